What follows belongs to an exercise in optimizing a design on an open flow for small area; a production flow would make more cautious choices.
RTL that was checked went through simulation tests only; none was proved equivalent to the original.
Order is by start time. A run may have started before the one above it ended, and the first run may already hold edits.
The series may have gaps, and a smaller design here may also do less where the tests do not look.
No functional check of the RTL was part of run 2.
Power figures rest on the tool's default switching activity, not on a simulated workload.

### flow/run.sh
#!/bin/bash
# synth_recipe.tcl (not shown) runs the flow's synth.tcl, then flattens the netlist and writes it again
# the make line also repeats each setting of config.mk as NAME=value (left out here)
make -C /OpenROAD-flow-scripts/flow DESIGN_CONFIG=/design/flow/config.mk WORK_HOME=/design/flow/orfs CLKGATE_MAP_FILE= SYNTH_SCRIPT=/design/flow/synth_recipe.tcl finish
### flow/config.mk
export PLATFORM = sky130hd
export DESIGN_NAME = lc4_processor_ss
export DESIGN_NICKNAME = lc4_processor_ss
export VERILOG_FILES = /design/flow/design.v
export SDC_FILE = /design/flow/constraint.sdc
export NUM_CORES = 4
export LEC_CHECK = 0
export CAP_MARGIN = 20
export CORE_MARGIN = 2
export CORE_UTILIZATION = 40
export SLEW_MARGIN = 20
### flow/constraint.sdc
create_clock -name core_clock -period 8.0 [get_ports {gwe}]
set_input_delay 1.6000 -clock core_clock [delete_from_list [all_inputs] [get_ports {gwe}]]
set_output_delay 1.6000 -clock core_clock [all_outputs]
set_load 0.01 [all_outputs]
### flow/design.v
module lc4_decoder (
    input  logic [15:0] i_insn,
    output logic        o_rs_re,     
    output logic        o_rt_re,     
    output logic        o_rd_we,     
    output logic        o_is_load,
    output logic        o_is_store,
    output logic        o_is_const
);
    logic arith, logic_and;
    assign arith      = (i_insn[15:12] == 4'h1) && (i_insn[5] || !i_insn[3]);
    assign logic_and  = (i_insn[15:12] == 4'h5) && (i_insn[5:3] == 3'b000);
    assign o_is_load  = (i_insn[15:12] == 4'h6);
    assign o_is_store = (i_insn[15:12] == 4'h7);
    assign o_is_const = (i_insn[15:12] == 4'h9);
    assign o_rs_re    = arith || logic_and || o_is_load || o_is_store;
    assign o_rt_re    = (arith && !i_insn[5]) || logic_and;
    assign o_rd_we    = arith || logic_and || o_is_load || o_is_const;
endmodule
module lc4_alu (
    input  logic [15:0] i_insn,
    input  logic [15:0] i_rs,       
    input  logic [15:0] i_rt,
    output logic [15:0] o_result
);
    logic        use_rt, sub;
    logic [15:0] imm, b;
    assign use_rt = !i_insn[15] && !i_insn[14] && !i_insn[5];
    assign sub    = use_rt && i_insn[4];
    always_comb begin
        if (i_insn[15])      imm = {{7{i_insn[8]}}, i_insn[8:0]};
        else if (i_insn[14]) imm = {{10{i_insn[5]}}, i_insn[5:0]};
        else                 imm = {{11{i_insn[4]}}, i_insn[4:0]};
        b = use_rt ? (i_rt ^ {16{sub}}) : imm;
        if (!i_insn[15] && i_insn[14] && !i_insn[13]) o_result = i_rs & i_rt;    
        else                                           o_result = i_rs + b + {15'd0, sub};
    end
endmodule
module lc4_regfile_ss (
    input  logic         gwe,
    input  logic         i_rst_n,
    input  logic         i_we_a,
    input  logic [2:0]   i_rd_a,
    input  logic [15:0]  i_wdata_a,
    input  logic         i_we_b,
    input  logic [2:0]   i_rd_b,
    input  logic [15:0]  i_wdata_b,
    output logic [127:0] o_regs,
    output logic [7:0]   o_valid
);
    logic [15:0] regs [8];
    logic [7:0]  valid;
    logic [7:0]  we_a, we_b;
    always_comb begin
        for (int i = 0; i < 8; i++) begin
            we_a[i] = i_we_a && i_rd_a == 3'(i);
            we_b[i] = i_we_b && i_rd_b == 3'(i);
        end
    end
    always_ff @(posedge gwe or negedge i_rst_n) begin
        if (!i_rst_n) valid <= 8'd0;
        else          valid <= valid | we_a | we_b;
    end
    always_ff @(posedge gwe) begin
        for (int i = 0; i < 8; i++) begin
            if (we_b[i])      regs[i] <= i_wdata_b;
            else if (we_a[i]) regs[i] <= i_wdata_a;
        end
    end
    always_comb begin
        for (int i = 0; i < 8; i++) o_regs[i*16 +: 16] = regs[i];
    end
    assign o_valid = valid;
endmodule
module lc4_issue #(
    parameter logic [15:0] PC_RESET = 16'h8200
) (
    input  logic        gwe,
    input  logic        i_rst_n,
    input  logic [15:0] i_insn_a,
    input  logic [15:0] i_insn_b,
    input  logic        i_xa_valid,
    input  logic [15:0] i_xa_insn,
    input  logic        i_xb_valid,
    input  logic [15:0] i_xb_insn,
    output logic [15:0] o_pc,
    output logic        o_a_valid,
    output logic [15:0] o_a_insn,
    output logic        o_b_valid,
    output logic [15:0] o_b_insn
);
    logic [15:0] pc_q;
    logic        d_valid;     
    logic [15:0] da_insn, db_insn;
    logic ca_rs_re, ca_rt_re, ca_rd_we, ca_ld, ca_st, ca_cst;
    logic cb_rs_re, cb_rt_re, cb_rd_we, cb_ld, cb_st, cb_cst;
    logic xa_rs_re, xa_rt_re, xa_rd_we, xa_ld, xa_st, xa_cst;
    logic xb_rs_re, xb_rt_re, xb_rd_we, xb_ld, xb_st, xb_cst;
    logic [2:0] cb_rt;
    logic ldu_a, ldu_b, b_needs_a, both_mem, split;
    lc4_decoder u_dec_a (.i_insn(da_insn), .o_rs_re(ca_rs_re), .o_rt_re(ca_rt_re),
        .o_rd_we(ca_rd_we), .o_is_load(ca_ld), .o_is_store(ca_st), .o_is_const(ca_cst));
    lc4_decoder u_dec_b (.i_insn(db_insn), .o_rs_re(cb_rs_re), .o_rt_re(cb_rt_re),
        .o_rd_we(cb_rd_we), .o_is_load(cb_ld), .o_is_store(cb_st), .o_is_const(cb_cst));
    lc4_decoder u_dec_xa (.i_insn(i_xa_insn), .o_rs_re(xa_rs_re), .o_rt_re(xa_rt_re),
        .o_rd_we(xa_rd_we), .o_is_load(xa_ld), .o_is_store(xa_st), .o_is_const(xa_cst));
    lc4_decoder u_dec_xb (.i_insn(i_xb_insn), .o_rs_re(xb_rs_re), .o_rt_re(xb_rt_re),
        .o_rd_we(xb_rd_we), .o_is_load(xb_ld), .o_is_store(xb_st), .o_is_const(xb_cst));
    function automatic load_use(input xv, input xld, input [2:0] xrd,
                                input rs_re, input rt_re, input [15:0] insn);
        load_use = xv && xld && ((rs_re && insn[8:6] == xrd) || (rt_re && insn[2:0] == xrd));
    endfunction
    assign ldu_a = d_valid &&
        (load_use(i_xa_valid, xa_ld, i_xa_insn[11:9], ca_rs_re, ca_rt_re, da_insn) ||
         load_use(i_xb_valid, xb_ld, i_xb_insn[11:9], ca_rs_re, ca_rt_re, da_insn));
    assign ldu_b =
        load_use(i_xa_valid, xa_ld, i_xa_insn[11:9], cb_rs_re, cb_rt_re, db_insn) ||
        load_use(i_xb_valid, xb_ld, i_xb_insn[11:9], cb_rs_re, cb_rt_re, db_insn);
    assign cb_rt     = cb_st ? db_insn[11:9] : db_insn[2:0];
    assign b_needs_a = ca_rd_we &&
                       ((cb_rs_re && db_insn[8:6] == da_insn[11:9]) ||
                        ((cb_rt_re || cb_st) && cb_rt == da_insn[11:9]));
    assign both_mem  = (ca_ld || ca_st) && (cb_ld || cb_st);
    assign split     = d_valid && (b_needs_a || both_mem || ldu_b);
    assign o_pc      = pc_q;
    assign o_a_valid = d_valid && !ldu_a;
    assign o_a_insn  = da_insn;
    assign o_b_valid = d_valid && !ldu_a && !split;
    assign o_b_insn  = db_insn;
    always_ff @(posedge gwe or negedge i_rst_n) begin
        if (!i_rst_n) begin
            pc_q    <= PC_RESET;
            d_valid <= 1'b0;
        end else begin
            d_valid <= 1'b1;
            if (!ldu_a) pc_q <= pc_q + (split ? 16'd1 : 16'd2);
        end
    end
    always_ff @(posedge gwe) begin
        if (ldu_a) begin
        end else if (split) begin
            da_insn <= db_insn;
            db_insn <= i_insn_a;
        end else begin
            da_insn <= i_insn_a;
            db_insn <= i_insn_b;
        end
    end
endmodule
module lc4_lane (
    input  logic        gwe,
    input  logic        i_rst_n,
    input  logic        i_valid,
    input  logic [15:0] i_insn,
    input  logic [127:0] i_regs,
    input  logic [7:0]   i_rf_valid,
    input  logic        i_mb_en,
    input  logic [2:0]  i_mb_rd,
    input  logic [15:0] i_mb_data,
    input  logic        i_ma_en,
    input  logic [2:0]  i_ma_rd,
    input  logic [15:0] i_ma_data,
    input  logic [15:0] i_mem_rdata,
    output logic        o_x_valid,
    output logic [15:0] o_x_insn,
    output logic [15:0] o_x_st_data,    
    output logic        o_m_valid,
    output logic [15:0] o_m_insn,
    output logic        o_m_en,
    output logic [2:0]  o_m_rd,
    output logic [15:0] o_m_data,
    output logic [15:0] o_m_result,
    output logic        o_w_valid,
    output logic [15:0] o_w_insn,
    output logic        o_ret_rd_we,
    output logic [15:0] o_ret_wdata,
    output logic        o_ret_dmem_we
);
    logic        x_valid, m_valid, w_valid;
    logic [15:0] x_insn, m_insn, w_insn;
    logic [15:0] m_result, w_data;
    logic [15:0] x_rs_v, x_rt_v, x_alu;
    logic        m_rd_we, m_ld, w_rd_we, w_st;
    logic        n0, n1, n2, n3, n4, n5, n6, n7;
    function automatic [15:0] rd_op(input [2:0] sel, input en);
        logic hb, ha;
        rd_op = 16'd0;
        hb = i_mb_en && i_mb_rd == sel;
        ha = i_ma_en && i_ma_rd == sel && !hb;
        for (int i = 0; i < 8; i++)
            rd_op = rd_op | (i_regs[i*16 +: 16] &
                             {16{en && !hb && !ha && sel == 3'(i) && i_rf_valid[i]}});
        rd_op = rd_op | (i_mb_data & {16{en && hb}}) | (i_ma_data & {16{en && ha}});
    endfunction
    assign x_rs_v = rd_op(x_insn[8:6], !x_insn[15]);
    assign x_rt_v = rd_op((x_insn[13] && x_insn[12]) ? x_insn[11:9] : x_insn[2:0], 1'b1);
    assign o_x_st_data = x_rt_v;
    lc4_alu u_alu (.i_insn(x_insn), .i_rs(x_rs_v), .i_rt(x_rt_v), .o_result(x_alu));
    lc4_decoder u_dec_m (.i_insn(m_insn), .o_rs_re(n0), .o_rt_re(n1), .o_rd_we(m_rd_we),
        .o_is_load(m_ld), .o_is_store(n2), .o_is_const(n3));
    lc4_decoder u_dec_w (.i_insn(w_insn), .o_rs_re(n4), .o_rt_re(n5), .o_rd_we(w_rd_we),
        .o_is_load(n6), .o_is_store(w_st), .o_is_const(n7));
    always_ff @(posedge gwe or negedge i_rst_n) begin
        if (!i_rst_n) begin
            x_valid <= 1'b0;
            m_valid <= 1'b0;
            w_valid <= 1'b0;
        end else begin
            x_valid <= i_valid;
            m_valid <= x_valid;
            w_valid <= m_valid;
        end
    end
    always_ff @(posedge gwe) begin
        x_insn   <= i_insn;
        m_insn   <= x_insn;
        m_result <= x_alu;
        w_insn   <= m_insn;
        w_data   <= o_m_data;
    end
    assign o_x_valid  = x_valid;
    assign o_x_insn   = x_insn;
    assign o_m_valid  = m_valid;
    assign o_m_insn   = m_insn;
    assign o_m_en     = m_valid && m_rd_we;
    assign o_m_rd     = m_insn[11:9];
    assign o_m_data   = m_ld ? i_mem_rdata : m_result;
    assign o_m_result = m_result;
    assign o_w_valid     = w_valid;
    assign o_w_insn      = w_insn;
    assign o_ret_rd_we   = w_rd_we;
    assign o_ret_wdata   = w_data;
    assign o_ret_dmem_we = w_st;
endmodule
module lc4_dmem_arbiter (
    input  logic        i_valid_a,
    input  logic [15:0] i_insn_a,
    input  logic [15:0] i_addr_a,
    input  logic        i_valid_b,
    input  logic [15:0] i_insn_b,
    input  logic [15:0] i_addr_b,
    output logic [15:0] o_addr,
    output logic        o_we
);
    logic mem_a;
    assign mem_a    = (i_insn_a[15:13] == 3'b011);
    assign o_addr   = mem_a ? i_addr_a : i_addr_b;
    assign o_we     = (i_valid_a && i_insn_a[15:12] == 4'h7) ||
                      (i_valid_b && i_insn_b[15:12] == 4'h7);
endmodule
module lc4_processor_ss #(
    parameter logic [15:0] PC_RESET = 16'h8200
) (
    input  logic        gwe,
    input  logic        i_rst_n,
    output logic [15:0] o_cur_pc,
    input  logic [15:0] i_cur_insn_a,     
    input  logic [15:0] i_cur_insn_b,     
    output logic [15:0] o_dmem_addr,
    output logic        o_dmem_we,
    output logic [15:0] o_dmem_towrite,
    input  logic [15:0] i_dmem_rdata,
    output logic        o_retire_a_valid,
    output logic [15:0] o_retire_a_pc,
    output logic [15:0] o_retire_a_insn,
    output logic        o_retire_a_rd_we,
    output logic [2:0]  o_retire_a_rd,
    output logic [15:0] o_retire_a_wdata,
    output logic        o_retire_a_dmem_we,
    output logic [15:0] o_retire_a_dmem_addr,
    output logic        o_retire_b_valid,
    output logic [15:0] o_retire_b_pc,
    output logic [15:0] o_retire_b_insn,
    output logic        o_retire_b_rd_we,
    output logic [2:0]  o_retire_b_rd,
    output logic [15:0] o_retire_b_wdata,
    output logic        o_retire_b_dmem_we,
    output logic [15:0] o_retire_b_dmem_addr
);
    logic        a_valid, b_valid, xa_valid, xb_valid, ma_valid, mb_valid;
    logic [15:0] a_insn, b_insn, xa_insn, xb_insn, ma_insn, mb_insn;
    logic [127:0] regs;
    logic [7:0]   rf_valid;
    logic [15:0]  xa_sd, xb_sd, m_sd;
    logic        ma_en, mb_en;
    logic [2:0]  ma_rd, mb_rd;
    logic [15:0] ma_data, mb_data, ma_res, mb_res;
    logic [15:0] w_addr;
    logic [3:0]  n_flight;
    lc4_issue #(.PC_RESET(PC_RESET)) u_issue (
        .gwe(gwe), .i_rst_n(i_rst_n),
        .i_insn_a(i_cur_insn_a), .i_insn_b(i_cur_insn_b),
        .i_xa_valid(xa_valid), .i_xa_insn(xa_insn),
        .i_xb_valid(xb_valid), .i_xb_insn(xb_insn),
        .o_pc(o_cur_pc),
        .o_a_valid(a_valid), .o_a_insn(a_insn),
        .o_b_valid(b_valid), .o_b_insn(b_insn)
    );
    lc4_regfile_ss u_regfile (
        .gwe(gwe), .i_rst_n(i_rst_n),
        .i_we_a(ma_en), .i_rd_a(ma_rd), .i_wdata_a(ma_data),
        .i_we_b(mb_en), .i_rd_b(mb_rd), .i_wdata_b(mb_data),
        .o_regs(regs), .o_valid(rf_valid)
    );
    lc4_lane u_lane_a (
        .gwe(gwe), .i_rst_n(i_rst_n),
        .i_valid(a_valid), .i_insn(a_insn),
        .i_regs(regs), .i_rf_valid(rf_valid),
        .i_mb_en(mb_en), .i_mb_rd(mb_rd), .i_mb_data(mb_data),
        .i_ma_en(ma_en), .i_ma_rd(ma_rd), .i_ma_data(ma_data),
        .i_mem_rdata(i_dmem_rdata),
        .o_x_valid(xa_valid), .o_x_insn(xa_insn), .o_x_st_data(xa_sd),
        .o_m_valid(ma_valid), .o_m_insn(ma_insn),
        .o_m_en(ma_en), .o_m_rd(ma_rd), .o_m_data(ma_data), .o_m_result(ma_res),
        .o_w_valid(o_retire_a_valid), .o_w_insn(o_retire_a_insn),
        .o_ret_rd_we(o_retire_a_rd_we), .o_ret_wdata(o_retire_a_wdata),
        .o_ret_dmem_we(o_retire_a_dmem_we)
    );
    lc4_lane u_lane_b (
        .gwe(gwe), .i_rst_n(i_rst_n),
        .i_valid(b_valid), .i_insn(b_insn),
        .i_regs(regs), .i_rf_valid(rf_valid),
        .i_mb_en(mb_en), .i_mb_rd(mb_rd), .i_mb_data(mb_data),
        .i_ma_en(ma_en), .i_ma_rd(ma_rd), .i_ma_data(ma_data),
        .i_mem_rdata(i_dmem_rdata),
        .o_x_valid(xb_valid), .o_x_insn(xb_insn), .o_x_st_data(xb_sd),
        .o_m_valid(mb_valid), .o_m_insn(mb_insn),
        .o_m_en(mb_en), .o_m_rd(mb_rd), .o_m_data(mb_data), .o_m_result(mb_res),
        .o_w_valid(o_retire_b_valid), .o_w_insn(o_retire_b_insn),
        .o_ret_rd_we(o_retire_b_rd_we), .o_ret_wdata(o_retire_b_wdata),
        .o_ret_dmem_we(o_retire_b_dmem_we)
    );
    lc4_dmem_arbiter u_dmem_arb (
        .i_valid_a(ma_valid), .i_insn_a(ma_insn), .i_addr_a(ma_res),
        .i_valid_b(mb_valid), .i_insn_b(mb_insn), .i_addr_b(mb_res),
        .o_addr(o_dmem_addr), .o_we(o_dmem_we)
    );
    always_ff @(posedge gwe) m_sd <= (xa_insn[15:12] == 4'h7) ? xa_sd : xb_sd;
    assign o_dmem_towrite = m_sd;
    always_ff @(posedge gwe) w_addr <= o_dmem_addr;
    assign o_retire_a_rd        = o_retire_a_insn[11:9];
    assign o_retire_b_rd        = o_retire_b_insn[11:9];
    assign o_retire_a_dmem_addr = w_addr;
    assign o_retire_b_dmem_addr = w_addr;
    assign n_flight = 4'd2 + 4'(xa_valid) + 4'(xb_valid) + 4'(ma_valid) + 4'(mb_valid)
                    + 4'(o_retire_a_valid) + 4'(o_retire_b_valid);
    logic [4:0]  lo_a, lo_b;
    logic [11:0] hi_dec;
    assign lo_a   = {1'b0, o_cur_pc[3:0]} - {1'b0, n_flight};
    assign lo_b   = {1'b0, o_cur_pc[3:0]} - {1'b0, n_flight - 4'd1};
    assign hi_dec = o_cur_pc[15:4] - 12'd1;
    assign o_retire_a_pc = {lo_a[4] ? hi_dec : o_cur_pc[15:4], lo_a[3:0]};
    assign o_retire_b_pc = {lo_b[4] ? hi_dec : o_cur_pc[15:4], lo_b[3:0]};
endmodule
==> impl_results.md, run 1 <==
* Setup Fix Bufs, Post-CTS at 0
* Die Height at between 200 and 250 um
* Top cell type's share of synthesized area at between 20% and 30%
* Maximum number of pins on one net before global-route repair at between 40 and 50
* Clock H-tree levels at 2
* Critical Path Fanout Max at 6
* Total Routing Usage GR at 34.7%
* Vias in the first global route at 19800
* EDFF count, synth at 160
* Final WL at 99400 um
* Setup ws final at 0.924 ns
* Initial antenna violation count at 4
* Largest area contributor in the netlist: edfxtp_1
* Post-Synthesis Cells at 2300
* GPL Wtd Cong at between 1 and 1.5
* Diode count at 0
* HP Class: flip-flop to flip-flop
* Clk sink count at 383
* Root buffer cell: clkbuf_16
* Run status: no timing/DRC/antenna violations
* Placed Instances at between 3000 and 4000
* Critical path launch point type: flip-flop
* Area contributors post-synth: edfxtp_1 22%, dfxtp_1 18%, a21oi_1 4.7%
* WL per Instance at around 31 um
* Post-synth top flop: dfxtp_1
* Core area at ~54000 um2
* Mapped cell area at between 20000 and 25000 um2
* GR Overflow Total at 0
* Async SR Flop Fraction at just over 8%
* Clock transition at path regs at approximately 0.06 ns
* Most frequent cells in the layout: 240 x nor2_1, 238 x clkdlybuf4s50_1, 205 x a21oi_1
* Worst Setup Slack post-DPL at 1.22 ns
* Die Wd at roughly 240 um
* Antenna Violating Nets Remaining at 0
* Num ports at 239
* Commonest non-fill, non-tap cell in the layout: nor2_1
* Yosys reg bits at about 380
* Rows at 85
* Final Hold Viols at 0
* Number of gates resized after CTS at 0
* Via-to-Cell Ratio at between 6 and 7
* Worst slew pin tran at between 1 and 1.5 ns
* Worst EP required at around 6.4 ns
* Starting Density at 40.4%
* Hold_buf cts at 0
* Nets@finish at approximately 2600
* Residual DRC at 0
* Final Setup Violations at 0
* Area Growth Syn to Fin at 22.3%
* Share of cells above drive strength 1 at between 10% and 20%
* RSZ-0062 raised after global routing: no
* Port bufs at ~240
* Die ar. at ~56000 um2
* Library cells used by synthesis at 90
* FILL cells at approximately 5000
* Top achievable clock speed at around 140 MHz
* Origin of the critical flop-to-flop path: u_lane_a.m_insn[15]$_DFF_P_
* Post-synth net total at 2405
* Clock Latency Late Sink at between 0.6 and 0.7 ns
* P per Cell Area at between 200 and 300 nW/um2
* Initial drt markers at 3385
* Min-delay src: u_lane_b.m_insn[6]$_DFF_P_
* Pwr Total at between 7 and 8 mW
* Final non-filler cell total at ~3200
* Worst setup EP type: output pin
* CTS tree: built
* Setup Skew at ~0.018 ns
* Post-Syn Area per Cell at 9.44 um2
* First-pass DRT Iterations at 12
* TNS Setup at 0 ns
* Setup Crit Path Kind: flip-flop to output pin
* Max Cap Viol at 0
* Leakage at ~10 nW
* Post-layout min period at around 7.1 ns
* Max Slew Vio Count at 0
* VDD IR max at 164 uV
* Crit path from: u_lane_a.m_valid$_DFF_PN0_
* Vias at roughly 21000
* Final period utilization at 88.5%
* Synth warnings at 6
* First-pass GRT wire length at about 140000 um
* Clock Path Buffers at 3
* WP data arrival at 5.48 ns
* Total CTS buffers at 44
* Register area share after synthesis at approximately 43%
* HPWL Detailed at about 70000 um
* Post-layout util at between 40 and 50%
* Slew HR at 18.3%
## logic make-up (layout without fill, tap and decap cells)
kind of cell | Yosys count | after routing | synth area share (%)
xor+xnor | 131 | 131 | 5.32
mux | 121 | 121 | 6.13
buf+inv | 249 | 498 | 4.98
flops | 383 | 383 | 43.4
simple gates | 737 | 737 | 16.7
fa+ha+maj | 55 | 55 | 3.52
compound gates | 623 | 623 | 19.9
other cells | 1 | 1 | 0.0173
## state kept, by name (all words and copies together) (netlist names), 8 cells and up
name and flops:
u_lane_b.x_insn 16, u_issue.pc_q 16, u_regfile.regs 128, u_issue.db_insn 16, u_regfile.valid 8, u_lane_b.m_result 16, u_lane_a.w_data 16, u_lane_a.w_insn 16
u_lane_b.w_insn 16, u_lane_a.x_insn 16, w_addr 16, u_lane_b.w_data 16, u_issue.da_insn 16, u_lane_a.m_result 16, u_lane_b.m_insn 16, m_sd 16
u_lane_a.m_insn 16
## metal layers
layer | global-route usage [%] | share of wire (%) | up-vias
met5 | 1.56 | 0.14 | -
li1 | - | - | 8979
met4 | 12.9 | 4.1 | 4
met2 | 49.9 | 41 | 1544
met3 | 13.7 | 14 | 274
met1 | 46.7 | 40 | 10200
## stage by stage
stage	hold WS, ns	instance area (um2)
2_1_floorplan	0.310	21700
6_report	0.322	26600
3_3_place_gp	0.311	25000
4_1_cts	0.309	26500
5_1_grt	0.326	26600
3_5_place_dp	0.313	25000
## layout make-up
type / count / area (um2) / area share, %
clock inverter: 30 / 347 / 1.30
timing repair buffer: 332 / 3090 / 11.6
sequential: 383 / 9430 / 35.5
inverter: 84 / 315 / 1.19
clock buffer: 52 / 1160 / 4.37
multi-input combinational: 1668 / 11400 / 42.7
tap: 696 / 871 / 3.28
## synth_stat cells (10+ instances only)
| cell type | n |
|---|---|
| a222oi_1 | 58 |
| a21o_1 | 20 |
| clkinv_1 | 16 |
| o21ai_0 | 70 |
| nor2_1 | 252 |
| mux2i_1 | 65 |
| dfxtp_1 | 192 |
| mux2_2 | 51 |
| and2_1 | 15 |
| and3_1 | 30 |
| nor2b_1 | 13 |
| nor3_1 | 52 |
| o31ai_1 | 12 |
| or2_2 | 22 |
| buf_4 | 25 |
| ha_1 | 45 |
| nand3_1 | 66 |
| nor4_1 | 16 |
| edfxtp_1 | 160 |
| xnor2_1 | 69 |
| o22ai_1 | 12 |
| nand2b_1 | 13 |
| a22o_1 | 11 |
| a31oi_1 | 11 |
| a221oi_1 | 54 |
| nand2_1 | 151 |
| dfrtp_1 | 29 |
| buf_2 | 24 |
| fa_1 | 10 |
| nand4_1 | 22 |
| xor2_1 | 61 |
| or3_1 | 14 |
| clkbuf_1 | 109 |
| and4_1 | 20 |
| a22oi_1 | 99 |
| inv_1 | 68 |
| a21oi_1 | 205 |
## worst max-delay path, stage by stage, from the launching register on
cell,delay [ns]
dfrtp_1,0.60
inv_1,0.10
fa_1,0.46
fa_1,0.50
inv_1,0.04
ha_1,0.20
fa_1,0.57
inv_1,0.09
ha_1,0.32
fa_1,0.42
a21o_1,0.19
a21oi_1,0.32
nand2_1,0.17
nor3_1,0.19
xor2_1,0.17
clkdlybuf4s50_1,0.55
## path summary, 6_finish.rpt
check / to / slack, ns / cells past startpoint
worst min-delay path: u_lane_b.w_insn[6]$_DFF_P_ / 0.32 / 0
worst min register to register: u_lane_b.w_insn[6]$_DFF_P_ / 0.32 / 0
max in group asynchronous: u_issue.pc_q[9]$_DFFE_PN1N_ / 6.22 / 2
worst max register to register: u_lane_b.m_result[15]$_DFF_P_ / 1.17 / 20
worst max-delay path: o_retire_b_pc[13] / 0.92 / 15
min in group asynchronous: u_issue.pc_q[1]$_DFFE_PN0N_ / 1.43 / 2
## where the power goes
group	switching, mW	internal, mW	leakage, nW
Clock	0.911	1.20	0.732
Sequential	0.285	2.39	3.48
Combinational	1.73	1.36	6.00
Total	2.92	4.95	10.2
==> inputs of run 2 (changes only) <==
--- a/flow/design.v
+++ b/flow/design.v
@@ -26,3 +26,4 @@
     logic        use_rt, sub;
-    logic [15:0] imm, b;
+    logic [15:0] imm, b, sum;
+    logic [16:0] c;
     assign use_rt = !i_insn[15] && !i_insn[14] && !i_insn[5];
@@ -34,4 +35,9 @@
         b = use_rt ? (i_rt ^ {16{sub}}) : imm;
+        c[0] = sub;
+        for (int i = 0; i < 16; i++) begin
+            sum[i] = i_rs[i] ^ b[i] ^ c[i];
+            c[i+1] = (i_rs[i] & b[i]) | (i_rs[i] & c[i]) | (b[i] & c[i]);
+        end
         if (!i_insn[15] && i_insn[14] && !i_insn[13]) o_result = i_rs & i_rt;    
-        else                                           o_result = i_rs + b + {15'd0, sub};
+        else                                           o_result = sum;
     end
@@ -64,6 +70,6 @@
     always_ff @(posedge gwe) begin
-        for (int i = 0; i < 8; i++) begin
-            if (we_b[i])      regs[i] <= i_wdata_b;
-            else if (we_a[i]) regs[i] <= i_wdata_a;
-        end
+        for (int i = 0; i < 8; i++)
+            regs[i] <= (regs[i] & {16{!we_a[i] && !we_b[i]}}) |
+                       (i_wdata_a & {16{we_a[i] && !we_b[i]}}) |
+                       (i_wdata_b & {16{we_b[i]}});
     end
@@ -138,11 +144,9 @@
     end
+    logic hold, shift, fetch2;
+    assign hold   = ldu_a;
+    assign shift  = !ldu_a && split;
+    assign fetch2 = !ldu_a && !split;
     always_ff @(posedge gwe) begin
-        if (ldu_a) begin
-        end else if (split) begin
-            da_insn <= db_insn;
-            db_insn <= i_insn_a;
-        end else begin
-            da_insn <= i_insn_a;
-            db_insn <= i_insn_b;
-        end
+        da_insn <= (da_insn & {16{hold}}) | (db_insn & {16{shift}}) | (i_insn_a & {16{fetch2}});
+        db_insn <= (db_insn & {16{hold}}) | (i_insn_a & {16{shift}}) | (i_insn_b & {16{fetch2}});
     end
==> flow/flow/run.sh (new file) <==
#!/bin/bash
# Layout flow: the standard ORFS flow with three changes:
#  - synthesis is the standard flow's own script, but ABC maps the logic with an area-oriented script
#    (flow/abc_area.script); registers are mapped before ABC runs, so they are unchanged;
#  - every port still gets a buffer, but the smallest one (buf_1);
#  - clock tree synthesis without dummy loads, with the buffers listed in CTS_BUF_LIST.
# Each tool's output goes to a log file of its own in the work folder.
set -euo pipefail
W=$(pwd)
FLOWDIR=$W/flow

# synth_recipe.tcl with ABC's -script argument replaced
{
  head -n 1 synth_recipe.tcl
  echo "proc abc {args} {"
  echo "  set i [lsearch -exact \$args -script]"
  echo "  if {\$i >= 0} { lset args [expr {\$i + 1}] {$FLOWDIR/abc_area.script} }"
  echo "  yosys abc {*}\$args"
  echo "}"
  tail -n +2 synth_recipe.tcl
} > "$W/own_synth.tcl"

export BUFFER_PORTS_ARGS="-buffer_cell sky130_fd_sc_hd__buf_1"
CTS_BUFS=$(sed -n 's/^export CTS_BUF_LIST *= *//p' config.mk | tail -n 1)
CTS_BUFS=${CTS_BUFS:-sky130_fd_sc_hd__clkbuf_4 sky130_fd_sc_hd__clkbuf_8}
export CTS_ARGS="-sink_clustering_enable -repair_clock_nets -dont_use_dummy_load -buf_list {$CTS_BUFS}"

ORFS_W=$W/orfs
RES=$ORFS_W/results/$FLOW_PLATFORM/lc4_processor_ss/base
make -C "$FLOW_HOME" DESIGN_CONFIG="$W/config.mk" WORK_HOME="$ORFS_W" CLKGATE_MAP_FILE= \
  SYNTH_SCRIPT="$W/own_synth.tcl" finish > "$W/make_finish.log" 2>&1

: # left out here: write the final layout as DEF
==> flow/flow/abc_area.script (new file) <==
strash
&get -n
&deepsyn -T 60
&dch -f
&nf -p -R 1000
&put
==> flow/standard.sh (new file) <==
#!/bin/bash
# synth_recipe.tcl (not shown) runs the flow's synth.tcl, then flattens the netlist and writes it again
# the make line also repeats each setting of config.mk as NAME=value (left out here)
make -C /OpenROAD-flow-scripts/flow DESIGN_CONFIG=/design/flow/config.mk WORK_HOME=/design/flow/orfs CLKGATE_MAP_FILE= SYNTH_SCRIPT=/design/flow/synth_recipe.tcl "${@:-finish}"
removed: flow/run.sh
==> run 2 against run 1 <==
Compared with the run above:
- the layout now fails its checks (negative setup slack)
- maximum frequency down 15%
- highest routed layer unchanged
- register-to-register slack worse by 1.5 ns
- die area down 16%
- critical endpoint is now u_lane_b.m_result[15]$_DFF_P_
==> impl_results.md, run 2 <==
* Leakage at 8.70 nW (was 10.2 nW)
* RSZ-0062 raised after global routing: yes (was no)
* CTS tree: built (unchanged)
* TNS Setup at -0.577 ns (was 0 ns)
* Nets@finish at 2464 (was 2618)
* Worst setup EP type: flip-flop (was output pin)
* Worst slew pin tran at 1.25 ns (was 1.22 ns)
* Antenna Violating Nets Remaining at 0 (unchanged)
* Final Instance Area at 22600 um2 (was 26600 um2)
* WP data arrival at 8.89 ns (was 5.48 ns)
* Clock H-tree levels at 3 (was 2)
* Clock Path Buffers at 3 (unchanged)
* Final Setup Violations at 2 (was 0)
* Rows at 77 (was 85)
* Max FFs per register at 128 (unchanged)
* Synth warnings at 6 (unchanged)
* Num ports at 239 (unchanged)
* Post-synth net total at 1965 (was 2405)
* Clk sink count at 383 (unchanged)
* Total CTS buffers at 66 (was 44)
* Top achievable clock speed at 120 MHz (was 141 MHz)
* Top cell type's share of synthesized area at 39.0% (was 22.1%)
* Initial antenna violation count at 6 (was 4)
* Violated Checks: negative setup slack
* First-pass GRT wire length at 134000 um (was 140000 um)
* Top-count cell post-synth: dfxtp_1 (was nor2_1)
* Area contributors post-synth: dfxtp_1 39%, a222oi_1 5.5%, o22ai_1 4.4% (was edfxtp_1 22%, dfxtp_1 18%, a21oi_1 4.7%)
* Maximum number of pins on one net before global-route repair at 37 (was 41)
* CP dominant cell by count: fa_2 (was fa_1)
* Clock Latency Late Sink at 0.66 ns (was 0.61 ns)
* Critical Path Fanout Max at 3 (was 6)
* Mux cell area share after synthesis at 4.81% (was 6.13%)
* Setup Crit Path Kind: flip-flop to flip-flop (was flip-flop to output pin)
* Post-synth top flop: dfxtp_1 (unchanged)
* Residual DRC at 0 (unchanged)
* Compound-Gate Fraction of Synth Area at 26.9% (was 19.9%)
* FILL cells at 4191 (was 4922)
* Post-synth top cells: 352 x dfxtp_1, 160 x nand2_1, 157 x a21oi_1 (was 252 x nor2_1, 205 x a21oi_1, 192 x dfxtp_1)
* Post-layout min period at 8.30 ns (was 7.08 ns)
* GR Overflow Total at 0 (unchanged)
* Run status: complete, but fails checks (was no timing/DRC/antenna violations)
* Core area at 44400 um2 (was 53700 um2)
* Root buffer cell: clkbuf_8 (was clkbuf_16)
* Largest stage delay, worst path at 0.39 ns (was 0.60 ns)
* EDFF count, synth at 0 (was 160)
* XOR/XNOR Fraction of Synth Area at 4.45% (was 5.32%)
* Placed cell areas at 21500 um2 (was 25000 um2)
* Port bufs at 238 (unchanged)
* Slew HR at 16.8% (was 18.3%)
* Yosys reg bits at 383 (unchanged)
* Clock transition at path regs at 0.06 ns (about the same)
* Max Slew Vio Count at 0 (unchanged)
* HPWL Detailed at 64700 um (was 70400 um)
* Commonest non-fill, non-tap cell in the layout: dfxtp_1 (was nor2_1)
* Area Growth Syn to Fin at 25.0% (was 22.3%)
* Simple-Gate Fraction of Synth Area at 12.7% (was 16.7%)
* Initial drt markers at 3842 (was 3385)
* Worst EP required at 8.59 ns (was 6.40 ns)
* Diode count at 0 (unchanged)
* Async SR Flop Fraction at 8.09% (unchanged)
* Final non-filler cell total at 2951 (was 3245)
* Starting Density at 40.7% (was 40.4%)
* GPL Wtd Cong at 1.01 (was 1.03)
* Post-Syn Area per Cell at 9.72 um2 (was 9.44 um2)
* Critical path launch point type: flip-flop (unchanged)
* Vias at 20100 (was 21000)
* Die Wd at 217 um (was 237 um)
* Most frequent cells in the layout: 350 x dfxtp_1, 237 x buf_1, 211 x buf_4 (was 240 x nor2_1, 238 x clkdlybuf4s50_1, 205 x a21oi_1)
* Crit-path slowest cell: fa_2 (was dfrtp_1)
* Post-Synthesis Cells at 1862 (was 2300)
* Max Cap Viol at 0 (unchanged)
* WL per Instance at 32.3 um (was 30.6 um)
* Via-to-Cell Ratio at 6.81 (was 6.46)
* Worst Setup Slack post-DPL at -0.429 ns (was 1.22 ns)
* VDD IR max at 177 uV (was 164 uV)
* Register area share after synthesis at 43.3% (was 43.4%)
* Adder-cell area share of the yosys netlist at 5.16% (was 3.52%)
* Final period utilization at 104% (was 88.5%)
* Setup Skew at 0.0590 ns (was 0.0180 ns)
* Die ar. at 46900 um2 (was 56200 um2)
* Final Hold Viols at 0 (unchanged)
* Final WL at 95400 um (was 99400 um)
* Largest family of logic cells by synthesized area: compound AO/OA/AOI/OAI gates (unchanged)
* P per Cell Area at 355 nW/um2 (was 296 nW/um2)
* Setup ws final at -0.304 ns (was 0.924 ns)
* Post-layout util at 50.9% (was 49.5%)
* HP Class: flip-flop to flip-flop (unchanged)
* Share of cells above drive strength 1 at 16.7% (was 12.2%)
* Mapped cell area at 18100 um2 (was 21700 um2)
* Total Routing Usage GR at 39.8% (was 34.7%)
* Die Height at 217 um (was 237 um)
* First-pass DRT Iterations at 14 (was 12)
* Library cells used by synthesis at 57 (was 90)
* Largest area contributor in the netlist: dfxtp_1 (was edfxtp_1)
* Top reg by flops: u_regfile.regs (unchanged)
* Placed Instances at 2877 (was 3160)
* Vias in the first global route at 19300 (was 19800)
run 2: layout make-up:
type	count	area (um2)	area share (%)
multi-input combinational	1369	10300	45.4
sequential	383	7830	34.6
timing repair buffer	453	2520	11.2
clock buffer	66	908	4.02
tap	592	741	3.28
inverter	88	337	1.49
run 2: stage by stage:
stage	hold slack, ns	power (mW)
2_1_floorplan	0.310	4.97
3_3_place_gp	0.314	6.34
3_5_place_dp	0.312	6.38
4_1_cts	0.324	7.86
5_1_grt	0.333	8.39
6_report	0.325	8.02
run 2: cell families (layout without fill, tap and decap cells):
group	after synthesis	count (layout)
compound gates	671	671
simple gates	468	468
flops	383	383
buf+inv	110	607
xor+xnor	92	92
mux	84	84
fa+ha+maj	53	53
other cells	1	1
run 2: path summary, 6_finish.rpt:
path / start / end / slack, ns / cells past startpoint
worst max-delay path: u_lane_b.m_insn[15]$_DFF_P_ / u_lane_b.m_result[15]$_DFF_P_ / -0.30 / 38
worst min-delay path: u_lane_b.m_insn[7]$_DFF_P_ / u_lane_b.w_insn[7]$_DFF_P_ / 0.32 / 0
worst max register to register: u_lane_b.m_insn[15]$_DFF_P_ / u_lane_b.m_result[15]$_DFF_P_ / -0.30 / 38
worst min register to register: u_lane_b.m_insn[7]$_DFF_P_ / u_lane_b.w_insn[7]$_DFF_P_ / 0.32 / 0
max in group asynchronous: i_rst_n / u_lane_b.w_valid$_DFF_PN0_ / 6.32 / 1
min in group asynchronous: i_rst_n / u_regfile.valid[0]$_DFF_PN0_ / 1.08 / 1
run 2: per-layer routing:
layer | vias up | global-route usage, % | wire length (um)
li1 | 8325 | - | -
met2 | 1660 | 55.9 | 38300
met4 | 6 | 25.0 | 7110
met1 | 9652 | 51.8 | 36900
met5 | - | 0 | 38
met3 | 454 | 14.2 | 13100
run 2: repair_timing:
| action | in CTS | in global routing |
|---|---|---|
| hold buffers | 0 | 0 |
| setup endpoints to repair | 5 | 7 |
| resized for setup | 16 | 23 |
| setup buffers | 4 | 4 |
| pin swaps | 15 | 13 |
| endpoints found under the hold margin | 0 | 0 |
run 2: where the power goes:
part / total [mW] / switching (mW) / leakage [nW] / internal, mW
registers: 3.40 / 0.828 / 3.34 / 2.57
logic: 3.15 / 1.90 / 4.89 / 1.25
clock network: 1.47 / 0.745 / 0.475 / 0.728
run 2: critical path: cells and delay by family (launching register included):
family / cells / cell delay [ns]
adder cells (fa/ha/maj): 15 / 4.60
AND/OR/NAND/NOR: 10 / 1.61
AO/OA/AOI/OAI: 7 / 1.04
XOR/XNOR: 2 / 0.32
buffers and inverters: 4 / 0.33
flip-flops: 1 / 0.32
==> inputs of run 3 (changes only) <==
--- a/flow/design.v
+++ b/flow/design.v
@@ -26,4 +26,3 @@
     logic        use_rt, sub;
-    logic [15:0] imm, b, sum;
-    logic [16:0] c;
+    logic [15:0] imm, b, sum, p, g, gg, pp;
     assign use_rt = !i_insn[15] && !i_insn[14] && !i_insn[5];
@@ -35,7 +34,18 @@
         b = use_rt ? (i_rt ^ {16{sub}}) : imm;
-        c[0] = sub;
-        for (int i = 0; i < 16; i++) begin
-            sum[i] = i_rs[i] ^ b[i] ^ c[i];
-            c[i+1] = (i_rs[i] & b[i]) | (i_rs[i] & c[i]) | (b[i] & c[i]);
-        end
+        p = i_rs ^ b;
+        g = i_rs & b;
+        g[0] = g[0] | (p[0] & sub);
+        gg = g;
+        pp = p;
+        for (int l = 0; l < 4; l++)
+            for (int i = (2 << l) - 1; i < 16; i += (2 << l)) begin
+                gg[i] = gg[i] | (pp[i] & gg[i - (1 << l)]);
+                pp[i] = pp[i] & pp[i - (1 << l)];
+            end
+        for (int l = 2; l >= 0; l--)
+            for (int i = (2 << l) - 1 + (1 << l); i < 16; i += (2 << l)) begin
+                gg[i] = gg[i] | (pp[i] & gg[i - (1 << l)]);
+                pp[i] = pp[i] & pp[i - (1 << l)];
+            end
+        sum = p ^ {gg[14:0], sub};
         if (!i_insn[15] && i_insn[14] && !i_insn[13]) o_result = i_rs & i_rt;    
@@ -154,29 +164,23 @@
 module lc4_lane (
-    input  logic        gwe,
-    input  logic        i_rst_n,
-    input  logic        i_valid,
-    input  logic [15:0] i_insn,
+    input  logic         gwe,
+    input  logic         i_rst_n,
+    input  logic         i_valid,
+    input  logic [15:0]  i_insn,
     input  logic [127:0] i_regs,
     input  logic [7:0]   i_rf_valid,
-    input  logic        i_mb_en,
-    input  logic [2:0]  i_mb_rd,
-    input  logic [15:0] i_mb_data,
-    input  logic        i_ma_en,
-    input  logic [2:0]  i_ma_rd,
-    input  logic [15:0] i_ma_data,
-    input  logic [15:0] i_mem_rdata,
-    output logic        o_x_valid,
-    output logic [15:0] o_x_insn,
-    output logic [15:0] o_x_st_data,    
-    output logic        o_m_valid,
-    output logic [15:0] o_m_insn,
-    output logic        o_m_en,
-    output logic [2:0]  o_m_rd,
-    output logic [15:0] o_m_data,
-    output logic [15:0] o_m_result,
-    output logic        o_w_valid,
-    output logic [15:0] o_w_insn,
-    output logic        o_ret_rd_we,
-    output logic [15:0] o_ret_wdata,
-    output logic        o_ret_dmem_we
+    input  logic [15:0]  i_mem_rdata,
+    output logic         o_x_valid,
+    output logic [15:0]  o_x_insn,
+    output logic         o_m_valid,
+    output logic [15:0]  o_m_insn,
+    output logic         o_m_en,
+    output logic [2:0]   o_m_rd,
+    output logic [15:0]  o_m_data,
+    output logic [15:0]  o_m_result,    
+    output logic [15:0]  o_m_st_data,   
+    output logic         o_w_valid,
+    output logic [15:0]  o_w_insn,
+    output logic         o_ret_rd_we,
+    output logic [15:0]  o_ret_wdata,
+    output logic         o_ret_dmem_we
 );
@@ -184,4 +188,4 @@
     logic [15:0] x_insn, m_insn, w_insn;
-    logic [15:0] m_result, w_data;
-    logic [15:0] x_rs_v, x_rt_v, x_alu;
+    logic [15:0] w_data;
+    logic [15:0] m_rs_v, m_rt_v, m_alu;
     logic        m_rd_we, m_ld, w_rd_we, w_st;
@@ -189,15 +193,9 @@
     function automatic [15:0] rd_op(input [2:0] sel, input en);
-        logic hb, ha;
         rd_op = 16'd0;
-        hb = i_mb_en && i_mb_rd == sel;
-        ha = i_ma_en && i_ma_rd == sel && !hb;
         for (int i = 0; i < 8; i++)
-            rd_op = rd_op | (i_regs[i*16 +: 16] &
-                             {16{en && !hb && !ha && sel == 3'(i) && i_rf_valid[i]}});
-        rd_op = rd_op | (i_mb_data & {16{en && hb}}) | (i_ma_data & {16{en && ha}});
+            rd_op = rd_op | (i_regs[i*16 +: 16] & {16{en && sel == 3'(i) && i_rf_valid[i]}});
     endfunction
-    assign x_rs_v = rd_op(x_insn[8:6], !x_insn[15]);
-    assign x_rt_v = rd_op((x_insn[13] && x_insn[12]) ? x_insn[11:9] : x_insn[2:0], 1'b1);
-    assign o_x_st_data = x_rt_v;
-    lc4_alu u_alu (.i_insn(x_insn), .i_rs(x_rs_v), .i_rt(x_rt_v), .o_result(x_alu));
+    assign m_rs_v = rd_op(m_insn[8:6], !m_insn[15]);
+    assign m_rt_v = rd_op((m_insn[13] && m_insn[12]) ? m_insn[11:9] : m_insn[2:0], 1'b1);
+    lc4_alu u_alu (.i_insn(m_insn), .i_rs(m_rs_v), .i_rt(m_rt_v), .o_result(m_alu));
     lc4_decoder u_dec_m (.i_insn(m_insn), .o_rs_re(n0), .o_rt_re(n1), .o_rd_we(m_rd_we),
@@ -218,16 +216,16 @@
     always_ff @(posedge gwe) begin
-        x_insn   <= i_insn;
-        m_insn   <= x_insn;
-        m_result <= x_alu;
-        w_insn   <= m_insn;
-        w_data   <= o_m_data;
+        x_insn <= i_insn;
+        m_insn <= x_insn;
+        w_insn <= m_insn;
+        w_data <= o_m_data;
     end
-    assign o_x_valid  = x_valid;
-    assign o_x_insn   = x_insn;
-    assign o_m_valid  = m_valid;
-    assign o_m_insn   = m_insn;
-    assign o_m_en     = m_valid && m_rd_we;
-    assign o_m_rd     = m_insn[11:9];
-    assign o_m_data   = m_ld ? i_mem_rdata : m_result;
-    assign o_m_result = m_result;
+    assign o_x_valid   = x_valid;
+    assign o_x_insn    = x_insn;
+    assign o_m_valid   = m_valid;
+    assign o_m_insn    = m_insn;
+    assign o_m_en      = m_valid && m_rd_we;
+    assign o_m_rd      = m_insn[11:9];
+    assign o_m_data    = m_ld ? i_mem_rdata : m_alu;
+    assign o_m_result  = m_alu;
+    assign o_m_st_data = m_rt_v;
     assign o_w_valid     = w_valid;
@@ -242,2 +240,3 @@
     input  logic [15:0] i_addr_a,
+    input  logic [15:0] i_wdata_a,
     input  logic        i_valid_b,
@@ -245,10 +244,13 @@
     input  logic [15:0] i_addr_b,
+    input  logic [15:0] i_wdata_b,
     output logic [15:0] o_addr,
-    output logic        o_we
+    output logic        o_we,
+    output logic [15:0] o_wdata
 );
     logic mem_a;
-    assign mem_a    = (i_insn_a[15:13] == 3'b011);
-    assign o_addr   = mem_a ? i_addr_a : i_addr_b;
-    assign o_we     = (i_valid_a && i_insn_a[15:12] == 4'h7) ||
-                      (i_valid_b && i_insn_b[15:12] == 4'h7);
+    assign mem_a   = (i_insn_a[15:13] == 3'b011);
+    assign o_addr  = mem_a ? i_addr_a : i_addr_b;
+    assign o_wdata = mem_a ? i_wdata_a : i_wdata_b;
+    assign o_we    = (i_valid_a && i_insn_a[15:12] == 4'h7) ||
+                     (i_valid_b && i_insn_b[15:12] == 4'h7);
 endmodule
@@ -287,3 +289,3 @@
     logic [7:0]   rf_valid;
-    logic [15:0]  xa_sd, xb_sd, m_sd;
+    logic [15:0]  ma_sd, mb_sd;
     logic        ma_en, mb_en;
@@ -312,8 +314,6 @@
         .i_regs(regs), .i_rf_valid(rf_valid),
-        .i_mb_en(mb_en), .i_mb_rd(mb_rd), .i_mb_data(mb_data),
-        .i_ma_en(ma_en), .i_ma_rd(ma_rd), .i_ma_data(ma_data),
         .i_mem_rdata(i_dmem_rdata),
-        .o_x_valid(xa_valid), .o_x_insn(xa_insn), .o_x_st_data(xa_sd),
+        .o_x_valid(xa_valid), .o_x_insn(xa_insn),
         .o_m_valid(ma_valid), .o_m_insn(ma_insn),
-        .o_m_en(ma_en), .o_m_rd(ma_rd), .o_m_data(ma_data), .o_m_result(ma_res),
+        .o_m_en(ma_en), .o_m_rd(ma_rd), .o_m_data(ma_data), .o_m_result(ma_res), .o_m_st_data(ma_sd),
         .o_w_valid(o_retire_a_valid), .o_w_insn(o_retire_a_insn),
@@ -326,8 +326,6 @@
         .i_regs(regs), .i_rf_valid(rf_valid),
-        .i_mb_en(mb_en), .i_mb_rd(mb_rd), .i_mb_data(mb_data),
-        .i_ma_en(ma_en), .i_ma_rd(ma_rd), .i_ma_data(ma_data),
         .i_mem_rdata(i_dmem_rdata),
-        .o_x_valid(xb_valid), .o_x_insn(xb_insn), .o_x_st_data(xb_sd),
+        .o_x_valid(xb_valid), .o_x_insn(xb_insn),
         .o_m_valid(mb_valid), .o_m_insn(mb_insn),
-        .o_m_en(mb_en), .o_m_rd(mb_rd), .o_m_data(mb_data), .o_m_result(mb_res),
+        .o_m_en(mb_en), .o_m_rd(mb_rd), .o_m_data(mb_data), .o_m_result(mb_res), .o_m_st_data(mb_sd),
         .o_w_valid(o_retire_b_valid), .o_w_insn(o_retire_b_insn),
@@ -337,8 +335,6 @@
     lc4_dmem_arbiter u_dmem_arb (
-        .i_valid_a(ma_valid), .i_insn_a(ma_insn), .i_addr_a(ma_res),
-        .i_valid_b(mb_valid), .i_insn_b(mb_insn), .i_addr_b(mb_res),
-        .o_addr(o_dmem_addr), .o_we(o_dmem_we)
+        .i_valid_a(ma_valid), .i_insn_a(ma_insn), .i_addr_a(ma_res), .i_wdata_a(ma_sd),
+        .i_valid_b(mb_valid), .i_insn_b(mb_insn), .i_addr_b(mb_res), .i_wdata_b(mb_sd),
+        .o_addr(o_dmem_addr), .o_we(o_dmem_we), .o_wdata(o_dmem_towrite)
     );
-    always_ff @(posedge gwe) m_sd <= (xa_insn[15:12] == 4'h7) ? xa_sd : xb_sd;
-    assign o_dmem_towrite = m_sd;
     always_ff @(posedge gwe) w_addr <= o_dmem_addr;
--- a/flow/flow/run.sh
+++ b/flow/flow/run.sh
@@ -3,3 +3,4 @@
 #  - synthesis is the standard flow's own script, but ABC maps the logic with an area-oriented script
-#    (flow/abc_area.script); registers are mapped before ABC runs, so they are unchanged;
+#    (flow/abc_area.script) and adders are left to ABC instead of the library's full-adder
+#    cells (ADDER_MAP_FILE empty); registers are mapped before ABC runs, so they are unchanged;
 #  - every port still gets a buffer, but the smallest one (buf_1);
@@ -23,5 +24,9 @@
 export BUFFER_PORTS_ARGS="-buffer_cell sky130_fd_sc_hd__buf_1"
-CTS_BUFS=$(sed -n 's/^export CTS_BUF_LIST *= *//p' config.mk | tail -n 1)
+cfg() { sed -n "s/^export $1 *= *//p" config.mk | tail -n 1; }
+CTS_BUFS=$(cfg CTS_BUF_LIST)
 CTS_BUFS=${CTS_BUFS:-sky130_fd_sc_hd__clkbuf_4 sky130_fd_sc_hd__clkbuf_8}
-export CTS_ARGS="-sink_clustering_enable -repair_clock_nets -dont_use_dummy_load -buf_list {$CTS_BUFS}"
+CTS_A="-sink_clustering_enable -repair_clock_nets -dont_use_dummy_load -buf_list {$CTS_BUFS}"
+[[ -n "$(cfg CTS_CLUSTER_SIZE)" ]] && CTS_A="$CTS_A -sink_clustering_size $(cfg CTS_CLUSTER_SIZE)"
+[[ -n "$(cfg CTS_CLUSTER_DIAMETER)" ]] && CTS_A="$CTS_A -sink_clustering_max_diameter $(cfg CTS_CLUSTER_DIAMETER)"
+export CTS_ARGS="$CTS_A"
 
@@ -30,3 +35,3 @@
 make -C "$FLOW_HOME" DESIGN_CONFIG="$W/config.mk" WORK_HOME="$ORFS_W" CLKGATE_MAP_FILE= \
-  SYNTH_SCRIPT="$W/own_synth.tcl" finish > "$W/make_finish.log" 2>&1
+  SYNTH_SCRIPT="$W/own_synth.tcl" ADDER_MAP_FILE= finish > "$W/make_finish.log" 2>&1
 
==> flow/flow/abc_area.script (replaced) <==
strash
&get -n
&dch -f
&nf -p -R 1000
&put
strash
&get -n
&dch -f
&nf -p -R 100
&put
--- a/flow/config.mk
+++ b/flow/config.mk
@@ -7,5 +7,8 @@
 export LEC_CHECK = 0
-export CAP_MARGIN = 20
+export CAP_MARGIN = 10
 export CORE_MARGIN = 2
-export CORE_UTILIZATION = 40
-export SLEW_MARGIN = 20
+export CORE_UTILIZATION = 50
+export CTS_BUF_LIST = sky130_fd_sc_hd__clkbuf_8 sky130_fd_sc_hd__clkbuf_16
+export CTS_CLUSTER_DIAMETER = 100
+export CTS_CLUSTER_SIZE = 30
+export SLEW_MARGIN = 10
==> run 3 against run 2 <==
Compared with the run above:
- now clean on timing, DRC and antenna
- synthesized cell count fell by 3.5%
- via count fell by 12%
- hold slack improved by 0.0087 ns
- combinational power fell by 14%
- die area fell by 28%
- worst setup slack improved by 0.61 ns
- total power fell by 18%
- sequential cell count fell by 48
- utilization rose by 7.5 points
- register-to-register slack improved by 1.9 ns
- clock skew fell by 0.0074 ns
- largest power group unchanged
==> impl_results.md, run 3 <==
* Diode count at 0 (unchanged)
* Final Hold Viols at 0 (unchanged)
* Setup ws final at 0.307 ns (was -0.304 ns)
* Clock Path Buffers at 3 (unchanged)
* Root buffer cell: clkbuf_16 (was clkbuf_8)
* Post-synth top cells: 304 x dfxtp_1, 234 x nand2_1, 149 x a222oi_1 (was 352 x dfxtp_1, 160 x nand2_1, 157 x a21oi_1)
* Worst hold margin at 0.333 ns (was 0.325 ns)
* Worst slew pin tran at 1.41 ns (was 1.25 ns)
* Vias in the first global route at 16200 (was 19300)
* Share of cells above drive strength 1 at 5.82% (was 16.7%)
* Pwr Total at 6.55 mW (was 8.02 mW)
* Register area share after synthesis at 42.4% (was 43.3%)
* Initial drt markers at 3934 (was 3842)
* P per Cell Area at 354 nW/um2 (was 355 nW/um2)
* Top-count cell post-synth: dfxtp_1 (unchanged)
* Worst Setup Slack post-DPL at 0.347 ns (was -0.429 ns)
* Leakage at 6.96 nW (was 8.70 nW)
* Initial antenna violation count at 2 (was 6)
* Run status: no timing/DRC/antenna violations (was complete, but fails checks)
* Clk sink count at 335 (was 383)
* Vias at 17700 (was 20100)
* Post-layout util at 58.4% (was 50.9%)
* Crit-path slowest cell: maj3_1 (was fa_2)
* Die Height at 184 um (was 217 um)
* First-pass GRT wire length at 102000 um (was 134000 um)
* Commonest non-fill, non-tap cell in the layout: dfxtp_1 (unchanged)
* Antenna Violating Nets Remaining at 0 (unchanged)
* Setup Crit Path Kind: flip-flop to output pin (was flip-flop to flip-flop)
* WL per Instance at 28.2 um (was 32.3 um)
* CTS tree: built (unchanged)
* GR Overflow Total at 0 (unchanged)
* WP data arrival at 6.09 ns (was 8.89 ns)
* Worst setup EP type: output pin (was flip-flop)
* Synth warnings at 6 (unchanged)
* Via-to-Cell Ratio at 7.07 (was 6.81)
* Residual DRC at 0 (unchanged)
* Core area at 31700 um2 (was 44400 um2)
* Yosys reg bits at 335 (was 383)
* Clock transition at path regs at 0.10 ns (was 0.06 ns)
* Mapped cell area at 16200 um2 (was 18100 um2)
* Post-synth net total at 1846 (was 1965)
* Hold_buf cts at 0 (unchanged)
* Final WL at 70400 um (was 95400 um)
* Most frequent cells in the layout: 301 x dfxtp_1, 237 x buf_1, 229 x nand2_1 (was 350 x dfxtp_1, 237 x buf_1, 211 x buf_4)
* HP Class: flip-flop to flip-flop (unchanged)
* EDFF count, synth at 0 (unchanged)
* Clock Latency Late Sink at 0.53 ns (was 0.66 ns)
* Library cells used by synthesis at 49 (was 57)
* Critical path launch point type: flip-flop (unchanged)
* Port bufs at 238 (unchanged)
* Largest area contributor in the netlist: dfxtp_1 (unchanged)
* Final period utilization at 96.2% (was 104%)
* Clock H-tree levels at 1 (was 3)
* Max FFs per register at 128 (unchanged)
* Post-Syn Area per Cell at 9.02 um2 (was 9.72 um2)
* Multi-input logic area at 9080 um2 (was 10300 um2)
* Max Cap Viol at 0 (unchanged)
* Critical Path Fanout Max at 7 (was 3)
* Num ports at 239 (unchanged)
* Total Routing Usage GR at 40.0% (was 39.8%)
* Top reg by flops: u_regfile.regs (unchanged)
* HPWL Detailed at 46500 um (was 64700 um)
* Nets@finish at 2149 (was 2464)
* Worst EP required at 6.40 ns (was 8.59 ns)
* Area Growth Syn to Fin at 14.4% (was 25.0%)
* Slew HR at 5.90% (was 16.8%)
* Max Slew Vio Count at 0 (unchanged)
* Async SR Flop Fraction at 9.25% (was 8.09%)
* Post-Synthesis Cells at 1796 (was 1862)
* Top cell type's share of synthesized area at 37.6% (was 39.0%)
* Starting Density at 51.1% (was 40.7%)
* Area contributors post-synth: dfxtp_1 38%, a222oi_1 9.2%, o221ai_1 6.6% (was dfxtp_1 39%, a222oi_1 5.5%, o22ai_1 4.4%)
* Rows at 65 (was 77)
* Setup Skew at 0.0515 ns (was 0.0590 ns)
* Post-synth top flop: dfxtp_1 (unchanged)
* Total CTS buffers at 15 (was 66)
* Reg area at 6870 um2 (was 7830 um2)
* Maximum number of pins on one net before global-route repair at 45 (was 37)
* GPL Wtd Cong at 1.02 (was 1.01)
* Die ar. at 33900 um2 (was 46900 um2)
* First-pass DRT Iterations at 17 (was 14)
* Final Setup Violations at 0 (was 2)
* Die Wd at 184 um (was 217 um)
* VDD IR max at 327 uV (was 177 uV)
* Largest stage delay, worst path at 0.46 ns (was 0.39 ns)
* FILL cells at 2934 (was 4191)
* Post-layout min period at 7.69 ns (was 8.30 ns)
* Top achievable clock speed at 130 MHz (was 120 MHz)
## run 3: area by class of cell
class / count / share of cell area, %
multi-input combinational: 1363 / 49.0
inverter: 76 / 1.54
sequential: 335 / 37.1
timing repair buffer: 308 / 7.68
clock buffer: 15 / 2.03
tap: 402 / 2.71
## run 3: power breakdown
group / switching (mW) / total (mW) / internal, mW
Sequential: 0.778 / 2.99 / 2.22
Combinational: 1.71 / 2.70 / 0.993
Clock: 0.518 / 0.859 / 0.341
## run 3: cells by family after synthesis
group           count (synthesis)  share of synthesized area (%)
compound gates                584                           27.6
fa+ha+maj                      13                          0.803
buf+inv                        98                           2.78
simple gates                  611                           17.8
mux                            36                           2.24
flops                         335                           42.4
other cells                     1                         0.0231
xor+xnor                      118                           6.38
## run 3: stage by stage
stage               TNS [ns]  area (um2)  instances
detailed placement         0       18000       2479
global placement           0       18000       2479
global route         -0.0481       18500       2499
floorplan                  0       16200       1796
CTS                        0       18400       2494
finish                     0       18500       2499
## run 3: path summary, 6_finish.rpt
kind	startpoint	to	slack (ns)	cells past startpoint
max	u_lane_b.m_insn[13]$_DFF_P_	o_dmem_addr[15]	0.31	29
min	u_lane_b.x_insn[0]$_DFF_P_	u_lane_b.m_insn[0]$_DFF_P_	0.33	0
max reg2reg	u_lane_b.m_insn[13]$_DFF_P_	u_regfile.regs[1][15]$_DFF_P_	1.63	30
min reg2reg	u_lane_b.x_insn[0]$_DFF_P_	u_lane_b.m_insn[0]$_DFF_P_	0.33	0
max in group asynchronous	i_rst_n	u_issue.pc_q[2]$_DFFE_PN0N_	6.26	1
min in group asynchronous	i_rst_n	u_regfile.valid[7]$_DFF_PN0_	1.18	1
## run 3: routing by layer
| layer | vias up | track usage, % | wire, um |
|---|---|---|---|
| met2 | 1435 | 58.1 | 29000 |
| met1 | 8261 | 52.0 | 26900 |
| met3 | 343 | 14.5 | 10200 |
| li1 | 7628 | - | - |
| met4 | 2 | 20.8 | 4320 |
| met5 | - | 0.296 | 17 |
## run 3: what timing repair did
| item | in CTS | in global routing |
|---|---|---|
| gates resized for setup | 9 | 22 |
| pin swaps | 0 | 0 |
| setup buffers | 0 | 5 |
| setup endpoints to repair | 1 | 5 |
| cloned | 0 | 0 |
## run 3: critical path, delay by kind of cell (launching register included)
family | cells | cell delay [ns]
and+or+nand+nor | 12 | 1.55
adders and majority gates | 3 | 1.25
AOI/OAI and AO/OA | 7 | 1.13
muxes | 3 | 0.62
buffers and inverters | 3 | 0.43
DFF | 1 | 0.41
xor gates and xnor gates | 1 | 0.18
==> inputs of run 4 (changes only) <==
--- a/flow/design.v
+++ b/flow/design.v
@@ -124,12 +124,11 @@
         .o_rd_we(xb_rd_we), .o_is_load(xb_ld), .o_is_store(xb_st), .o_is_const(xb_cst));
-    function automatic load_use(input xv, input xld, input [2:0] xrd,
-                                input rs_re, input rt_re, input [15:0] insn);
-        load_use = xv && xld && ((rs_re && insn[8:6] == xrd) || (rt_re && insn[2:0] == xrd));
+    logic       x_load;
+    logic [2:0] x_load_rd;
+    assign x_load    = i_xa_valid && (xa_ld || (i_xb_valid && xb_ld));
+    assign x_load_rd = xa_ld ? i_xa_insn[11:9] : i_xb_insn[11:9];
+    function automatic load_use(input rs_re, input rt_re, input [15:0] insn);
+        load_use = x_load && ((rs_re && insn[8:6] == x_load_rd) || (rt_re && insn[2:0] == x_load_rd));
     endfunction
-    assign ldu_a = d_valid &&
-        (load_use(i_xa_valid, xa_ld, i_xa_insn[11:9], ca_rs_re, ca_rt_re, da_insn) ||
-         load_use(i_xb_valid, xb_ld, i_xb_insn[11:9], ca_rs_re, ca_rt_re, da_insn));
-    assign ldu_b =
-        load_use(i_xa_valid, xa_ld, i_xa_insn[11:9], cb_rs_re, cb_rt_re, db_insn) ||
-        load_use(i_xb_valid, xb_ld, i_xb_insn[11:9], cb_rs_re, cb_rt_re, db_insn);
+    assign ldu_a = d_valid && load_use(ca_rs_re, ca_rt_re, da_insn);
+    assign ldu_b = load_use(cb_rs_re, cb_rt_re, db_insn);
     assign cb_rt     = cb_st ? db_insn[11:9] : db_insn[2:0];
@@ -198,3 +197,3 @@
     assign m_rs_v = rd_op(m_insn[8:6], !m_insn[15]);
-    assign m_rt_v = rd_op((m_insn[13] && m_insn[12]) ? m_insn[11:9] : m_insn[2:0], 1'b1);
+    assign m_rt_v = rd_op(m_insn[13] ? m_insn[11:9] : m_insn[2:0], 1'b1);
     lc4_alu u_alu (.i_insn(m_insn), .i_rs(m_rs_v), .i_rt(m_rt_v), .o_result(m_alu));
@@ -344,11 +343,7 @@
     assign o_retire_b_dmem_addr = w_addr;
-    assign n_flight = 4'd2 + 4'(xa_valid) + 4'(xb_valid) + 4'(ma_valid) + 4'(mb_valid)
-                    + 4'(o_retire_a_valid) + 4'(o_retire_b_valid);
-    logic [4:0]  lo_a, lo_b;
-    logic [11:0] hi_dec;
-    assign lo_a   = {1'b0, o_cur_pc[3:0]} - {1'b0, n_flight};
-    assign lo_b   = {1'b0, o_cur_pc[3:0]} - {1'b0, n_flight - 4'd1};
-    assign hi_dec = o_cur_pc[15:4] - 12'd1;
-    assign o_retire_a_pc = {lo_a[4] ? hi_dec : o_cur_pc[15:4], lo_a[3:0]};
-    assign o_retire_b_pc = {lo_b[4] ? hi_dec : o_cur_pc[15:4], lo_b[3:0]};
+    assign n_flight = 4'd2 + {2'd0, xb_valid, xa_valid && !xb_valid}
+                           + {2'd0, mb_valid, ma_valid && !mb_valid}
+                           + {2'd0, o_retire_b_valid, o_retire_a_valid && !o_retire_b_valid};
+    assign o_retire_a_pc = o_cur_pc - {12'd0, n_flight};
+    assign o_retire_b_pc = o_retire_a_pc + 16'd1;
 endmodule
==> flow/flow/abc_area.script (replaced) <==
strash
balance
rewrite
refactor
balance
rewrite -z
refactor -z
balance
&get -n
&dch -f
&nf -p -R 1000
&put
strash
&get -n
&dch -f
&nf -p -R 100
&put
--- a/flow/config.mk
+++ b/flow/config.mk
@@ -9,6 +9,7 @@
 export CORE_MARGIN = 2
-export CORE_UTILIZATION = 50
+export CORE_UTILIZATION = 45
 export CTS_BUF_LIST = sky130_fd_sc_hd__clkbuf_8 sky130_fd_sc_hd__clkbuf_16
 export CTS_CLUSTER_DIAMETER = 100
-export CTS_CLUSTER_SIZE = 30
+export CTS_CLUSTER_SIZE = 24
+export SETUP_SLACK_MARGIN = 0.2
 export SLEW_MARGIN = 10
==> run 4 against run 3 <==
Compared with the run above:
- hold slack lost 0.042 ns
- maximum frequency grew 2.9%
- highest routed layer is now met4
- first-iteration DRC count shrank 11%
- largest power group unchanged
- still clean on timing, DRC and antenna
- final cell count up 0.72%
- synthesized cell count fell by 1.8%
- die area grew 9.2%
- utilization decreased by 5.8 points
==> impl_results.md, run 4 <==
* Commonest non-fill, non-tap cell in the layout: dfxtp_1 (unchanged)
* Die Wd at 192 um (was 184 um)
* Top cell type's share of synthesized area at 38.1% (was 37.6%)
* Num ports at 239 (unchanged)
* Final Hold Viols at 0 (unchanged)
* CTS tree: built (unchanged)
* GPL Wtd Cong at 1.03 (was 1.02)
* Final Setup Violations at 0 (unchanged)
* Post-Syn Area per Cell at 9.05 um2 (was 9.02 um2)
* WP data arrival at 5.87 ns (was 6.09 ns)
* Largest stage delay, worst path at 0.43 ns (was 0.46 ns)
* Share of cells above drive strength 1 at 5.29% (was 5.82%)
* EDFF count, synth at 0 (unchanged)
* Worst setup EP type: output pin (unchanged)
* Post-Synthesis Cells at 1763 (was 1796)
* Setup Crit Path Kind: flip-flop to output pin (unchanged)
* Final WL at 70000 um (was 70400 um)
* Switching Power at 2.89 mW (was 3.00 mW)
* Total CTS buffers at 18 (was 15)
* Post-synth top flop: dfxtp_1 (unchanged)
* Vias at 17100 (was 17700)
* Clock H-tree levels at 1 (unchanged)
* Flop pwr share at 45.3% (was 45.7%)
* Clock Latency Late Sink at 0.55 ns (was 0.53 ns)
* Critical Path Fanout Max at 15 (was 7)
* Core area at 34700 um2 (was 31700 um2)
* Top achievable clock speed at 134 MHz (was 130 MHz)
* TNS Setup at 0 ns (unchanged)
* Library cells used by synthesis at 51 (was 49)
* Largest family of logic cells by synthesized area: compound AO/OA/AOI/OAI gates (unchanged)
* Sw Ratio at 44.8% (was 45.8%)
* P per Cell Area at 353 nW/um2 (was 354 nW/um2)
* Root buffer cell: clkbuf_16 (unchanged)
* Worst EP required at 6.40 ns (about the same)
* Logic pwr share at 40.0% (was 41.2%)
* Crit-path slowest cell: dfxtp_4 (was maj3_1)
* Placed Instances at 2498 (was 2479)
* Setup Fix Bufs, Post-CTS at 0 (unchanged)
* Pwr Total at 6.46 mW (was 6.55 mW)
* Async SR Flop Fraction at 9.25% (unchanged)
* Max FFs per register at 128 (unchanged)
* Hold_buf cts at 0 (unchanged)
* Area Growth Syn to Fin at 14.6% (was 14.4%)
* Max Slew Vio Count at 0 (unchanged)
* Antenna Violating Nets Remaining at 0 (unchanged)
* Starting Density at 46.0% (was 51.1%)
* Worst slew pin tran at 1.40 ns (was 1.41 ns)
* Adder-cell area share of the yosys netlist at 0.314% (was 0.803%)
* Initial antenna violation count at 1 (was 2)
* R2R Setup Slk at 1.97 ns (was 1.63 ns)
* VDD IR max at 269 uV (was 327 uV)
* Setup Skew at 0.0430 ns (was 0.0515 ns)
* Slew HR at 6.57% (was 5.90%)
* Post-synth top cells: 304 x dfxtp_1, 220 x nand2_1, 145 x a222oi_1 (was 304 x dfxtp_1, 234 x nand2_1, 149 x a222oi_1)
* XOR/XNOR Fraction of Synth Area at 4.77% (was 6.38%)
* Final period utilization at 93.4% (was 96.2%)
* Via-to-Cell Ratio at 6.81 (was 7.07)
* Most frequent cells in the layout: 299 x dfxtp_1, 237 x buf_1, 220 x nand2_1 (was 301 x dfxtp_1, 237 x buf_1, 229 x nand2_1)
* Run status: no timing/DRC/antenna violations (unchanged)
* HPWL Detailed at 46200 um (was 46500 um)
* CP bufs+invs at 2 (was 3)
* Max Cap Viol at 0 (unchanged)
* Top-count cell post-synth: dfxtp_1 (unchanged)
* FILL cells at 3289 (was 2934)
* Die Height at 192 um (was 184 um)
* Multi-input logic area at 8730 um2 (was 9080 um2)
* GR Overflow Total at 0 (unchanged)
* Largest area contributor in the netlist: dfxtp_1 (unchanged)
* Critical path launch point type: flip-flop (unchanged)
* Nets@finish at 2113 (was 2149)
* Clock transition at path regs at 0.10 ns (about the same)
* Post-synth net total at 1813 (was 1846)
* Port bufs at 238 (unchanged)
* Top reg by flops: u_regfile.regs (unchanged)
* Final non-filler cell total at 2517 (was 2499)
* Mapped cell area at 16000 um2 (was 16200 um2)
* Mux cell area share after synthesis at 3.10% (was 2.24%)
* Crit path cell chain: mux2i_1 > nor2_1 > and3_1 > buf_4 > a222oi_1 > nand2_1 > a221oi_1 > mux2_1 > a21o_1 > nand2_1 > nand3_1 > a31oi_2 > and2_0 > o31ai_4 > o21ai_1 > and2_0 > o31ai_2 > maj3_1 > xnor2_1 > nor2_1 > a21oi_2 > buf_1
* Number of gates resized after CTS at 4 (was 9)
* Int Pwr at 3.57 mW (was 3.55 mW)
* Clock Path Buffers at 3 (unchanged)
* WL per Instance at 27.8 um (was 28.2 um)
* Worst hold margin at 0.292 ns (was 0.333 ns)
* First-pass GRT wire length at 102000 um (about the same)
* Synth warnings at 6 (unchanged)
* Rows at 68 (was 65)
* Reg area at 6870 um2 (about the same)
* First-pass DRT Iterations at 12 (was 17)
* Total Routing Usage GR at 37.2% (was 40.0%)
* Post-layout min period at 7.47 ns (was 7.69 ns)
* Clk pwr share at 14.7% (was 13.1%)
* Register area share after synthesis at 43.0% (was 42.4%)
* Simple-Gate Fraction of Synth Area at 18.1% (was 17.8%)
* Vias in the first global route at 16100 (was 16200)
* Residual DRC at 0 (unchanged)
* Yosys reg bits at 335 (unchanged)
* RSZ-0062 raised after global routing: no
* Top delay family on crit path: compound AO/OA/AOI/OAI gates (was simple AND/OR/NAND/NOR gates)
* Compound-Gate Fraction of Synth Area at 27.8% (was 27.6%)
* HP Class: flip-flop to flip-flop (unchanged)
* Initial drt markers at 3494 (was 3934)
* Leakage at 6.96 nW (about the same)
* Area contributors post-synth: dfxtp_1 38%, a222oi_1 9.1%, o221ai_1 6.6% (was dfxtp_1 38%, a222oi_1 9.2%, o221ai_1 6.6%)
* Maximum number of pins on one net before global-route repair at 47 (was 45)
* Die ar. at 37000 um2 (was 33900 um2)
* Clk sink count at 335 (unchanged)
-- run 4: power by group through the flow --
stage / combinational (mW) / sequential, mW / clock (mW)
2_1_floorplan: 1.72 / 2.73 / 0
3_3_place_gp: 2.49 / 2.92 / 0
3_5_place_dp: 2.53 / 2.91 / 0
4_1_cts: 2.54 / 2.88 / 0.962
5_1_grt: 2.85 / 2.97 / 1.02
6_report: 2.59 / 2.93 / 0.951
-- run 4: cells by family (layout without fill, tap and decap cells) --
family	Yosys count	in the layout
AOI/OAI and AO/OA	574	574
xor gates and xnor gates	87	87
adders and majority gates	5	5
buffers and inverters	99	397
DFF	335	335
muxes	48	48
other	1	2
and+or+nand+nor	614	614
-- run 4: final cells by class --
cell class | instances | share of cell area, %
inverters | 77 | 1.58
flip-flops and latches | 335 | 37.6
multi-input cells | 1329 | 47.7
clock buffers | 18 | 2.46
repair buffers | 302 | 7.52
well taps | 455 | 3.11
diodes | 1 | 0.0137
-- run 4: worst paths after layout --
path	endpoint	startpoint	cells after the start
max in group asynchronous	u_issue.pc_q[13]$_DFFE_PN0N_	i_rst_n	1
max reg2reg	u_regfile.regs[0][15]$_DFF_P_	u_lane_b.m_insn[13]$_DFF_P_	24
min	u_lane_b.m_insn[7]$_DFF_P_	u_lane_b.x_insn[7]$_DFF_P_	0
min reg2reg	u_lane_b.m_insn[7]$_DFF_P_	u_lane_b.x_insn[7]$_DFF_P_	0
max	o_dmem_addr[15]	u_lane_a.m_insn[13]$_DFF_P_	22
min in group asynchronous	u_regfile.valid[0]$_DFF_PN0_	i_rst_n	1
-- run 4: through the flow --
stage / util (%) / worst slack (ns) / area [um2]
final: 52.7 / 0.526 / 18300
after global routing: 52.7 / 0.191 / 18300
after CTS: 52.6 / 0.202 / 18200
after detailed placement: 51.2 / 0.398 / 17800
after global placement: 51.2 / 0.422 / 17800
after floorplan: - / 1.36 / 16000
-- run 4: layer usage --
metal  vias up  global-route usage (%)  routed length [um]
li1       7512                       -                   -
met5         -                       0                   0
met4         0                    22.6                5150
met2      1375                    54.3               28800
met1      7906                    47.9               26400
met3       348                    11.7                9700
==> inputs of run 5 (changes only) <==
--- a/flow/config.mk
+++ b/flow/config.mk
@@ -9,7 +9,6 @@
 export CORE_MARGIN = 2
-export CORE_UTILIZATION = 45
+export CORE_UTILIZATION = 50
 export CTS_BUF_LIST = sky130_fd_sc_hd__clkbuf_8 sky130_fd_sc_hd__clkbuf_16
 export CTS_CLUSTER_DIAMETER = 100
-export CTS_CLUSTER_SIZE = 24
-export SETUP_SLACK_MARGIN = 0.2
+export CTS_CLUSTER_SIZE = 30
 export SLEW_MARGIN = 10
==> run 5 against run 4 <==
Compared with the run above:
- register-to-register slack worse by 0.20 ns
- still clean
- largest cell class unchanged
- die area down 9.8%
- utilization up 5.0 points
- first-iteration DRC count up 15%
- largest power group unchanged
- critical path type unchanged
==> impl_results.md, run 5 <==
* Rows at 65 (was 68)
* Post-layout min period at 7.67 ns (was 7.47 ns)
* Clock transition at path regs at 0.10 ns (about the same)
* Worst setup EP type: output pin (unchanged)
* Max Slew Vio Count at 0 (unchanged)
* R2R Setup Slk at 1.77 ns (was 1.97 ns)
* Final WL at 68800 um (was 70000 um)
* Post-layout util at 57.7% (was 52.7%)
* Top achievable clock speed at 130 MHz (was 134 MHz)
* Synth warnings at 6 (unchanged)
* Reg area at 6870 um2 (about the same)
* Pwr Total at 6.37 mW (was 6.46 mW)
* Final period utilization at 95.9% (was 93.4%)
* Root buffer cell: clkbuf_16 (unchanged)
* Hold_buf cts at 0 (unchanged)
* Critical path launch point type: flip-flop (unchanged)
* Largest area contributor in the netlist: dfxtp_1 (unchanged)
* Min-delay src: u_lane_a.x_insn[3]$_DFF_P_ (was u_lane_b.x_insn[7]$_DFF_P_)
* WP data arrival at 6.07 ns (was 5.87 ns)
* Setup Fix Bufs, Post-CTS at 0 (unchanged)
* Final Setup Violations at 0 (unchanged)
* Setup Skew at 0.0502 ns (was 0.0430 ns)
* EDFF count, synth at 0 (unchanged)
* Leakage at 6.92 nW (was 6.96 nW)
* Post-synth net total at 1813 (unchanged)
* Vias in the first global route at 16100 (about the same)
* Adder-cell area share of the yosys netlist at 0.314% (unchanged)
* Port bufs at 238 (unchanged)
* Slew HR at 7.21% (was 6.57%)
* Library cells used by synthesis at 51 (unchanged)
* HP Class: flip-flop to flip-flop (unchanged)
* CTS tree: built (unchanged)
* Max FFs per register at 128 (unchanged)
* Mux cell area share after synthesis at 3.10% (unchanged)
* Commonest non-fill, non-tap cell in the layout: dfxtp_1 (unchanged)
* VDD IR max at 356 uV (was 269 uV)
* Multi-input logic area at 8730 um2 (about the same)
* WL per Instance at 28.0 um (was 27.8 um)
* Total CTS buffers at 16 (was 18)
* Post-Syn Area per Cell at 9.05 um2 (unchanged)
* FILL cells at 2971 (was 3289)
* Clock H-tree levels at 1 (unchanged)
* Register area share after synthesis at 43.0% (unchanged)
* Antenna Violating Nets Remaining at 0 (unchanged)
* Setup Crit Path Kind: flip-flop to output pin (unchanged)
* Initial antenna violation count at 0 (was 1)
* Share of cells above drive strength 1 at 4.96% (was 5.29%)
* HPWL Detailed at 44700 um (was 46200 um)
* Compound-Gate Fraction of Synth Area at 27.8% (unchanged)
* Final non-filler cell total at 2458 (was 2517)
* Final Hold Viols at 0 (unchanged)
* GPL Wtd Cong at 0.999 (was 1.03)
* First-pass DRT Iterations at 13 (was 12)
* Origin of the critical flop-to-flop path: u_lane_b.m_insn[13]$_DFF_P_ (unchanged)
* XOR/XNOR Fraction of Synth Area at 4.77% (unchanged)
* Critical Path Fanout Max at 10 (was 15)
* Async SR Flop Fraction at 9.25% (unchanged)
* Die ar. at 33400 um2 (was 37000 um2)
* Top-count cell post-synth: dfxtp_1 (unchanged)
* Simple-Gate Fraction of Synth Area at 18.1% (unchanged)
* P per Cell Area at 351 nW/um2 (was 353 nW/um2)
* First-pass GRT wire length at 100000 um (was 102000 um)
* Residual DRC at 0 (unchanged)
* Worst EP required at 6.40 ns (about the same)
* Nets@finish at 2108 (was 2113)
* Diode count at 0 (was 1)
* Via-to-Cell Ratio at 7.02 (was 6.81)
* Top reg by flops: u_regfile.regs (unchanged)
* Area contributors post-synth: dfxtp_1 38%, a222oi_1 9.1%, o221ai_1 6.6% (unchanged)
* Top cell type's share of synthesized area at 38.1% (unchanged)
* Maximum number of pins on one net before global-route repair at 46 (was 47)
* Core area at 31500 um2 (was 34700 um2)
* Worst hold endpoint: u_lane_a.m_insn[3]$_DFF_P_ (was u_lane_b.m_insn[7]$_DFF_P_)
* Mapped cell area at 16000 um2 (unchanged)
* Clock Latency Late Sink at 0.54 ns (was 0.55 ns)
* Post-synth top cells: 304 x dfxtp_1, 220 x nand2_1, 145 x a222oi_1 (unchanged)
* Worst reg2reg path depth at 26 (was 24)
* Most frequent cells in the layout: 302 x dfxtp_1, 237 x buf_1, 219 x nand2_1 (was 299 x dfxtp_1, 237 x buf_1, 220 x nand2_1)
* Total Routing Usage GR at 39.9% (was 37.2%)
* Clk sink count at 335 (unchanged)
* Num ports at 239 (unchanged)
* Run status: no timing/DRC/antenna violations (unchanged)
* Worst hold margin at 0.291 ns (was 0.292 ns)
* Worst slew pin tran at 1.39 ns (was 1.40 ns)
* Area Growth Syn to Fin at 13.7% (was 14.6%)
* Post-synth top flop: dfxtp_1 (unchanged)
* Clock Path Buffers at 3 (unchanged)
* Vias at 17300 (was 17100)
* Yosys reg bits at 335 (unchanged)
* Die Wd at 183 um (was 192 um)
* Max Cap Viol at 0 (unchanged)
* Starting Density at 50.7% (was 46.0%)
* Initial drt markers at 4004 (was 3494)
* Die Height at 183 um (was 192 um)
* Reg2reg end: u_regfile.regs[4][15]$_DFF_P_ (was u_regfile.regs[0][15]$_DFF_P_)
* Hold path depth at 0 (unchanged)
* Placed Instances at 2441 (was 2498)
* Largest family of logic cells by synthesized area: compound AO/OA/AOI/OAI gates (unchanged)
* GR Overflow Total at 0 (unchanged)
* Post-Synthesis Cells at 1763 (unchanged)
## run 5: cell families (layout without fill, tap and decap cells)
logic type | Yosys count | after routing
buf+inv | 99 | 392
fa+ha+maj | 5 | 5
xor+xnor | 87 | 87
simple gates | 614 | 614
compound gates | 574 | 574
mux | 48 | 48
other cells | 1 | 1
flops | 335 | 335
## run 5: critical path: stages, from the launching register on
cell      delay, ns
dfxtp_4        0.44
mux2_1         0.38
and3_1         0.21
a22oi_1        0.19
nand3_1        0.13
a221oi_2       0.32
nor2_1         0.07
a221o_1        0.30
maj3_1         0.37
nand2_1        0.08
nand2_1        0.08
o21a_1         0.20
nand2_1        0.08
nand2_2        0.13
nand3_1        0.16
a31oi_2        0.15
and2_0         0.21
o31ai_1        0.23
buf_4          0.18
o21ai_0        0.11
and2_0         0.22
o31ai_2        0.39
maj3_1         0.27
xnor2_1        0.17
nor2_1         0.07
a21oi_1        0.22
buf_1          0.18
## run 5: stage by stage
step	setup WS, ns	instance area, um2	setup TNS, ns
2_1_floorplan	1.36	16000	0
3_3_place_gp	0.656	17700	0
3_5_place_dp	0.542	17700	0
4_1_cts	0.0971	18100	0
5_1_grt	-0.00557	18100	-0.00557
6_report	0.332	18100	0
## run 5: how the worst max path moves through the flow
stage / startpoint / end / cells after the start
after floorplan: u_lane_a.m_insn[13]$_DFF_P_ / o_dmem_addr[15] / 24
after global placement: u_lane_a.m_insn[13]$_DFF_P_ / o_dmem_addr[15] / 26
after detailed placement: u_lane_a.m_insn[13]$_DFF_P_ / o_dmem_addr[15] / 26
after CTS: u_lane_a.m_insn[13]$_DFF_P_ / o_dmem_addr[15] / 26
after global routing: u_lane_a.m_insn[13]$_DFF_P_ / o_dmem_addr[15] / 26
final: u_lane_a.m_insn[13]$_DFF_P_ / o_dmem_addr[15] / 26
## run 5: layout make-up
type	count	area share, %
Inverter	77	1.59
Sequential cell	335	37.8
Clock buffer	16	2.21
Tap cell	402	2.77
Multi-Input combinational cell	1329	48.1
Timing Repair Buffer	299	7.49
## run 5: repair_timing
action,in CTS,in global routing
endpoints found under the setup margin,1,3
resized for setup,1,9
endpoints found under the hold margin,0,0
## run 5: report_power, final
group	internal (mW)	total (mW)	switching (mW)	leakage [nW]
registers	2.21	2.93	0.719	2.93
logic	0.949	2.55	1.60	3.79
clock network	0.362	0.891	0.530	0.197
## run 5: routing by layer
metal / global-route usage, % / wire (um)
met1: 50.0 / 25300
met2: 60.0 / 28700
met3: 13.4 / 9800
met4: 23.2 / 5000
met5: 0.296 / 0
==> inputs of run 6 (changes only) <==
--- a/flow/config.mk
+++ b/flow/config.mk
@@ -9,3 +9,3 @@
 export CORE_MARGIN = 2
-export CORE_UTILIZATION = 50
+export CORE_UTILIZATION = 55
 export CTS_BUF_LIST = sky130_fd_sc_hd__clkbuf_8 sky130_fd_sc_hd__clkbuf_16
==> run 6 against run 5 <==
Compared with the run above:
- total power increased by 0.20%
- critical path type unchanged
- register-to-register slack got worse by 0.08 ns
- hold slack improved by 0.036 ns
- first-iteration DRC count decreased by 5.7%
- still clean
==> impl_results.md, run 6 <==
* Run status: no timing/DRC/antenna violations (unchanged)
* First-pass DRT Iterations at 13 (unchanged)
* Synth warnings at 6 (unchanged)
* Final Setup Violations at 0 (unchanged)
* First-pass GRT wire length at 100000 um (about the same)
* Max Slew Vio Count at 0 (unchanged)
* Worst setup EP type: output pin (unchanged)
* Core area at 28600 um2 (was 31500 um2)
* Die Height at 174 um (was 183 um)
* Starting Density at 55.7% (was 50.7%)
* Clk pwr share at 13.6% (was 14.0%)
* Clock H-tree levels at 1 (unchanged)
* WP data arrival at 6.05 ns (was 6.07 ns)
* Library cells used by synthesis at 51 (unchanged)
* Worst slew pin tran at 1.40 ns (was 1.39 ns)
* Final WL at 68400 um (was 68800 um)
* Largest area contributor in the netlist: dfxtp_1 (unchanged)
* Slew HR at 6.21% (was 7.21%)
* Nets@finish at 2104 (was 2108)
* Clock Path Buffers at 3 (unchanged)
* Num ports at 239 (unchanged)
* Register area share after synthesis at 43.0% (unchanged)
* Worst hold margin at 0.327 ns (was 0.291 ns)
* HP Class: flip-flop to flip-flop (unchanged)
* Max Cap Viol at 0 (unchanged)
* Post-layout util at 63.1% (was 57.7%)
* Leakage at 6.89 nW (was 6.92 nW)
* Setup Skew at 0.0369 ns (was 0.0502 ns)
* Initial antenna violation count at 2 (was 0)
* Switching Power at 2.89 mW (was 2.85 mW)
* Total CTS buffers at 15 (was 16)
* P per Cell Area at 354 nW/um2 (was 351 nW/um2)
* CTS tree: built (unchanged)
* GPL Wtd Cong at 1.07 (was 0.999)
* Worst EP required at 6.40 ns (about the same)
* Initial drt markers at 3777 (was 4004)
* Total Routing Usage GR at 43.3% (was 39.9%)
* Setup ws final at 0.346 ns (was 0.332 ns)
* Post-synth top flop: dfxtp_1 (unchanged)
* Vias at 17700 (was 17300)
* Yosys reg bits at 335 (unchanged)
* Rows at 62 (was 65)
* Setup Crit Path Kind: flip-flop to output pin (unchanged)
* Int Pwr at 3.50 mW (was 3.52 mW)
* Root buffer cell: clkbuf_16 (unchanged)
* Mapped cell area at 16000 um2 (unchanged)
* Die Wd at 174 um (was 183 um)
* Flop pwr share at 46.0% (about the same)
* Post-Synthesis Cells at 1763 (unchanged)
* EDFF count, synth at 0 (unchanged)
* Commonest non-fill, non-tap cell in the layout: dfxtp_1 (unchanged)
* Die ar. at 30400 um2 (was 33400 um2)
* Pwr Total at 6.39 mW (was 6.37 mW)
* Share of cells above drive strength 1 at 4.68% (was 4.96%)
* Logic pwr share at 40.4% (was 40.0%)
* Max FFs per register at 128 (unchanged)
* Worst reg2reg path depth at 23 (was 26)
* Post-Syn Area per Cell at 9.05 um2 (unchanged)
* Residual DRC at 0 (unchanged)
* Worst Setup Slack post-DPL at 0.656 ns (was 0.542 ns)
* Number of gates resized after CTS at 0 (was 1)
* Top reg by flops: u_regfile.regs (unchanged)
* Vias in the first global route at 16100 (about the same)
* Antenna Violating Nets Remaining at 0 (unchanged)
* Min-delay src: u_lane_a.x_insn[8]$_DFF_P_ (was u_lane_a.x_insn[3]$_DFF_P_)
* Via-to-Cell Ratio at 7.26 (was 7.02)
* VDD IR max at 340 uV (was 356 uV)
* Critical Path Fanout Max at 15 (was 10)
* Final period utilization at 95.7% (was 95.9%)
* Clock transition at path regs at 0.11 ns (was 0.10 ns)
* Top cell type's share of synthesized area at 38.1% (unchanged)
* WL per Instance at 28.0 um (about the same)
* Final Hold Viols at 0 (unchanged)
* Setup Fix Bufs, Post-CTS at 0 (unchanged)
* Crit path from: u_lane_a.m_insn[13]$_DFF_P_ (unchanged)
* Origin of the critical flop-to-flop path: u_lane_b.m_insn[13]$_DFF_P_ (unchanged)
* Sw Ratio at 45.2% (was 44.7%)
* Most frequent cells in the layout: 302 x dfxtp_1, 237 x buf_1, 220 x nand2_1 (was 302 x dfxtp_1, 237 x buf_1, 219 x nand2_1)
* Clk sink count at 335 (unchanged)
* Top-count cell post-synth: dfxtp_1 (unchanged)
* Hold path depth at 0 (unchanged)
* Post-synth net total at 1813 (unchanged)
* Post-synth top cells: 304 x dfxtp_1, 220 x nand2_1, 145 x a222oi_1 (unchanged)
* Clock Latency Late Sink at 0.54 ns (about the same)
* Critical path launch point type: flip-flop (unchanged)
* Port bufs at 238 (unchanged)
* Hold_buf cts at 0 (unchanged)
* Maximum number of pins on one net before global-route repair at 34 (was 46)
* GR Overflow Total at 0 (unchanged)
* Post-layout min period at 7.65 ns (was 7.67 ns)
* HPWL Detailed at 44900 um (was 44700 um)
* Async SR Flop Fraction at 9.25% (unchanged)
* Area Growth Syn to Fin at 13.2% (was 13.7%)
* Top achievable clock speed at 131 MHz (was 130 MHz)
* Area contributors post-synth: dfxtp_1 38%, a222oi_1 9.1%, o221ai_1 6.6% (unchanged)
* TNS Setup at 0 ns (unchanged)
## run 6: cell types whose count changed in the layout (fill, tap and decap cells not counted), sizes merged
cell,previous run,this run
clkbuf,17,16
buf,298,295
diode,0,1
## run 6: worst paths after layout
| path | endpoint | slack (ns) |
|---|---|---|
| max | o_dmem_addr[15] | 0.35 |
| min | u_lane_a.m_insn[8]$_DFF_P_ | 0.33 |
| max reg2reg | u_regfile.regs[2][15]$_DFF_P_ | 1.69 |
| min reg2reg | u_lane_a.m_insn[8]$_DFF_P_ | 0.33 |
| max in group asynchronous | u_regfile.valid[3]$_DFF_PN0_ | 6.30 |
| min in group asynchronous | u_issue.pc_q[8]$_DFFE_PN0N_ | 1.15 |
## run 6: power by group through the flow
stage	Combinational (mW)	Sequential (mW)	Clock, mW
after CTS	2.52	2.87	0.865
after global placement	2.46	2.92	0
after floorplan	1.72	2.73	0
after detailed placement	2.51	2.91	0
final	2.58	2.94	0.868
after global routing	2.81	2.96	0.922
## run 6: cell families (layout without fill, tap and decap cells)
kind of cell	after synthesis	in the layout	synth area share (%)
DFF	335	335	43.0
muxes	48	48	3.10
xor gates and xnor gates	87	87	4.78
adders and majority gates	5	5	0.314
AOI/OAI and AO/OA	574	574	27.8
other	1	2	0.0235
and+or+nand+nor	614	614	18.1
buffers and inverters	99	388	2.85
## run 6: metrics by stage
stage / cells / instance area, um2
after floorplan: 1763 / 16000
after global placement: 2420 / 17600
after detailed placement: 2420 / 17600
after CTS: 2435 / 18000
after global routing: 2436 / 18100
final: 2437 / 18100
## run 6: cell type report
cell class                 instances  area, um2
fill                            2481      10600
multi-input combinational       1329       8710
sequential                       335       6870
timing repair buffer             296       1330
tap                              384        480
clock buffer                      15        375
inverter                          77        289
antenna                            1       2.50
## run 6: layer usage
layer / share of wire [%] / wire [um] / GRT usage, %
met5: 0.038 / 26 / 0
met4: 8.3 / 5690 / 27.9
met3: 15 / 10000 / 11.6
met2: 41 / 28100 / 64.0
met1: 36 / 24600 / 55.8
## run 6: critical path, cell delays in order, from the launching register on
cell and delay [ns]:
dfxtp_2 0.49, mux2_1 0.37, nor2_1 0.19, and3_1 0.22, buf_4 0.30, a222oi_1 0.13, and3_1 0.21, mux2_1 0.33
a21o_1 0.20, nand2_1 0.10, o21a_1 0.17, nand2_1 0.06, nand2_1 0.12, nand3_1 0.11, a31oi_1 0.32, and2_0 0.27
o31ai_2 0.11, o21ai_0 0.33, and2_0 0.29, o31ai_2 0.12, maj3_1 0.39, xnor2_1 0.28, nor2_1 0.07, a21oi_1 0.16
buf_1 0.17

==> re-timing with driven ports <==
In the flow no input, the clock included, has a driving cell. The finished layouts below were timed again as built, in two steps. Step 1 (the two cells are an assumption about what drives the block):
set clk [get_ports {gwe}]
set_driving_cell -lib_cell sky130_fd_sc_hd__clkbuf_16 $clk
set_driving_cell -lib_cell sky130_fd_sc_hd__buf_2 [delete_from_list [all_inputs] $clk]
Step 2 moves the port delays by t, midway between the first and last clock arrival at a register: inputs arrive t later, outputs are due t later. That takes back most of the time a late clock gives input paths. Three values: no drivers, after step 1, after step 2; two values: the first two.
run | t (ns) | setup slack, ns | worst hold slack (ns)
run 1 | 0.661 | 0.924 / 0.867 / 1.004 | 0.322 / 0.322 / 0.322
run 2 | 0.686 | -0.304 / -0.304 / -0.304 | 0.325 / 0.325 / 0.325
run 3 | 0.562 | 0.307 / 0.254 / 0.816 | 0.333 / 0.333 / 0.333
run 4 | 0.585 | 0.526 / 0.472 / 1.056 | 0.292 / 0.292 / 0.292
run 5 | 0.572 | 0.332 / 0.274 / 0.846 | 0.291 / 0.291 / 0.291
run 6 | 0.572 | 0.346 / 0.292 / 0.864 | 0.327 / 0.327 / 0.327
